Background: an optimization exercise with open tools, aiming at small area and a short achievable clock period. Do not read the settings as production practice. Only simulation tests tie the RTL to the original design; equivalence was not proved. The runs stand in the order in which they began. Some may have run side by side, so a run need not build on the results above it, and the first need not be the original design. Some runs may be left out. An edit can pass the tests and still lose a function that they never use. Power is estimated from default activity; no workload was simulated.

==> design/flow/design.v <==
module bpred_table #(
    parameter int ADDR_W = 10,
    parameter int IDX_W  = 10,
    parameter int CTR_W  = 2,
    parameter int HIST_W = 8,
    parameter int MODE   = 1
) (
    input  logic              clk,
    input  logic              rst_n,
    input  logic              pred_valid,
    input  logic [ADDR_W-1:0] pred_addr,
    output logic              pred_ready,
    output logic              resp_valid,
    output logic              resp_taken,
    output logic [CTR_W-1:0]  resp_ctr,
    output logic [IDX_W-1:0]  resp_idx,
    input  logic              upd_valid,
    input  logic [IDX_W-1:0]  upd_idx,
    input  logic              upd_taken,
    output logic [HIST_W-1:0] ghr
);
    localparam int DEPTH = 1 << IDX_W;
    localparam logic [CTR_W-1:0] CTR_WNT = CTR_W'((1 << (CTR_W - 1)) - 1);
    typedef enum logic {
        ST_INIT,
        ST_READY
    } state_t;
    state_t             state;
    state_t             state_next;
    logic [IDX_W-1:0]   init_ptr;
    logic [CTR_W-1:0]   table_q [DEPTH];
    logic               pred_fire;
    logic               upd_fire;
    logic [IDX_W-1:0]   pred_idx;
    logic [CTR_W-1:0]   upd_old;
    logic [CTR_W-1:0]   upd_new;
    logic [HIST_W-1:0]  ghr_shift;
    logic               we;
    logic [IDX_W-1:0]   waddr;
    logic [CTR_W-1:0]   wdata;
    logic               addr_unused;
    assign addr_unused = ^pred_addr;
    always_ff @(posedge clk) begin
        if (!rst_n) begin
            state    <= ST_INIT;
            init_ptr <= '0;
        end else begin
            state <= state_next;
            if (state == ST_INIT) begin
                init_ptr <= init_ptr + IDX_W'(1);
            end
        end
    end
    always_comb begin
        state_next = state;
        pred_ready = 1'b0;
        case (state)
            ST_INIT: begin
                if (init_ptr == '1) begin
                    state_next = ST_READY;
                end
            end
            ST_READY: begin
                pred_ready = 1'b1;
            end
            default: state_next = ST_INIT;
        endcase
    end
    assign pred_fire = pred_valid && pred_ready;
    assign upd_fire  = upd_valid && pred_ready;
    generate
        if (MODE == 1) begin : g_gshare
            logic [IDX_W-1:0] ghr_ext;
            always_comb begin
                ghr_ext              = '0;
                ghr_ext[HIST_W-1:0]  = ghr;
            end
            assign pred_idx = pred_addr[IDX_W-1:0] ^ ghr_ext;
        end else begin : g_bimodal
            assign pred_idx = pred_addr[IDX_W-1:0];
        end
    endgenerate
    assign upd_old = table_q[upd_idx];
    always_comb begin
        upd_new = upd_old;
        if (upd_taken) begin
            if (upd_old != '1) upd_new = upd_old + CTR_W'(1);
        end else begin
            if (upd_old != '0) upd_new = upd_old - CTR_W'(1);
        end
    end
    generate
        if (HIST_W == 1) begin : g_hist1
            assign ghr_shift = upd_taken;
        end else begin : g_histn
            assign ghr_shift = {ghr[HIST_W-2:0], upd_taken};
        end
    endgenerate
    always_comb begin
        we    = 1'b0;
        waddr = upd_idx;
        wdata = upd_new;
        if (state == ST_INIT) begin
            we    = rst_n;
            waddr = init_ptr;
            wdata = CTR_WNT;
        end else if (upd_fire) begin
            we    = rst_n;
        end
    end
    always_ff @(posedge clk) begin
        if (we) begin
            table_q[waddr] <= wdata;
        end
    end
    always_ff @(posedge clk) begin
        if (!rst_n) begin
            resp_valid <= 1'b0;
            resp_taken <= 1'b0;
            resp_ctr   <= '0;
            resp_idx   <= '0;
            ghr        <= '0;
        end else begin
            resp_valid <= pred_fire;
            if (pred_fire) begin
                if (upd_fire && (upd_idx == pred_idx)) begin
                    resp_ctr   <= upd_new;
                    resp_taken <= upd_new[CTR_W-1];
                end else begin
                    resp_ctr   <= table_q[pred_idx];
                    resp_taken <= table_q[pred_idx][CTR_W-1];
                end
                resp_idx <= pred_idx;
            end
            if (upd_fire) begin
                ghr <= ghr_shift;
            end
        end
    end
endmodule
==> design/flow/run.sh <==
#!/bin/bash
# synth_recipe.tcl (not shown) runs the flow's synth.tcl, then flattens the netlist and writes it again
# the make line also repeats each setting of config.mk as NAME=value (left out here)
make -C /OpenROAD-flow-scripts/flow DESIGN_CONFIG=/design/flow/config.mk WORK_HOME=/design/flow/orfs CLKGATE_MAP_FILE= SYNTH_SCRIPT=/design/flow/synth_recipe.tcl finish
==> design/flow/config.mk <==
export PLATFORM = sky130hd
export DESIGN_NAME = bpred_table
export DESIGN_NICKNAME = bpred_table
export VERILOG_FILES = /design/flow/design.v
export SDC_FILE = /design/flow/constraint.sdc
export NUM_CORES = 4
export LEC_CHECK = 0
export CAP_MARGIN = 20
export CORE_MARGIN = 2
export CORE_UTILIZATION = 40
export SLEW_MARGIN = 20
==> design/flow/constraint.sdc <==
create_clock -name core_clock -period 6.5 [get_ports {clk}]
set_input_delay 1.3000 -clock core_clock [delete_from_list [all_inputs] [get_ports {clk}]]
set_output_delay 1.3000 -clock core_clock [all_outputs]
set_load 0.01 [all_outputs]
==> results of run 1 <==
==> synth_stat cells (all sizes together), types with 37 or more instances <==
cell    count  area [sq um]
mux4      948         21400
edfxtp   2048         61500
nand3     123           616
nor2     1120          4200
nand2     393          1480
nand4      37           231
a21oi     141           706
mux2i     271          2710
clkbuf    325          1220
nor3       58           290
o221ai     98           858
buf       256          1790
o21ai      55           275
o22ai      77           482
a22oi     115           863
==> cells in the final DEF (no fill, tap or decap), drive strengths merged, types with 16 or more instances in the layout <==
master            n
buf             453
nand2           393
clkdlybuf4s50    41
a21oi           141
nand2b           16
a22oi           115
o21ai            55
mux2i           271
o221ai           98
dfxtp            32
diode            18
nor2           1120
clkbuf          261
a31oi            30
a221oi           17
o22ai            77
nand3           123
nor3             58
clkinv          100
inv              16
nand4            37
a32oi            19
bufinv           27
mux4            948
edfxtp         2048
==> tightest hold or removal path, stage by stage (launching register included) <==
cell	delay [ps]
dfxtp_1	320
nand2_1	50
a21boi_0	60
==> logic make-up (layout without fill, tap and decap cells) <==
group,Yosys count,after routing,share of synthesized area
xor+xnor,32,32,0.00388
simple gates,1832,1832,0.0733
buf+inv,591,906,0.0299
mux,1227,1227,0.237
fa+ha+maj,2,2,0.000233
flops,2080,2080,0.609
compound gates,673,673,0.0463
other cells,0,18,0
==> stage by stage <==
stage,instances,util,hold WS (ps),cell area [sq um],total power [mW]
3_3_place_gp,9713,0.429,462,109000,16.9
4_1_cts,10118,0.457,476,116000,29.4
6_report,10136,0.457,478,116000,29.5
2_1_floorplan,6437,-,488,102000,16.0
5_1_grt,10120,0.457,493,116000,30.0
3_5_place_dp,9716,0.429,467,109000,16.9
==> power by group through the flow <==
stage | clock [mW] | sequential [mW] | combinational [mW]
CTS | 12.8 | 14.5 | 2.15
finish | 12.8 | 14.5 | 2.22
detailed placement | 0 | 14.8 | 2.15
floorplan | 0 | 14.8 | 1.24
global placement | 0 | 14.8 | 2.14
global route | 13.3 | 14.5 | 2.24
==> cell type report <==
class	instances	area, sq um	share of cell area
multi-input combinational	3766	37400	0.322
clock buffer	261	5610	0.0483
clock inverter	141	1570	0.0135
inverter	10	42.5	0.000366
tap	3366	4210	0.0363
timing repair buffer	494	5170	0.0445
sequential	2080	62100	0.535
antenna	18	45.0	0.000388
==> sequential cells by signal (all words and copies together) (netlist names) <==
signal and cells:
ghr 8, table_q 2048, state 1, init_ptr 10, resp_idx 10, resp_valid 1
resp_ctr 2
==> how the worst max path moves through the flow <==
stage / end / cells past startpoint / start
after floorplan: table_q[0][1] / 16 / upd_idx[0]
after global placement: table_q[243][1] / 14 / upd_idx[0]
after detailed placement: table_q[235][1] / 14 / upd_idx[0]
after CTS: table_q[235][1] / 14 / upd_idx[0]
final: table_q[235][1] / 15 / upd_idx[1]
after global routing: table_q[246][1] / 14 / upd_idx[0]
==> metal layers <==
layer  vias to the layer above  global-route usage  wire, um
met2                      5763               0.435    171000
met5                         -                   0       145
met3                      1115              0.0927     54200
met1                     35876               0.382    134000
li1                      26344                   -         -
met4                        20               0.158     24200
==> flow_summary_export.csv, run 1 <==
group,metric,value,unit
job,cap_violations,0,
floorplan,placeableCoreArea,254000,sq um
timing,post-route-period-util,0.871,
detailed_routing,avgRoutedWirePerCell,37.8,um
placement,routabilityCongestion,0.989,
clock_tree,cts_tree,"done",
synth,postSynthCellCount,6437,
clock_tree,numClockSinks,2080,
layout,fillers,21761,
worst_setup_path,crit_top_cell,"buf_12",
min_path,hold_path_class,"reg -> reg",
detailed_routing,drc,0,
placement,io_buffers,47,
power_and_ir_drop,max-vdd-ir-drop,0.295,mV
power_and_ir_drop,power.switching,6.94,mW
clock_tree,clk_latency,900,ps
detailed_routing,firstDrtPassIters,7,
timing,worst_slack,839,ps
grt,grt.overflow.total,0,
floorplan,rows,185,
power_and_ir_drop,seq_power_share,0.492,
min_path,min_to,"resp_idx[8]",
power_and_ir_drop,clkPwrFrac,0.433,
synth,synthFlopType,"edfxtp_1",
floorplan,fp.dieW,509,um
power_and_ir_drop,internal_power,22.5,mW
layout,final_nets,6593,
detailed_routing,ant_nets,0,
power_and_ir_drop,comb_power_share,0.075,
timing,maxClockFrequency,177,MHz
worst_setup_path,cpMaxStageDelayCell,"o21ai_0",
min_path,hold_path_depth,2,
placement,hpwl,252,mm
synth,yosysUniqueCellTypes,81,
worst_setup_path,path_delay_family,"compound AO/OA/AOI/OAI gates",
timing,drv_slew,0,
timing,rsz0062_at_grt,"false",
status,status,"finished clean",
worst_setup_path,critPathRequiredTime,7120,ps
floorplan,ios,48,
timing,finClkSkew,72.9,ps
timing,fin_crit,5660,ps
timing,setup_violations,0,
synth,syn_nets,6463,
worst_setup_path,rr_worst_depth,12,
placement,dp_slack,133,ps
grt,grt_max_degree,88,
detailed_routing,first_iter_violations,11563,
synth,synthArstFlopShare,0,
worst_setup_path,r2r_slack,1760,ps
worst_setup_path,path_cells,"buf_8, nand2_4, buf_12, buf_12, o221ai_1, o22ai_1, nor2_1, o22ai_1, o21ai_0, nand3_1, o2111ai_1, maj3_2, and2_4, buf_12, buf_12",
worst_setup_path,timing.critical_path.buf_inv,5,
detailed_routing,vias,69118,
synth,netlist_area,102000,sq um
clock_tree,cts_buffers,215,
clock_tree,clk_pin_slew,60,ps
detailed_routing,viasPerCell,6.82,
grt,grt_pass1_wl,529,mm
grt,antenna_found_initial,32,
synth,seq_area_frac_synth,0.609,
synth,ys_warn_count,1,
detailed_routing,routed_wl,384,mm
synth,syn_avg_cell_area,15.8,sq um
worst_setup_path,worstPathMaxFanout,87,
worst_setup_path,critPathLaunchType,"primary input",
power_and_ir_drop,p_sw_frac,0.236,
layout,drive_above_1_share,0.267,
floorplan,die_area,259000,sq um
timing,slew_headroom,0.126,
synth,synth_edf_count,2048,
clock_tree,clockRootBuffer,"clkbuf_16",
min_path,hp-start,"resp_idx[8]",
worst_setup_path,worst_setup_path_end_kind,"register",
floorplan,start_util,0.402,
worst_setup_path,rr_startpoint,"table_q[791][0]",
floorplan,die-height,509,um
clock_tree,h-tree-depth,4,
layout,area_growth,13.9,%
grt,grt_pass1_vias,67062,
worst_setup_path,slowest_delay,980,ps
worst_setup_path,arrival,6280,ps
clock_tree,cts_resized,0,
clock_tree,postCtsSetupBuffers,0,
worst_setup_path,path_class,"in -> reg",
power_and_ir_drop,p_per_area,254,nW/um^2
grt,track_usage,0.293,
clock_tree,ctsHoldBuffers,0,
timing,tightest_slew,1310,ps
timing,hold_violations,0,
worst_setup_path,r2r-end,"table_q[241][1]",
synth,ys_ff_latch,2080,
timing,timing.setup.tns,0,ps
clock_tree,cts_buffer_depth,3,
power_and_ir_drop,leakage,34.0,nW
==> inputs of run 2 (changes only) <==
==> design/flow/design.v (replaced) <==
module bpred_table #(
    parameter int ADDR_W = 10,
    parameter int IDX_W  = 10,
    parameter int CTR_W  = 2,
    parameter int HIST_W = 8,
    parameter int MODE   = 1
) (
    input  logic              clk,
    input  logic              rst_n,
    input  logic              pred_valid,
    input  logic [ADDR_W-1:0] pred_addr,
    output logic              pred_ready,
    output logic              resp_valid,
    output logic              resp_taken,
    output logic [CTR_W-1:0]  resp_ctr,
    output logic [IDX_W-1:0]  resp_idx,
    input  logic              upd_valid,
    input  logic [IDX_W-1:0]  upd_idx,
    input  logic              upd_taken,
    output logic [HIST_W-1:0] ghr
);
    localparam int DEPTH = 1 << IDX_W;
    localparam int COL_W = IDX_W / 2;
    localparam int ROW_W = IDX_W - COL_W;
    localparam int NCOL  = 1 << COL_W;
    localparam int NROW  = 1 << ROW_W;
    localparam logic [CTR_W-1:0] CTR_WNT = CTR_W'((1 << (CTR_W - 1)) - 1);
    logic               ready;
    logic [IDX_W-1:0]   init_cnt;
    logic [DEPTH*CTR_W-1:0] tq;
    logic               pend_v;
    logic [IDX_W-1:0]   pend_idx;
    logic [CTR_W-1:0]   pend_val;
    logic               pred_fire;
    logic               upd_fire;
    logic [IDX_W-1:0]   pred_idx;
    logic               addr_unused;
    assign addr_unused = ^pred_addr;
    assign pred_ready = ready;
    assign pred_fire  = pred_valid && ready;
    assign upd_fire   = upd_valid && ready;
    always_ff @(posedge clk) begin
        if (!rst_n) begin
            ready    <= 1'b0;
            init_cnt <= '0;
        end else if (!ready) begin
            init_cnt <= init_cnt + IDX_W'(1);
            if (init_cnt == '1) ready <= 1'b1;
        end
    end
    logic [NROW-1:0]  row_we;
    logic [NCOL-1:0]  col_we;
    logic [CTR_W-1:0] wdata;
    always_comb begin
        for (int r = 0; r < NROW; r++)
            row_we[r] = !ready || (pend_v && pend_idx[IDX_W-1:COL_W] == ROW_W'(r));
        for (int c = 0; c < NCOL; c++)
            col_we[c] = !ready || (pend_idx[COL_W-1:0] == COL_W'(c));
        wdata = ready ? pend_val : CTR_WNT;
    end
    logic [DEPTH-1:0] ent_we;
    for (genvar e = 0; e < DEPTH; e++) begin : g_ent
        bp_nor2 u_we (.a(!row_we[e / NCOL]), .b(!col_we[e % NCOL]), .y(ent_we[e]));
        always_ff @(posedge clk) begin
            if (ent_we[e])
                tq[e*CTR_W +: CTR_W] <= wdata;
        end
    end
    logic [NCOL-1:0] p_csel, u_csel;
    logic [NROW-1:0] p_rsel, u_rsel;
    always_comb begin
        for (int c = 0; c < NCOL; c++) begin
            p_csel[c] = (pred_idx[COL_W-1:0] == COL_W'(c));
            u_csel[c] = (upd_idx[COL_W-1:0] == COL_W'(c));
        end
        for (int r = 0; r < NROW; r++) begin
            p_rsel[r] = (pred_idx[IDX_W-1:COL_W] == ROW_W'(r));
            u_rsel[r] = (upd_idx[IDX_W-1:COL_W] == ROW_W'(r));
        end
    end
    function automatic logic [CTR_W-1:0] sat_upd(input logic [CTR_W-1:0] v, input logic tk);
        logic [CTR_W-1:0] n;
        n = v;
        if (tk) begin
            if (v != '1) n = v + CTR_W'(1);
        end else begin
            if (v != '0) n = v - CTR_W'(1);
        end
        sat_upd = n;
    endfunction
    generate
        if (MODE == 1) begin : g_gshare
            logic [IDX_W-1:0] ghr_ext;
            always_comb begin
                ghr_ext              = '0;
                ghr_ext[HIST_W-1:0]  = ghr;
            end
            assign pred_idx = pred_addr[IDX_W-1:0] ^ ghr_ext;
        end else begin : g_bimodal
            assign pred_idx = pred_addr[IDX_W-1:0];
        end
    endgenerate
    logic [CTR_W-1:0] pred_raw, pred_cur, pred_new;
    logic [CTR_W-1:0] upd_raw, upd_cur, upd_new;
    for (genvar b = 0; b < CTR_W; b++) begin : g_rd
        logic [DEPTH-1:0] tb;
        for (genvar e = 0; e < DEPTH; e++) begin : g_b
            assign tb[e] = tq[e*CTR_W + b];
        end
        bp_read u_pr (.t(tb), .csel(p_csel), .rsel(p_rsel), .y(pred_raw[b]));
        bp_read u_ur (.t(tb), .csel(u_csel), .rsel(u_rsel), .y(upd_raw[b]));
    end
    assign pred_cur = (pend_v && pend_idx == pred_idx) ? pend_val : pred_raw;
    assign pred_new = sat_upd(pred_cur, upd_taken);
    assign upd_cur  = (pend_v && pend_idx == upd_idx) ? pend_val : upd_raw;
    assign upd_new  = sat_upd(upd_cur, upd_taken);
    always_ff @(posedge clk) begin
        pend_v   <= upd_fire;
        pend_idx <= upd_idx;
        pend_val <= upd_new;
    end
    assign resp_taken = resp_ctr[CTR_W-1];
    always_ff @(posedge clk) begin
        if (!rst_n) begin
            resp_valid <= 1'b0;
            resp_ctr   <= '0;
            resp_idx   <= '0;
            ghr        <= '0;
        end else begin
            resp_valid <= pred_fire;
            if (pred_fire) begin
                if (upd_fire && (upd_idx == pred_idx))
                    resp_ctr <= pred_new;
                else
                    resp_ctr <= pred_cur;
                resp_idx <= pred_idx;
            end
            if (upd_fire) begin
                ghr <= {ghr[HIST_W-2:0], upd_taken};
            end
        end
    end
endmodule
module bp_read (
    input  logic [1023:0] t,
    input  logic [31:0]   csel,
    input  logic [31:0]   rsel,
    output logic          y
);
    logic [31:0] h;
    for (genvar r = 0; r < 32; r++) begin : g_row
        logic [10:0] a;
        logic [2:0]  g;
        for (genvar k = 0; k < 10; k++) begin : g_a
            bp_aoi222 u_a (.a1(csel[3*k]),   .a2(t[r*32+3*k]),
                           .b1(csel[3*k+1]), .b2(t[r*32+3*k+1]),
                           .c1(csel[3*k+2]), .c2(t[r*32+3*k+2]), .y(a[k]));
        end
        bp_aoi222 u_a10 (.a1(csel[30]), .a2(t[r*32+30]), .b1(csel[31]), .b2(t[r*32+31]),
                         .c1(csel[31]), .c2(t[r*32+31]), .y(a[10]));
        bp_nand4 u_g0 (.a(a[0]), .b(a[1]), .c(a[2]), .d(a[3]), .y(g[0]));
        bp_nand4 u_g1 (.a(a[4]), .b(a[5]), .c(a[6]), .d(a[7]), .y(g[1]));
        bp_nand3 u_g2 (.a(a[8]), .b(a[9]), .c(a[10]), .y(g[2]));
        assign h[r] = !(rsel[r] && (g[0] || g[1] || g[2]));
    end
    assign y = !(&h);
endmodule
module bp_aoi222 (input logic a1, a2, b1, b2, c1, c2, output logic y);
    assign y = !((a1 && a2) || (b1 && b2) || (c1 && c2));
endmodule
module bp_nand4 (input logic a, b, c, d, output logic y);
    assign y = !(a && b && c && d);
endmodule
module bp_nand3 (input logic a, b, c, output logic y);
    assign y = !(a && b && c);
endmodule
module bp_nand2 (input logic a, b, output logic y);
    assign y = !(a && b);
endmodule
module bp_nor2 (input logic a, b, output logic y);
    assign y = !(a || b);
endmodule
--- a/design/flow/config.mk
+++ b/design/flow/config.mk
@@ -9,3 +9,5 @@
 export CORE_MARGIN = 2
 export CORE_UTILIZATION = 40
 export SLEW_MARGIN = 20
+export SYNTH_HIERARCHICAL = 1
+export SYNTH_MINIMUM_KEEP_SIZE = 0
==> run 2 against run 1 <==
Utilization up 0.93 points. Global-route usage up 0.18 points. Highest routed layer unchanged. Design area down 13%. Critical path type unchanged. Flip-flop and latch count up 13. Largest cell class unchanged. Non-clock buffer count down 152. Total power down 7.2%.
==> flow_summary_export.csv, run 2 <==
group,metric,value,unit
status,status,"finished clean",
power_and_ir_drop,p_total,27.4,mW
timing,tightest_slew,1300,ps
worst_setup_path,critPathRequiredTime,7260,ps
timing,fin_crit,5880,ps
synth,yosysMostFrequentCell,"edfxtp_1",
synth,postSynthCellCount,5601,
job,cap_violations,0,
detailed_routing,firstDrtPassIters,17,
clock_tree,cts_buffers,209,
worst_setup_path,arrival,6640,ps
worst_setup_path,rr_startpoint,"ghr[0]",
clock_tree,cts_resized,0,
clock_tree,clk_latency,880,ps
placement,dp_cells,8742,
detailed_routing,first_iter_violations,18165,
synth,synthArstFlopShare,0,
power_and_ir_drop,max-vdd-ir-drop,0.267,mV
synth,netlist_area,87000,sq um
detailed_routing,avgRoutedWirePerCell,37.2,um
synth,synth_area_leaders,"edfxtp_1, a222oi_1, nor2_1, nand4_1, o31ai_1",
grt,grt_pass1_vias,66142,
grt,grt_pass1_wl,472,mm
synth,synth.largest_area_cell,"edfxtp_1",
power_and_ir_drop,p_per_area,270,nW/um^2
synth,synth_edf_count,2048,
timing,finClkSkew,57.1,ps
detailed_routing,vias,68328,
placement,hpwl,211,mm
placement,io_buffers,47,
synth,synth.top_cell.area_share,0.707,
detailed_routing,ant_nets,0,
layout,largest_reg_flops,2048,
synth,ys_ff_latch,2093,
timing,drv_slew,0,
grt,track_usage,0.294,
clock_tree,cts_tree,"done",
floorplan,fp.dieW,470,um
worst_setup_path,path_class,"in -> reg",
clock_tree,postCtsSetupBuffers,0,
synth,muxShareOfSynthArea,0.000489,
clock_tree,clk_pin_slew,60,ps
worst_setup_path,worst_setup_path_end_kind,"register",
clock_tree,numClockSinks,2093,
floorplan,rows,171,
synth,synth_compound_area_frac,0.182,
placement,dp_slack,85.0,ps
clock_tree,cts_buffer_depth,3,
timing,maxClockFrequency,170,MHz
floorplan,start_util,0.401,
layout,layout_commonest_cell,"edfxtp_1",
floorplan,placeableCoreArea,217000,sq um
synth,synth_comb_area_leader,"compound AO/OA/AOI/OAI gates",
layout,regMostFlops,"tq",
layout,area_growth,16.3,%
floorplan,ios,48,
floorplan,die-height,470,um
timing,rsz0062_at_grt,"false",
layout,mostFrequentLayoutCells,"edfxtp_1, a222oi_1, nor2_1",
layout,drive_above_1_share,0.113,
clock_tree,clockRootBuffer,"clkbuf_16",
grt,antenna_found_initial,4,
worst_setup_path,worstPathMaxFanout,39,
layout,final_nets,6126,
grt,grt_max_degree,254,
timing,worst_slack,621,ps
synth,synth-xor-area-share,0.00794,
layout,finalNonFillerCells,9128,
floorplan,die_area,221000,sq um
synth,syn_nets,5627,
detailed_routing,viasPerCell,7.49,
clock_tree,h-tree-depth,4,
synth,ys_warn_count,7,
min_path,hp-start,"resp_idx[8]",
detailed_routing,routed_wl,340,mm
synth,syn_avg_cell_area,15.5,sq um
timing,whs,485,ps
synth,yosysUniqueCellTypes,53,
timing,hold_violations,0,
detailed_routing,drc,0,
power_and_ir_drop,leakage,32.8,nW
synth,synthFlopType,"edfxtp_1",
worst_setup_path,critPathLaunchType,"primary input",
clock_tree,ctsHoldBuffers,0,
synth,synth_common_cells,"edfxtp_1, a222oi_1, nor2_1, nand4_1, nand3_1",
timing,slew_headroom,0.133,
grt,grt.overflow.total,0,
min_path,hold_path_class,"reg -> reg",
synth,synth_adder_area_share,0.000259,
timing,post-route-period-util,0.904,
worst_setup_path,crit_start,"pred_addr[4]",
placement,routabilityCongestion,1.05,
timing,setup_violations,0,
synth,seq_area_frac_synth,0.717,
synth,yosys.area_share.simple,0.0894,
## run 2: per-stage QoR
| stage | instance area [sq um] | TNS, ps | utilization |
|---|---|---|---|
| after CTS | 101000 | 0 | 0.467 |
| final | 101000 | 0 | 0.467 |
| after global placement | 94600 | 0 | 0.436 |
| after detailed placement | 94600 | 0 | 0.436 |
| after floorplan | 87000 | -3110 | - |
| after global routing | 101000 | 0 | 0.467 |
## run 2: critical path: stages
cell and delay, ps:
clkdlybuf4s50_1 690, xnor2_1 220, nand3_1 430, nor2_4 320, buf_12 300, a222oi_1 390
nand4_1 280, o31ai_1 540, nand4_1 410, nor4_1 460, buf_4 210, nand2_1 150
nand2b_1 200, mux2_1 290, a211oi_1 280, o21ai_1 100
## run 2: Yosys stat by module (local to each module, per instance)
module,times used,flip-flops and latches,cells
bp_nand4,256,0,1
bp_nor2,1024,0,1
bp_read,4,0,43
bp_aoi222,1408,0,1
bp_nand3,128,0,1
bpred_table,1,2093,2613
## run 2: path summary, 6_finish.rpt
check | cells after the start | slack (ps) | endpoint
hold reg to reg | 2 | 480 | resp_idx[8]
hold / removal | 2 | 480 | resp_idx[8]
setup / recovery | 16 | 620 | resp_ctr[0]
setup reg to reg | 16 | 1130 | resp_ctr[0]
## run 2: layout make-up
type / instances / area (sq um)
antenna: 3 / 7.51
clock buffer: 258 / 5480
clock inverter: 124 / 1060
fill: 18772 / 116000
inverter: 2 / 7.51
multi-input combinational: 3452 / 25200
sequential: 2093 / 62400
tap: 2854 / 3570
timing repair buffer: 342 / 3410
## run 2: kinds of logic after synthesis
family,Yosys count
xor+xnor,53
fa+ha+maj,2
compound gates,1638
simple gates,1755
buf+inv,56
flops,2093
mux,4
## run 2: metal layers
layer,wire length [um],vias to the layer above,track usage,part of all wire
li1,-,27101,-,-
met2,144000,6305,0.430,0.42
met4,27500,2,0.204,0.081
met3,52100,1128,0.0865,0.15
met1,116000,33792,0.377,0.34
met5,13,-,0,0.000038
## run 2: power breakdown
part	internal (mW)	leakage [nW]	total [mW]	switching, mW
clock	6.46	3.17	11.7	5.27
combinational	0.291	8.47	1.02	0.731
sequential	14.6	21.2	14.6	0.0187
total	21.3	32.8	27.4	6.02
==> inputs of run 3 (changes only) <==
--- a/design/flow/design.v
+++ b/design/flow/design.v
@@ -100,8 +100,8 @@
             assign pred_idx = pred_addr[IDX_W-1:0];
         end
     endgenerate
-    logic [CTR_W-1:0] pred_raw, pred_cur, pred_new;
-    logic [CTR_W-1:0] upd_raw, upd_cur, upd_new;
+    logic [CTR_W-1:0] pred_raw;
+    logic [CTR_W-1:0] upd_raw, upd_new;
     for (genvar b = 0; b < CTR_W; b++) begin : g_rd
         logic [DEPTH-1:0] tb;
         for (genvar e = 0; e < DEPTH; e++) begin : g_b
@@ -110,29 +110,48 @@
         bp_read u_pr (.t(tb), .csel(p_csel), .rsel(p_rsel), .y(pred_raw[b]));
         bp_read u_ur (.t(tb), .csel(u_csel), .rsel(u_rsel), .y(upd_raw[b]));
     end
-    assign pred_cur = (pend_v && pend_idx == pred_idx) ? pend_val : pred_raw;
-    assign pred_new = sat_upd(pred_cur, upd_taken);
-    assign upd_cur  = (pend_v && pend_idx == upd_idx) ? pend_val : upd_raw;
-    assign upd_new  = sat_upd(upd_cur, upd_taken);
+    logic             pred_hit, upd_hit, upd_byp;
+    logic [CTR_W-1:0] kq [4];
+    logic [CTR_W-1:0] jq [4];
+    logic [CTR_W-1:0] resp_ctr_d;
+    assign pred_hit = pend_v && (pend_idx == pred_idx);
+    assign upd_hit  = pend_v && (pend_idx == upd_idx);
+    assign upd_byp  = upd_fire && (upd_idx == pred_idx);
+    always_comb begin
+        for (int v = 0; v < 4; v++) begin
+            logic [CTR_W-1:0] cur;
+            cur = pred_hit ? pend_val : CTR_W'(v);
+            if (upd_byp) cur = sat_upd(cur, upd_taken);
+            if (!rst_n)
+                kq[v] = '0;
+            else if (pred_fire)
+                kq[v] = cur;
+            else
+                kq[v] = resp_ctr;
+            jq[v] = sat_upd(upd_hit ? pend_val : CTR_W'(v), upd_taken);
+        end
+    end
+    for (genvar b = 0; b < CTR_W; b++) begin : g_nx
+        bp_mux4 u_rc (.d0(kq[0][b]), .d1(kq[1][b]), .d2(kq[2][b]), .d3(kq[3][b]),
+                      .s0(pred_raw[0]), .s1(pred_raw[1]), .y(resp_ctr_d[b]));
+        bp_mux4 u_pv (.d0(jq[0][b]), .d1(jq[1][b]), .d2(jq[2][b]), .d3(jq[3][b]),
+                      .s0(upd_raw[0]), .s1(upd_raw[1]), .y(upd_new[b]));
+    end
     always_ff @(posedge clk) begin
         pend_v   <= upd_fire;
         pend_idx <= upd_idx;
         pend_val <= upd_new;
+        resp_ctr <= resp_ctr_d;
     end
     assign resp_taken = resp_ctr[CTR_W-1];
     always_ff @(posedge clk) begin
         if (!rst_n) begin
             resp_valid <= 1'b0;
-            resp_ctr   <= '0;
             resp_idx   <= '0;
             ghr        <= '0;
         end else begin
             resp_valid <= pred_fire;
             if (pred_fire) begin
-                if (upd_fire && (upd_idx == pred_idx))
-                    resp_ctr <= pred_new;
-                else
-                    resp_ctr <= pred_cur;
                 resp_idx <= pred_idx;
             end
             if (upd_fire) begin
@@ -149,25 +168,27 @@
 );
     logic [31:0] h;
     for (genvar r = 0; r < 32; r++) begin : g_row
-        logic [10:0] a;
-        logic [2:0]  g;
-        for (genvar k = 0; k < 10; k++) begin : g_a
-            bp_aoi222 u_a (.a1(csel[3*k]),   .a2(t[r*32+3*k]),
-                           .b1(csel[3*k+1]), .b2(t[r*32+3*k+1]),
-                           .c1(csel[3*k+2]), .c2(t[r*32+3*k+2]), .y(a[k]));
-        end
-        bp_aoi222 u_a10 (.a1(csel[30]), .a2(t[r*32+30]), .b1(csel[31]), .b2(t[r*32+31]),
-                         .c1(csel[31]), .c2(t[r*32+31]), .y(a[10]));
-        bp_nand4 u_g0 (.a(a[0]), .b(a[1]), .c(a[2]), .d(a[3]), .y(g[0]));
-        bp_nand4 u_g1 (.a(a[4]), .b(a[5]), .c(a[6]), .d(a[7]), .y(g[1]));
-        bp_nand3 u_g2 (.a(a[8]), .b(a[9]), .c(a[10]), .y(g[2]));
-        assign h[r] = !(rsel[r] && (g[0] || g[1] || g[2]));
+        logic [3:0]  g;
+        for (genvar k = 0; k < 4; k++) begin : g_g
+            bp_grp8 u_g (.cs(csel[8*k +: 8]), .t(t[r*32+8*k +: 8]), .y(g[k]));
+        end
+        assign h[r] = !(rsel[r] && (|g));
     end
     assign y = !(&h);
 endmodule
 module bp_aoi222 (input logic a1, a2, b1, b2, c1, c2, output logic y);
     assign y = !((a1 && a2) || (b1 && b2) || (c1 && c2));
 endmodule
+module bp_grp8 (input logic [7:0] cs, input logic [7:0] t, output logic y);
+    logic [3:0] a;
+    for (genvar k = 0; k < 4; k++) begin : g_a
+        assign a[k] = !((cs[2*k] && t[2*k]) || (cs[2*k+1] && t[2*k+1]));
+    end
+    assign y = !(&a);
+endmodule
+module bp_mux4 (input logic d0, d1, d2, d3, s0, s1, output logic y);
+    assign y = s1 ? (s0 ? d3 : d2) : (s0 ? d1 : d0);
+endmodule
 module bp_nand4 (input logic a, b, c, d, output logic y);
     assign y = !(a && b && c && d);
 endmodule
--- a/design/flow/config.mk
+++ b/design/flow/config.mk
@@ -8,6 +8,10 @@
 export CAP_MARGIN = 20
 export CORE_MARGIN = 2
 export CORE_UTILIZATION = 40
+export CTS_BUF_LIST = sky130_fd_sc_hd__clkbuf_16
+export CTS_CLUSTER_DIAMETER = 60
+export CTS_CLUSTER_SIZE = 30
+export SETUP_SLACK_MARGIN = 3
 export SLEW_MARGIN = 20
 export SYNTH_HIERARCHICAL = 1
 export SYNTH_MINIMUM_KEEP_SIZE = 0
==> run 3 against run 2 <==
Still clean on timing, DRC and antenna. Cell count rose by 13%. Sequential share of layout area fell by 3.8 points. Critical path type unchanged. Worst hold slack got worse by 7.8 ps. Critical endpoint is now resp_ctr[0]. Critical path depth unchanged.
==> flow_summary_export.csv, run 3 <==
group,metric,value,unit
status,status,"finished clean",
synth,yosys.area_share.simple,0.0982,
worst_setup_path,critPathRequiredTime,7220,ps
detailed_routing,vias,75056,
placement,io_buffers,47,
layout,fillers,19088,
placement,routabilityCongestion,1.04,
synth,syn_avg_cell_area,14.0,sq um
worst_setup_path,critPathLaunchType,"primary input",
synth,synth.largest_area_cell,"edfxtp_1",
floorplan,ios,48,
synth,synth_common_cells,"a22oi_1, edfxtp_1, nor2_1, nand4_1, o41ai_1",
detailed_routing,ant_nets,0,
timing,tightest_slew,1290,ps
timing,maxClockFrequency,223,MHz
timing,setup_violations,0,
worst_setup_path,worstPathMaxFanout,10,
timing,rsz0062_at_grt,"true",
grt,antenna_found_initial,29,
timing,drv_slew,0,
worst_setup_path,arrival,5200,ps
layout,regArea,62400,sq um
floorplan,rows,173,
synth,synthArstFlopShare,0,
synth,postSynthCellCount,6413,
worst_setup_path,r2r-end,"resp_ctr[0]",
clock_tree,clk_pin_slew,70,ps
layout,area_growth,20.2,%
floorplan,start_util,0.403,
detailed_routing,drc,0,
layout,largest_reg_flops,2048,
detailed_routing,first_iter_violations,14830,
power_and_ir_drop,leakage,34.5,nW
grt,grt_max_degree,195,
worst_setup_path,crit_end,"resp_ctr[0]",
timing,whs,477,ps
job,cap_violations,0,
worst_setup_path,rr_startpoint,"ghr[2]",
synth,synth_compound_area_frac,0.194,
worst_setup_path,path_class,"in -> reg",
grt,grt_pass1_wl,549,mm
timing,post-route-period-util,0.690,
worst_setup_path,rr_worst_depth,14,
placement,dp_cells,9726,
layout,layout_commonest_cell,"edfxtp_1",
synth,syn_nets,6439,
clock_tree,cts_buffer_depth,3,
power_and_ir_drop,max-vdd-ir-drop,0.314,mV
clock_tree,clk_latency,880,ps
timing,slew_headroom,0.141,
synth,ys_ff_latch,2093,
synth,synth_edf_count,2048,
synth,yosysMostFrequentCell,"a22oi_1",
synth,synth.top_cell.area_share,0.685,
layout,final_area,108000,sq um
synth,synth_area_leaders,"edfxtp_1, a22oi_1, nor2_1, nand4_1, o41ai_1",
timing,timing.setup.tns,0,ps
synth,synth-xor-area-share,0.00774,
detailed_routing,avgRoutedWirePerCell,39.3,um
layout,mostFrequentLayoutCells,"edfxtp_1, a22oi_1, nor2_1",
synth,yosysUniqueCellTypes,56,
grt,grt_pass1_vias,71420,
synth,muxShareOfSynthArea,0.00123,
detailed_routing,firstDrtPassIters,10,
floorplan,die-height,478,um
floorplan,fp.dieW,478,um
clock_tree,numClockSinks,2093,
synth,synthFlopType,"edfxtp_1",
layout,finalNonFillerCells,10270,
timing,fin_crit,4490,ps
worst_setup_path,r2r_slack,2100,ps
clock_tree,cts_buffers,145,
layout,multi_input_area,29400,sq um
synth,seq_area_frac_synth,0.695,
detailed_routing,routed_wl,403,mm
power_and_ir_drop,p_per_area,241,nW/um^2
clock_tree,h-tree-depth,4,
worst_setup_path,worst_setup_path_end_kind,"register",
clock_tree,clockRootBuffer,"clkbuf_16",
floorplan,placeableCoreArea,223000,sq um
synth,ys_warn_count,11,
placement,placed_cell_area,98000,sq um
grt,track_usage,0.341,
synth,synth_comb_area_leader,"compound AO/OA/AOI/OAI gates",
min_path,hold_path_class,"reg -> reg",
timing,hold_violations,0,
timing,worst_slack,2010,ps
layout,drive_above_1_share,0.163,
layout,final_nets,7168,
floorplan,die_area,228000,sq um
placement,hpwl,241,mm
synth,synth_adder_area_share,0.000251,
clock_tree,ctsHoldBuffers,0,
placement,dp_slack,-143,ps
timing,finClkSkew,45.6,ps
synth,netlist_area,89700,sq um
layout,regMostFlops,"tq",
detailed_routing,viasPerCell,7.31,
grt,grt.overflow.total,0,
clock_tree,cts_tree,"done",
worst_setup_path,crit_start,"pred_addr[0]",
run 3: cell types whose count changed after synthesis, sizes merged, moves of 5 or more:
cell and delta:
nand3 -132, xnor3 +5, nand4 +259, o31ai -127, xor3 -5, nand2 +14
a22oi +2049, nor4 +6, o41ai +129, a222oi -1408, nand2b -5
run 3: how the worst min path moves through the flow:
stage	start	to	slack (ps)	cells after the start
after floorplan	init_cnt[5]	init_cnt[5]	470	2
after global placement	resp_idx[9]	resp_idx[9]	470	2
after detailed placement	resp_idx[8]	resp_idx[8]	470	2
after CTS	resp_idx[8]	resp_idx[8]	480	2
after global routing	resp_idx[9]	resp_idx[9]	510	2
final	resp_idx[8]	resp_idx[8]	480	2
run 3: cell families (layout without fill, tap and decap cells):
| kind of cell | count (synthesis) | count (layout) |
|---|---|---|
| AO/OA/AOI/OAI | 2296 | 2296 |
| flip-flops | 2093 | 2093 |
| AND/OR/NAND/NOR | 1899 | 1907 |
| buffers and inverters | 63 | 908 |
| XOR/XNOR | 54 | 54 |
| multiplexers | 6 | 6 |
| adder cells (fa/ha/maj) | 2 | 2 |
| other | 0 | 29 |
run 3: per-module statistics from Yosys (local to each module, per instance):
module	copies in the design	area, sq um
bp_grp8	512	36.3
bp_mux4	4	22.5
bp_nor2	1024	3.75
bp_read	4	362
bpred_table	1	65800
run 3: repair_timing:
item	4_1_cts	5_1_grt
pin swaps	174	45
gates resized for setup	379	39
endpoints found under the setup margin	9	4
gates cloned	27	1
setup buffers	169	47
run 3: worst max-delay path, cell delays in order:
cell and delay (ps):
buf_8 110, buf_6 120, xor2_4 180, nand2_2 120, buf_12 130, buf_12 110
buf_4 110, nor2_4 150, buf_6 200, a22oi_2 140, nand4_1 310, o41ai_4 580
nand4_1 580, nor4_4 480, nand2_8 120, mux4_2 430
run 3: routing by layer:
layer	vias to the layer above	routed length, um	share of wire	global-route usage
met5	-	524	0.0013	0.00819
met4	32	36500	0.090	0.254
met3	1872	61700	0.15	0.131
met2	6991	172000	0.43	0.500
met1	37131	133000	0.33	0.406
li1	29030	-	-	-
run 3: metrics by stage:
step	utilization	power [mW]
after floorplan	-	15.3
after global placement	0.440	15.8
after detailed placement	0.440	15.8
after CTS	0.481	25.9
after global routing	0.484	26.4
final	0.484	26.0
run 3: cell type report:
| type | count | share of cell area |
|---|---|---|
| tap | 2975 | 0.0345 |
| antenna | 29 | 0.000673 |
| sequential | 2093 | 0.579 |
| clock buffer | 150 | 0.0348 |
| multi-input combinational | 4265 | 0.272 |
| inverter | 4 | 0.000139 |
| clock inverter | 121 | 0.0132 |
| timing repair buffer | 633 | 0.0657 |
run 3: where the power goes:
group / switching (mW) / leakage [nW] / total (mW) / internal [mW]
registers: 0.0301 / 21.2 / 14.6 / 14.6
clock network: 5.42 / 2.52 / 10.2 / 4.76
logic: 0.815 / 10.8 / 1.20 / 0.384
==> inputs of run 4 (changes only) <==
--- a/design/flow/design.v
+++ b/design/flow/design.v
@@ -100,15 +100,15 @@
             assign pred_idx = pred_addr[IDX_W-1:0];
         end
     endgenerate
-    logic [CTR_W-1:0] pred_raw;
-    logic [CTR_W-1:0] upd_raw, upd_new;
+    logic [CTR_W-1:0] pred_rawn;    
+    logic [CTR_W-1:0] upd_rawn, upd_new;
     for (genvar b = 0; b < CTR_W; b++) begin : g_rd
         logic [DEPTH-1:0] tb;
         for (genvar e = 0; e < DEPTH; e++) begin : g_b
             assign tb[e] = tq[e*CTR_W + b];
         end
-        bp_read u_pr (.t(tb), .csel(p_csel), .rsel(p_rsel), .y(pred_raw[b]));
-        bp_read u_ur (.t(tb), .csel(u_csel), .rsel(u_rsel), .y(upd_raw[b]));
+        bp_read u_pr (.t(tb), .csel(p_csel), .rsel(p_rsel), .yn(pred_rawn[b]));
+        bp_read u_ur (.t(tb), .csel(u_csel), .rsel(u_rsel), .yn(upd_rawn[b]));
     end
     logic             pred_hit, upd_hit, upd_byp;
     logic [CTR_W-1:0] kq [4];
@@ -132,10 +132,10 @@
         end
     end
     for (genvar b = 0; b < CTR_W; b++) begin : g_nx
-        bp_mux4 u_rc (.d0(kq[0][b]), .d1(kq[1][b]), .d2(kq[2][b]), .d3(kq[3][b]),
-                      .s0(pred_raw[0]), .s1(pred_raw[1]), .y(resp_ctr_d[b]));
-        bp_mux4 u_pv (.d0(jq[0][b]), .d1(jq[1][b]), .d2(jq[2][b]), .d3(jq[3][b]),
-                      .s0(upd_raw[0]), .s1(upd_raw[1]), .y(upd_new[b]));
+        bp_mux4 u_rc (.d0(kq[3][b]), .d1(kq[2][b]), .d2(kq[1][b]), .d3(kq[0][b]),
+                      .s0(pred_rawn[0]), .s1(pred_rawn[1]), .y(resp_ctr_d[b]));
+        bp_mux4 u_pv (.d0(jq[3][b]), .d1(jq[2][b]), .d2(jq[1][b]), .d3(jq[0][b]),
+                      .s0(upd_rawn[0]), .s1(upd_rawn[1]), .y(upd_new[b]));
     end
     always_ff @(posedge clk) begin
         pend_v   <= upd_fire;
@@ -164,17 +164,39 @@
     input  logic [1023:0] t,
     input  logic [31:0]   csel,
     input  logic [31:0]   rsel,
-    output logic          y
+    output logic          yn
 );
-    logic [31:0] h;
+    logic [127:0] g;
+    logic [63:0]  h;
     for (genvar r = 0; r < 32; r++) begin : g_row
-        logic [3:0]  g;
         for (genvar k = 0; k < 4; k++) begin : g_g
-            bp_grp8 u_g (.cs(csel[8*k +: 8]), .t(t[r*32+8*k +: 8]), .y(g[k]));
-        end
-        assign h[r] = !(rsel[r] && (|g));
-    end
-    assign y = !(&h);
+            bp_grp8 u_g (.cs(csel[8*k +: 8]), .t(t[r*32+8*k +: 8]), .y(g[4*r+k]));
+        end
+        for (genvar j = 0; j < 2; j++) begin : g_h
+            bp_oai21 u_h (.a1(g[4*r+2*j]), .a2(g[4*r+2*j+1]), .b1(rsel[r]), .y(h[2*r+j]));
+        end
+    end
+    logic [31:0] l1;
+    logic [15:0] l2;
+    logic [7:0]  l3;
+    logic [3:0]  l4;
+    logic [1:0]  l5;
+    for (genvar i = 0; i < 32; i++) begin : g_l1
+        bp_nand2 u (.a(h[2*i]), .b(h[2*i+1]), .y(l1[i]));
+    end
+    for (genvar i = 0; i < 16; i++) begin : g_l2
+        bp_nor2 u (.a(l1[2*i]), .b(l1[2*i+1]), .y(l2[i]));
+    end
+    for (genvar i = 0; i < 8; i++) begin : g_l3
+        bp_nand2 u (.a(l2[2*i]), .b(l2[2*i+1]), .y(l3[i]));
+    end
+    for (genvar i = 0; i < 4; i++) begin : g_l4
+        bp_nor2 u (.a(l3[2*i]), .b(l3[2*i+1]), .y(l4[i]));
+    end
+    for (genvar i = 0; i < 2; i++) begin : g_l5
+        bp_nand2 u (.a(l4[2*i]), .b(l4[2*i+1]), .y(l5[i]));
+    end
+    bp_nor2 u_y (.a(l5[0]), .b(l5[1]), .y(yn));
 endmodule
 module bp_aoi222 (input logic a1, a2, b1, b2, c1, c2, output logic y);
     assign y = !((a1 && a2) || (b1 && b2) || (c1 && c2));
@@ -186,6 +208,9 @@
     end
     assign y = !(&a);
 endmodule
+module bp_oai21 (input logic a1, a2, b1, output logic y);
+    assign y = !((a1 || a2) && b1);
+endmodule
 module bp_mux4 (input logic d0, d1, d2, d3, s0, s1, output logic y);
     assign y = s1 ? (s0 ? d3 : d2) : (s0 ? d1 : d0);
 endmodule
--- a/design/flow/config.mk
+++ b/design/flow/config.mk
@@ -11,6 +11,7 @@
 export CTS_BUF_LIST = sky130_fd_sc_hd__clkbuf_16
 export CTS_CLUSTER_DIAMETER = 60
 export CTS_CLUSTER_SIZE = 30
+export PLACE_DENSITY = 0.8
 export SETUP_SLACK_MARGIN = 3
 export SLEW_MARGIN = 20
 export SYNTH_HIERARCHICAL = 1
==> run 4 against run 3 <==
Highest routed layer unchanged. Still clean. Cell count up 2.7%. Critical path type unchanged. Area after synthesis increased by 0.87%. First-iteration DRC count increased by 8.4%. Critical endpoint is now pend_val[0]. Die area is 0.86% higher. Sequential share of layout area shrank 0.26 points. Via count increased by 2.7%. Register-to-register slack gained 450 ps. Non-clock buffer count fell by 25. Clock power is 11% lower.
==> flow_summary_export.csv, run 4 <==
group,metric,value,unit
status,status,"finished clean",
clock_tree,cts_buffer_depth,3,
min_path,hold_path_class,"reg -> reg",
timing,post-route-period-util,0.641,
power_and_ir_drop,leakage,34.7,nW
layout,layout_commonest_cell,"edfxtp_1",
grt,use_met2,0.445,
timing,setup_violations,0,
grt,grt_max_degree,240,
worst_setup_path,critPathRequiredTime,7190,ps
power_and_ir_drop,p_per_area,230,nW/um^2
worst_setup_path,path_class,"in -> reg",
synth,synthArstFlopShare,0,
layout,multi_input_area,30700,sq um
placement,placed_cell_area,98400,sq um
timing,maxClockFrequency,240,MHz
worst_setup_path,arrival,4850,ps
timing,rsz0062_at_grt,"true",
timing,fin_crit,4160,ps
clock_tree,cts_buffers,118,
placement,hpwl,217,mm
synth,syn_nets,6775,
detailed_routing,vias,77111,
synth,seq_area_frac_synth,0.689,
timing,drv_slew,0,
layout,final_nets,7457,
clock_tree,clockRootBuffer,"clkbuf_16",
timing,hold_violations,0,
worst_setup_path,r2r-end,"resp_ctr[1]",
detailed_routing,ant_nets,0,
detailed_routing,drc,0,
power_and_ir_drop,max-vdd-ir-drop,0.277,mV
timing,timing.setup.tns,0,ps
grt,use_met3,0.138,
layout,final_area,108000,sq um
clock_tree,clk_pin_slew,90,ps
power_and_ir_drop,p_total,24.9,mW
job,cap_violations,0,
grt,track_usage,0.307,
worst_setup_path,r2r_slack,2550,ps
clock_tree,numClockSinks,2093,
timing,finClkSkew,64.9,ps
grt,antenna_found_initial,19,
layout,regArea,62400,sq um
detailed_routing,first_iter_violations,16075,
layout,area_growth,19.6,%
layout,largest_reg_flops,2048,
timing,worst_slack,2340,ps
placement,io_buffers,47,
synth,synth_edf_count,2048,
worst_setup_path,crit_end,"pend_val[0]",
synth,synth_common_cells,"a22oi_1, edfxtp_1, nor2_1, nand4_1, o21ai_1",
synth,yosysUniqueCellTypes,56,
synth,syn_avg_cell_area,13.4,sq um
layout,fillers,18499,
clock_tree,clk_latency,870,ps
grt,grt_busiest_layer,"met2",
synth,synth_area_leaders,"edfxtp_1, a22oi_1, nor2_1, nand4_1, o21ai_1",
worst_setup_path,worst_setup_path_end_kind,"register",
detailed_routing,viasPerCell,7.31,
worst_setup_path,rr_startpoint,"ghr[2]",
grt,grt_pass1_vias,74817,
synth,netlist_area,90500,sq um
floorplan,ios,48,
floorplan,start_util,0.403,
synth,ys_ff_latch,2093,
timing,slew_headroom,0.158,
clock_tree,cts_tree,"done",
placement,dp_slack,119,ps
layout,drive_above_1_share,0.167,
grt,grtUsageMet1,0.342,
worst_setup_path,worstPathMaxFanout,53,
synth,postSynthCellCount,6749,
synth,yosysMostFrequentCell,"a22oi_1",
worst_setup_path,crit_start,"upd_idx[0]",
floorplan,placeableCoreArea,225000,sq um
detailed_routing,firstDrtPassIters,12,
detailed_routing,routed_wl,368,mm
worst_setup_path,rr_worst_depth,16,
layout,mostFrequentLayoutCells,"edfxtp_1, a22oi_1, nor2_1",
clock_tree,h-tree-depth,3,
placement,routabilityCongestion,1.13,
synth,synth.top_cell.area_share,0.679,
floorplan,die_area,230000,sq um
synth,synthFlopType,"edfxtp_1",
grt,grt_pass1_wl,515,mm
timing,tightest_slew,1260,ps
floorplan,die-height,480,um
floorplan,fp.dieW,480,um
detailed_routing,avgRoutedWirePerCell,34.9,um
timing,whs,505,ps
synth,synth.largest_area_cell,"edfxtp_1",
grt,grt.overflow.total,0,
floorplan,rows,174,
worst_setup_path,critPathLaunchType,"primary input",
synth,ys_warn_count,11,
layout,regMostFlops,"tq",
==> run 4: changes by cell type in the layout (fill, tap and decap cells not counted), sizes merged, moves of 3 or more <==
cell	delta
o21ai	+256
nand2	+164
nand4	-32
nor4	-8
nor2	+89
clkbuf	-28
diode	-14
o41ai	-128
inv	-13
clkinvlp	-3
buf	-24
==> run 4: through the flow <==
stage	instances	util
after floorplan	6749	-
after global placement	10056	0.437
after detailed placement	10056	0.437
after CTS	10500	0.480
after global routing	10531	0.481
final	10543	0.482
==> run 4: area by class of cell <==
cell class                 count  share of cell area
antenna                       15            0.000347
clock buffer                 120              0.0277
clock inverter               105              0.0137
inverter                       4            0.000139
multi-input combinational   4606               0.283
sequential                  2093               0.576
tap                         2992              0.0346
timing repair buffer         608              0.0640
==> run 4: modules after synthesis (local to each module, per instance), excerpt <==
module       cell area, sq um  flip-flops and latches  cells  times used
bpred_table             65800                    2093   2653           1
bp_grp8                  36.3                       0      5         512
bp_mux4                  22.5                       0      1           4
bp_oai21                 5.00                       0      1         256
bp_nand2                 3.75                       0      1         168
bp_nor2                  3.75                       0      1        1108
==> run 4: worst min path at each step <==
stage | cells past startpoint | slack [ps] | startpoint | to
2_1_floorplan | 2 | 470 | init_cnt[5] | init_cnt[5]
3_3_place_gp | 1 | 490 | resp_idx[0] | resp_idx[0]
3_5_place_dp | 1 | 490 | resp_idx[0] | resp_idx[0]
4_1_cts | 2 | 510 | resp_idx[9] | resp_idx[9]
5_1_grt | 2 | 540 | resp_idx[8] | resp_idx[8]
6_report | 2 | 500 | resp_idx[8] | resp_idx[8]
==> run 4: kinds of logic after synthesis <==
group           count (synthesis)  synth area share
fa+ha+maj                       2          0.000249
compound gates               2424             0.194
simple gates                 2107             0.105
buf+inv                        63           0.00282
xor+xnor                       54           0.00767
flops                        2093             0.689
mux                             6           0.00122
==> run 4: worst max-delay path, cell delays in order <==
cell     delay, ps
buf_6          140
nand2_8         80
buf_4          210
buf_4          200
nor2_4          60
buf_12         170
a22oi_2        240
nand4_1        270
o21ai_2        260
nand2_1        100
nor2_1         130
nand2_1        120
nor2_4         480
nand2_2        120
nor2_4         190
buf_6          130
mux4_2         490
==> run 4: where the power goes <==
group	switching, mW	internal, mW
logic	0.788	0.401
registers	0.0332	14.6
clock network	5.21	3.91
==> run 4: per-layer routing <==
metal,vias up,routed length [um],part of all wire
li1,29711,-,-
met1,36555,108000,0.29
met2,8310,151000,0.41
met3,2513,66200,0.18
met4,22,42200,0.11
met5,-,355,0.00097
==> run 4: timing repair <==
action / 4_1_cts / 5_1_grt
hold buffers: 0 / 0
resized for setup: 628 / 27
setup buffers: 182 / 26
endpoints found under the setup margin: 7 / 5
pin swaps: 268 / 57
gates cloned: 37 / 2
==> inputs of run 5 (changes only) <==
--- a/design/flow/design.v
+++ b/design/flow/design.v
@@ -28,9 +28,11 @@
     logic               ready;
     logic [IDX_W-1:0]   init_cnt;
     logic [DEPTH*CTR_W-1:0] tq;
+    localparam int NPAIR = DEPTH / 2;
+    localparam int PCOL  = NCOL / 2;
     logic               pend_v;
-    logic [IDX_W-1:0]   pend_idx;
-    logic [CTR_W-1:0]   pend_val;
+    logic [IDX_W-2:0]   pend_pidx;
+    logic [2*CTR_W-1:0] pend_val;
     logic               pred_fire;
     logic               upd_fire;
     logic [IDX_W-1:0]   pred_idx;
@@ -48,31 +50,44 @@
             if (init_cnt == '1) ready <= 1'b1;
         end
     end
-    logic [NROW-1:0]  row_we;
-    logic [NCOL-1:0]  col_we;
-    logic [CTR_W-1:0] wdata;
+    logic [NROW-1:0]    row_we;
+    logic [PCOL-1:0]    col_we;
+    logic [2*CTR_W-1:0] wdata;
     always_comb begin
         for (int r = 0; r < NROW; r++)
-            row_we[r] = !ready || (pend_v && pend_idx[IDX_W-1:COL_W] == ROW_W'(r));
-        for (int c = 0; c < NCOL; c++)
-            col_we[c] = !ready || (pend_idx[COL_W-1:0] == COL_W'(c));
-        wdata = ready ? pend_val : CTR_WNT;
-    end
-    logic [DEPTH-1:0] ent_we;
-    for (genvar e = 0; e < DEPTH; e++) begin : g_ent
-        bp_nor2 u_we (.a(!row_we[e / NCOL]), .b(!col_we[e % NCOL]), .y(ent_we[e]));
+            row_we[r] = !ready || (pend_v && pend_pidx[IDX_W-2:COL_W-1] == ROW_W'(r));
+        for (int c = 0; c < PCOL; c++)
+            col_we[c] = !ready || (pend_pidx[COL_W-2:0] == (COL_W-1)'(c));
+        wdata = ready ? pend_val : {CTR_WNT, CTR_WNT};
+    end
+    logic [NPAIR-1:0] pair_we;
+    for (genvar p = 0; p < NPAIR; p++) begin : g_ent
+        bp_nor2 u_we (.a(!row_we[p / PCOL]), .b(!col_we[p % PCOL]), .y(pair_we[p]));
         always_ff @(posedge clk) begin
-            if (ent_we[e])
-                tq[e*CTR_W +: CTR_W] <= wdata;
-        end
-    end
-    logic [NCOL-1:0] p_csel, u_csel;
+            if (pair_we[p])
+                tq[p*2*CTR_W +: 2*CTR_W] <= wdata;
+        end
+    end
+    generate
+        if (MODE == 1) begin : g_gshare
+            logic [IDX_W-1:0] ghr_ext;
+            always_comb begin
+                ghr_ext              = '0;
+                ghr_ext[HIST_W-1:0]  = ghr;
+            end
+            assign pred_idx = pred_addr[IDX_W-1:0] ^ ghr_ext;
+        end else begin : g_bimodal
+            assign pred_idx = pred_addr[IDX_W-1:0];
+        end
+    endgenerate
+    logic [NCOL-1:0] p_csel;
+    logic [PCOL-1:0] u_csel;
     logic [NROW-1:0] p_rsel, u_rsel;
     always_comb begin
-        for (int c = 0; c < NCOL; c++) begin
+        for (int c = 0; c < NCOL; c++)
             p_csel[c] = (pred_idx[COL_W-1:0] == COL_W'(c));
-            u_csel[c] = (upd_idx[COL_W-1:0] == COL_W'(c));
-        end
+        for (int c = 0; c < PCOL; c++)
+            u_csel[c] = (upd_idx[COL_W-1:1] == (COL_W-1)'(c));
         for (int r = 0; r < NROW; r++) begin
             p_rsel[r] = (pred_idx[IDX_W-1:COL_W] == ROW_W'(r));
             u_rsel[r] = (upd_idx[IDX_W-1:COL_W] == ROW_W'(r));
@@ -88,39 +103,36 @@
         end
         sat_upd = n;
     endfunction
-    generate
-        if (MODE == 1) begin : g_gshare
-            logic [IDX_W-1:0] ghr_ext;
-            always_comb begin
-                ghr_ext              = '0;
-                ghr_ext[HIST_W-1:0]  = ghr;
-            end
-            assign pred_idx = pred_addr[IDX_W-1:0] ^ ghr_ext;
-        end else begin : g_bimodal
-            assign pred_idx = pred_addr[IDX_W-1:0];
-        end
-    endgenerate
-    logic [CTR_W-1:0] pred_rawn;    
-    logic [CTR_W-1:0] upd_rawn, upd_new;
+    logic [CTR_W-1:0]   pred_rawn;    
+    logic [2*CTR_W-1:0] upd_raw;
+    logic [2*CTR_W-1:0] upd_new;
     for (genvar b = 0; b < CTR_W; b++) begin : g_rd
         logic [DEPTH-1:0] tb;
         for (genvar e = 0; e < DEPTH; e++) begin : g_b
             assign tb[e] = tq[e*CTR_W + b];
         end
         bp_read u_pr (.t(tb), .csel(p_csel), .rsel(p_rsel), .yn(pred_rawn[b]));
-        bp_read u_ur (.t(tb), .csel(u_csel), .rsel(u_rsel), .yn(upd_rawn[b]));
+        for (genvar j = 0; j < 2; j++) begin : g_j
+            logic [NPAIR-1:0] tp;
+            for (genvar p = 0; p < NPAIR; p++) begin : g_p
+                assign tp[p] = tb[2*p + j];
+            end
+            bp_read_half u_ur (.t(tp), .csel(u_csel), .rsel(u_rsel), .y(upd_raw[j*CTR_W + b]));
+        end
     end
     logic             pred_hit, upd_hit, upd_byp;
+    logic [CTR_W-1:0] pred_pend;
     logic [CTR_W-1:0] kq [4];
-    logic [CTR_W-1:0] jq [4];
+    logic [CTR_W-1:0] jq [2][4];
     logic [CTR_W-1:0] resp_ctr_d;
-    assign pred_hit = pend_v && (pend_idx == pred_idx);
-    assign upd_hit  = pend_v && (pend_idx == upd_idx);
-    assign upd_byp  = upd_fire && (upd_idx == pred_idx);
+    assign pred_hit  = pend_v && (pend_pidx == pred_idx[IDX_W-1:1]);
+    assign pred_pend = pend_val[pred_idx[0]*CTR_W +: CTR_W];
+    assign upd_hit   = pend_v && (pend_pidx == upd_idx[IDX_W-1:1]);
+    assign upd_byp   = upd_fire && (upd_idx == pred_idx);
     always_comb begin
         for (int v = 0; v < 4; v++) begin
             logic [CTR_W-1:0] cur;
-            cur = pred_hit ? pend_val : CTR_W'(v);
+            cur = pred_hit ? pred_pend : CTR_W'(v);
             if (upd_byp) cur = sat_upd(cur, upd_taken);
             if (!rst_n)
                 kq[v] = '0;
@@ -128,20 +140,26 @@
                 kq[v] = cur;
             else
                 kq[v] = resp_ctr;
-            jq[v] = sat_upd(upd_hit ? pend_val : CTR_W'(v), upd_taken);
+            for (int j = 0; j < 2; j++) begin
+                cur = upd_hit ? pend_val[j*CTR_W +: CTR_W] : CTR_W'(v);
+                if (upd_idx[0] == j[0]) cur = sat_upd(cur, upd_taken);
+                jq[j][v] = cur;
+            end
         end
     end
     for (genvar b = 0; b < CTR_W; b++) begin : g_nx
-        bp_mux4 u_rc (.d0(kq[3][b]), .d1(kq[2][b]), .d2(kq[1][b]), .d3(kq[0][b]),
+        bp_sel4 u_rc (.d0(kq[3][b]), .d1(kq[2][b]), .d2(kq[1][b]), .d3(kq[0][b]),
                       .s0(pred_rawn[0]), .s1(pred_rawn[1]), .y(resp_ctr_d[b]));
-        bp_mux4 u_pv (.d0(jq[3][b]), .d1(jq[2][b]), .d2(jq[1][b]), .d3(jq[0][b]),
-                      .s0(upd_rawn[0]), .s1(upd_rawn[1]), .y(upd_new[b]));
+        for (genvar j = 0; j < 2; j++) begin : g_j
+            bp_sel4 u_pv (.d0(jq[j][0][b]), .d1(jq[j][1][b]), .d2(jq[j][2][b]), .d3(jq[j][3][b]),
+                          .s0(upd_raw[j*CTR_W]), .s1(upd_raw[j*CTR_W+1]), .y(upd_new[j*CTR_W+b]));
+        end
     end
     always_ff @(posedge clk) begin
-        pend_v   <= upd_fire;
-        pend_idx <= upd_idx;
-        pend_val <= upd_new;
-        resp_ctr <= resp_ctr_d;
+        pend_v    <= upd_fire;
+        pend_pidx <= upd_idx[IDX_W-1:1];
+        pend_val  <= upd_new;
+        resp_ctr  <= resp_ctr_d;
     end
     assign resp_taken = resp_ctr[CTR_W-1];
     always_ff @(posedge clk) begin
@@ -201,6 +219,38 @@
 module bp_aoi222 (input logic a1, a2, b1, b2, c1, c2, output logic y);
     assign y = !((a1 && a2) || (b1 && b2) || (c1 && c2));
 endmodule
+module bp_read_half (
+    input  logic [511:0] t,
+    input  logic [15:0]  csel,
+    input  logic [31:0]  rsel,
+    output logic         y
+);
+    logic [63:0] g;
+    logic [31:0] h;
+    for (genvar r = 0; r < 32; r++) begin : g_row
+        for (genvar k = 0; k < 2; k++) begin : g_g
+            bp_grp8 u_g (.cs(csel[8*k +: 8]), .t(t[r*16+8*k +: 8]), .y(g[2*r+k]));
+        end
+        bp_oai21 u_h (.a1(g[2*r]), .a2(g[2*r+1]), .b1(rsel[r]), .y(h[r]));
+    end
+    logic [15:0] l1;
+    logic [7:0]  l2;
+    logic [3:0]  l3;
+    logic [1:0]  l4;
+    for (genvar i = 0; i < 16; i++) begin : g_l1
+        bp_nand2 u (.a(h[2*i]), .b(h[2*i+1]), .y(l1[i]));
+    end
+    for (genvar i = 0; i < 8; i++) begin : g_l2
+        bp_nor2 u (.a(l1[2*i]), .b(l1[2*i+1]), .y(l2[i]));
+    end
+    for (genvar i = 0; i < 4; i++) begin : g_l3
+        bp_nand2 u (.a(l2[2*i]), .b(l2[2*i+1]), .y(l3[i]));
+    end
+    for (genvar i = 0; i < 2; i++) begin : g_l4
+        bp_nor2 u (.a(l3[2*i]), .b(l3[2*i+1]), .y(l4[i]));
+    end
+    bp_nand2 u_y (.a(l4[0]), .b(l4[1]), .y(y));
+endmodule
 module bp_grp8 (input logic [7:0] cs, input logic [7:0] t, output logic y);
     logic [3:0] a;
     for (genvar k = 0; k < 4; k++) begin : g_a
@@ -211,8 +261,14 @@
 module bp_oai21 (input logic a1, a2, b1, output logic y);
     assign y = !((a1 || a2) && b1);
 endmodule
-module bp_mux4 (input logic d0, d1, d2, d3, s0, s1, output logic y);
-    assign y = s1 ? (s0 ? d3 : d2) : (s0 ? d1 : d0);
+module bp_sel4 (input logic d0, d1, d2, d3, s0, s1, output logic y);
+    logic lo_n, hi_n;
+    bp_mux2i u_lo (.a(d0), .b(d1), .s(s0), .y(lo_n));
+    bp_mux2i u_hi (.a(d2), .b(d3), .s(s0), .y(hi_n));
+    bp_mux2i u_y  (.a(lo_n), .b(hi_n), .s(s1), .y(y));
+endmodule
+module bp_mux2i (input logic a, b, s, output logic y);
+    assign y = !(s ? b : a);
 endmodule
 module bp_nand4 (input logic a, b, c, d, output logic y);
     assign y = !(a && b && c && d);
--- a/design/flow/config.mk
+++ b/design/flow/config.mk
@@ -10,9 +10,9 @@
 export CORE_UTILIZATION = 40
 export CTS_BUF_LIST = sky130_fd_sc_hd__clkbuf_16
 export CTS_CLUSTER_DIAMETER = 60
-export CTS_CLUSTER_SIZE = 30
+export CTS_CLUSTER_SIZE = 24
 export PLACE_DENSITY = 0.8
-export SETUP_SLACK_MARGIN = 3
+export SETUP_SLACK_MARGIN = 4
 export SLEW_MARGIN = 20
 export SYNTH_HIERARCHICAL = 1
 export SYNTH_MINIMUM_KEEP_SIZE = 0
==> run 5 against run 4 <==
Routed wire length up 7.0%. Design area is 1.7% lower. Worst setup slack improved by 320 ps. Maximum frequency grew 8.5%. Cell count down 5.2%. Via count grew 1.3%. Non-clock buffer count fell by 24. Synthesized cell count shrank 7.5%. Area after synthesis down 2.1%. Sequential power about the same. Combinational power increased by about 20%. Critical path type unchanged. Largest cell class unchanged. Largest power group unchanged.
==> flow_summary_export.csv, run 5 <==
group,metric,value,unit
detailed_routing,first_iter_violations,21616,
power_and_ir_drop,max-vdd-ir-drop,0.269,mV
detailed_routing,ant_nets,0,
synth,postSynthCellCount,6246,
worst_setup_path,arrival,4640,ps
synth,synth.top_cell.area_share,0.694,
grt,grt_pass1_wl,535,mm
status,status,"finished clean",
power_and_ir_drop,seq_power_share,0.594,
layout,area_growth,20.1,%
detailed_routing,avgRoutedWirePerCell,39.3,um
power_and_ir_drop,p_per_area,231,nW/um^2
grt,grt_max_degree,216,
synth,synth_area_leaders,"edfxtp_1, a22oi_1, nand4_1, nor2_1, o21ai_1",
floorplan,ios,48,
synth,syn_avg_cell_area,14.2,sq um
layout,final_area,106000,sq um
grt,grt.overflow.total,0,
grt,track_usage,0.333,
clock_tree,clockRootBuffer,"clkbuf_16",
synth,netlist_area,88700,sq um
detailed_routing,routed_wl,393,mm
synth,synth_common_cells,"a22oi_1, edfxtp_1, nor2_1, nand4_1, o21ai_1",
worst_setup_path,slowest_delay,260,ps
floorplan,rows,172,
worst_setup_path,worstPathMaxFanout,20,
synth,seq_area_frac_synth,0.704,
timing,finClkSkew,59.3,ps
worst_setup_path,path_delay_family,"simple AND/OR/NAND/NOR gates",
clock_tree,clk_pin_slew,100,ps
power_and_ir_drop,p_sw_frac,0.234,
worst_setup_path,path_class,"in -> reg",
synth,syn_nets,6272,
synth,ys_warn_count,11,
placement,hpwl,205,mm
detailed_routing,vias,78093,
placement,routabilityCongestion,1.04,
worst_setup_path,timing.critical_path.buf_inv,6,
layout,drive_above_1_share,0.180,
timing,fin_crit,3840,ps
timing,slew_headroom,0.214,
floorplan,start_util,0.403,
power_and_ir_drop,power.switching,5.75,mW
clock_tree,numClockSinks,2094,
synth,synth.largest_area_cell,"edfxtp_1",
layout,reg.largest.list,"tq (2048), init_cnt (10), resp_idx (10)",
floorplan,die_area,225000,sq um
synth,yosysMostFrequentCell,"a22oi_1",
timing,timing.setup.tns,0,ps
layout,regMostFlops,"tq",
clock_tree,cts_tree,"done",
timing,tightest_slew,1180,ps
floorplan,placeableCoreArea,220000,sq um
min_path,hold_path_class,"reg -> reg",
placement,dp_cells,9435,
power_and_ir_drop,p_total,24.6,mW
timing,drv_slew,0,
placement,placed_cell_area,95800,sq um
layout,finalNonFillerCells,10000,
power_and_ir_drop,leakage,34.6,nW
detailed_routing,firstDrtPassIters,28,
clock_tree,clk_latency,870,ps
worst_setup_path,worst_setup_path_end_kind,"register",
synth,yosysUniqueCellTypes,62,
layout,fillers,17889,
detailed_routing,drc,0,
job,cap_violations,0,
synth,synthFlopType,"edfxtp_1",
power_and_ir_drop,comb_power_share,0.058,
timing,post-route-period-util,0.591,
floorplan,fp.dieW,475,um
worst_setup_path,path_cells,"buf_12, xnor2_4, or2_4, inv_4, nand2_8, buf_4, nor2_4, buf_12, buf_12, a22oi_1, nand4_1, o21ai_2, nand2_1, nor2_4, nand2_2, nor2_4, nand2_4, nor2_2, buf_6, mux2i_1",
timing,whs,496,ps
worst_setup_path,critPathRequiredTime,7300,ps
timing,setup_violations,0,
worst_setup_path,cpMaxStageDelayCell,"nor2_4",
layout,largest_reg_flops,2048,
layout,layout_commonest_cell,"edfxtp_1",
worst_setup_path,critPathLaunchType,"primary input",
floorplan,die-height,475,um
clock_tree,cts_buffer_depth,3,
clock_tree,cts_buffers,118,
timing,rsz0062_at_grt,"true",
synth,synthArstFlopShare,0,
grt,grt_pass1_vias,73050,
timing,maxClockFrequency,260,MHz
layout,mostFrequentLayoutCells,"edfxtp_1, a22oi_1, nor2_1",
grt,antenna_found_initial,39,
synth,synth_edf_count,2048,
power_and_ir_drop,internal_power,18.8,mW
timing,hold_violations,0,
synth,ys_ff_latch,2094,
clock_tree,h-tree-depth,3,
power_and_ir_drop,clkPwrFrac,0.348,
placement,io_buffers,47,
layout,final_nets,6930,
detailed_routing,viasPerCell,7.81,
## run 5: tightest hold or removal path: stages (launching register included)
cell      delay [ps]
dfxtp_2          340
nand2_1           40
a21boi_0          70
## run 5: repair_timing
action / CTS / global route
gates cloned: 42 / 2
endpoints found under the setup margin: 2204 / 2049
pin swaps: 233 / 85
hold buffers: 0 / 0
resized for setup: 775 / 118
setup buffers: 229 / 33
## run 5: final cells by class
class	instances	area [sq um]	share of cell area
Antenna cell	57	143	0.00134
Clock buffer	121	3030	0.0285
Clock inverter	80	878	0.00825
Inverter	8	45.0	0.000423
Multi-Input combinational cell	4098	28500	0.268
Sequential cell	2094	62500	0.587
Tap cell	2958	3700	0.0348
Timing Repair Buffer	584	7640	0.0718
## run 5: cells by family (layout without fill, tap and decap cells)
family | Yosys count | count (layout) | synth area share
AO/OA/AOI/OAI | 2400 | 2400 | 0.195
XOR/XNOR | 49 | 49 | 0.00720
adder cells (fa/ha/maj) | 4 | 4 | 0.000480
buffers and inverters | 60 | 793 | 0.00368
flip-flops | 2094 | 2094 | 0.704
multiplexers | 25 | 25 | 0.00302
other | 0 | 57 | 0
AND/OR/NAND/NOR | 1614 | 1620 | 0.0868
## run 5: path summary, 6_finish.rpt
path / startpoint / to / slack [ps] / cells after the start
worst max-delay path: pred_addr[0] / resp_ctr[1] / 2660 / 20
worst min-delay path: resp_idx[8] / resp_idx[8] / 500 / 2
worst min register to register: resp_idx[8] / resp_idx[8] / 500 / 2
worst max register to register: ghr[1] / resp_ctr[1] / 2790 / 20
## run 5: Yosys stat by module (local to each module, per instance), excerpt
module | cells inside | area, sq um | flops+latches | copies in the design
bpred_table | 2650 | 65800 | 2094 | 1
bp_grp8 | 5 | 36.3 | 0 | 512
bp_nor2 | 1 | 3.75 | 0 | 594
bp_mux2i | 1 | 10.0 | 0 | 18
bp_oai21 | 1 | 5.00 | 0 | 256
bp_nand2 | 1 | 3.75 | 0 | 168
## run 5: metrics by stage
step / util / setup slack, ps
after floorplan: - / 779
after global placement: 0.435 / 323
after detailed placement: 0.435 / 304
after CTS: 0.479 / 3030
after global routing: 0.483 / 2770
final: 0.484 / 2660
## run 5: per-layer routing
metal  wire, um  vias to the layer above  GRT usage  part of all wire
met3      85900                     3228      0.197              0.22
met1     113000                    36112      0.381              0.29
met5       1140                        -     0.0305            0.0029
met4      42200                       57      0.249              0.11
li1           -                    28059          -                 -
met2     152000                    10637      0.450              0.39
## run 5: power groups by stage
stage,Combinational (mW),Clock [mW],Sequential [mW]
floorplan,0.566,0,14.9
global route,1.40,8.89,14.6
global placement,0.967,0,14.9
detailed placement,0.983,0,14.9
CTS,1.25,8.40,14.6
finish,1.43,8.55,14.6
==> inputs of run 6 (changes only) <==
==> design/flow/flow/run.sh (new file) <==
#!/bin/bash
# Own flow: the standard layout (standard.sh, standard synthesis unchanged), with
# clock tree synthesis told not to add dummy loads for balancing. make's output goes to
# flow_make.log; each ORFS step's own log is copied to step_logs/ when the flow ends.
set -uo pipefail
CTS="-sink_clustering_enable -repair_clock_nets -dont_use_dummy_load"
CTS="$CTS -buf_list sky130_fd_sc_hd__clkbuf_16 -sink_clustering_size 24 -sink_clustering_max_diameter 60"
bash standard.sh "CTS_ARGS=$CTS" finish > flow_make.log 2>&1
rc=$?
mkdir -p step_logs
cp orfs/logs/*/*/*/*.log step_logs/ 2>/dev/null || true
exit $rc
==> design/flow/standard.sh (new file) <==
#!/bin/bash
# synth_recipe.tcl (not shown) runs the flow's synth.tcl, then flattens the netlist and writes it again
# the make line also repeats each setting of config.mk as NAME=value (left out here)
make -C /OpenROAD-flow-scripts/flow DESIGN_CONFIG=/design/flow/config.mk WORK_HOME=/design/flow/orfs CLKGATE_MAP_FILE= SYNTH_SCRIPT=/design/flow/synth_recipe.tcl "${@:-finish}"
removed: design/flow/run.sh
==> run 6 against run 5 <==
Still clean. Utilization about the same. Clock skew increased by 52 ps. Maximum frequency fell by 3.3%. First-iteration DRC count decreased by 0.49%. Worst setup slack worse by 130 ps. Synthesized cell count did not move. Non-clock buffer count is 29 higher. Worst hold slack worse by 0.76 ps. Global-route usage rose by 0.47 points. Critical endpoint is now resp_ctr[0]. Highest routed layer unchanged.
==> flow_summary_export.csv, run 6 <==
group,metric,value,unit
timing,drv_slew,0,
power_and_ir_drop,max-vdd-ir-drop,0.251,mV
synth,synthArstFlopShare,0,
worst_setup_path,worstPathMaxFanout,6,
synth,seq_area_frac_synth,0.704,
grt,grt_pass1_vias,73525,
clock_tree,clk_pin_slew,90,ps
detailed_routing,routed_wl,402,mm
floorplan,ios,48,
layout,layout_commonest_cell,"edfxtp_1",
detailed_routing,avgRoutedWirePerCell,40.4,um
layout,area_growth,20.0,%
timing,maxClockFrequency,252,MHz
detailed_routing,firstDrtPassIters,22,
synth,yosysMostFrequentCell,"a22oi_1",
grt,grt.overflow.total,0,
placement,hpwl,205,mm
layout,drive_above_1_share,0.187,
worst_setup_path,crit_top_cell,"nor2_4",
timing,timing.setup.tns,0,ps
worst_setup_path,cpMaxStageDelayCell,"nand2b_4",
job,cap_violations,0,
synth,synth_edf_count,2048,
timing,hold_violations,0,
floorplan,die_area,225000,sq um
detailed_routing,ant_nets,0,
detailed_routing,first_iter_violations,21511,
grt,grt_pass1_wl,541,mm
synth,ys_ff_latch,2094,
detailed_routing,drc,0,
clock_tree,clockRootBuffer,"clkbuf_16",
grt,antenna_found_initial,31,
synth,ys_warn_count,11,
floorplan,die-height,475,um
worst_setup_path,slowest_delay,270,ps
clock_tree,clk_latency,880,ps
synth,yosysUniqueCellTypes,62,
layout,final_core_util,0.484,
synth,synth_area_leaders,"edfxtp_1, a22oi_1, nand4_1, nor2_1, o21ai_1",
timing,fin_crit,3970,ps
floorplan,placeableCoreArea,220000,sq um
power_and_ir_drop,leakage,34.4,nW
timing,finClkSkew,111,ps
placement,io_buffers,47,
power_and_ir_drop,clkPwrFrac,0.316,
timing,slew_headroom,0.181,
worst_setup_path,critPathRequiredTime,7240,ps
worst_setup_path,worst_setup_path_end_kind,"register",
layout,final_nets,6959,
worst_setup_path,timing.critical_path.buf_inv,5,
synth,syn_nets,6272,
synth,synth.top_cell.area_share,0.694,
power_and_ir_drop,seq_power_share,0.621,
worst_setup_path,arrival,4710,ps
power_and_ir_drop,comb_power_share,0.063,
placement,routabilityCongestion,1.04,
worst_setup_path,critPathLaunchType,"primary input",
floorplan,fp.dieW,475,um
power_and_ir_drop,p_per_area,221,nW/um^2
power_and_ir_drop,p_total,23.5,mW
synth,synthFlopType,"edfxtp_1",
placement,dp_cells,9435,
synth,synth.largest_area_cell,"edfxtp_1",
layout,finalNonFillerCells,9935,
clock_tree,ctsHoldBuffers,0,
layout,largest_reg_flops,2048,
detailed_routing,viasPerCell,7.87,
synth,netlist_area,88700,sq um
clock_tree,cts_buffer_depth,3,
synth,synth_common_cells,"a22oi_1, edfxtp_1, nor2_1, nand4_1, o21ai_1",
grt,grt_max_degree,216,
timing,setup_violations,0,
power_and_ir_drop,p_sw_frac,0.223,
clock_tree,cts_buffers,118,
min_path,hold_path_class,"reg -> reg",
floorplan,rows,172,
clock_tree,cts_tree,"done",
worst_setup_path,path_cells,"buf_12, xnor2_4, nand2b_4, buf_12, nor2_4, buf_12, buf_4, a22oi_1, nand4_1, o21ai_2, nand2_2, nor2_4, nand2_2, nor2_4, nand2_4, nor2_4, buf_6, mux2i_1, mux2i_1",
synth,postSynthCellCount,6246,
grt,track_usage,0.338,
floorplan,start_util,0.403,
timing,post-route-period-util,0.611,
clock_tree,numClockSinks,2094,
worst_setup_path,path_delay_family,"simple AND/OR/NAND/NOR gates",
clock_tree,h-tree-depth,3,
layout,reg.largest.list,"tq (2048), init_cnt (10), resp_idx (10)",
power_and_ir_drop,internal_power,18.3,mW
power_and_ir_drop,power.switching,5.25,mW
timing,tightest_slew,1230,ps
detailed_routing,vias,78139,
timing,rsz0062_at_grt,"true",
layout,regMostFlops,"tq",
status,status,"finished clean",
layout,mostFrequentLayoutCells,"edfxtp_1, a22oi_1, nor2_1",
worst_setup_path,path_class,"in -> reg",
synth,syn_avg_cell_area,14.2,sq um
run 6: power by group through the flow:
| stage | Combinational [mW] | Sequential, mW | Clock, mW |
|---|---|---|---|
| 4_1_cts | 1.28 | 14.6 | 7.26 |
| 3_3_place_gp | 0.967 | 14.9 | 0 |
| 3_5_place_dp | 0.983 | 14.9 | 0 |
| 2_1_floorplan | 0.566 | 14.9 | 0 |
| 6_report | 1.49 | 14.6 | 7.43 |
| 5_1_grt | 1.45 | 14.6 | 7.75 |
run 6: through the flow:
stage	hold slack, ps	area [sq um]	setup slack [ps]
finish	495	106000	2530
global route	521	106000	2530
CTS	493	105000	3010
detailed placement	482	95800	304
global placement	458	95700	323
floorplan	464	88800	779
run 6: worst paths after layout:
path	startpoint	to	slack, ps	cells after the start
max	pred_addr[0]	resp_ctr[0]	2530	19
min	resp_idx[8]	resp_idx[8]	490	2
max reg2reg	ghr[0]	resp_ctr[0]	2670	18
min reg2reg	resp_idx[8]	resp_idx[8]	490	2
run 6: what timing repair did:
item                                    4_1_cts  5_1_grt
pin swaps                                   279      149
resized for setup                           825      183
setup buffers                               252       25
endpoints found under the setup margin     2204     1409
gates cloned                                 56        3
run 6: modules after synthesis, one instance, submodules excluded, excerpt:
module	cells	area [sq um]	flops+latches	copies in the design
bp_mux2i	1	10.0	0	18
bpred_table	2650	65800	2094	1
bp_nor2	1	3.75	0	594
bp_oai21	1	5.00	0	256
bp_nand2	1	3.75	0	168
bp_grp8	5	36.3	0	512
run 6: cell families (layout without fill, tap and decap cells):
kind of cell,Yosys count,in the layout,synth area share
simple gates,1614,1620,0.0868
mux,25,25,0.00302
other cells,0,46,0
flops,2094,2094,0.704
xor+xnor,49,49,0.00720
fa+ha+maj,4,4,0.000480
compound gates,2400,2400,0.195
buf+inv,60,739,0.00368
run 6: final cells by class:
class / instances / area, sq um
Sequential cell: 2094 / 62500
Multi-Input combinational cell: 4098 / 28800
Tap cell: 2958 / 3700
Fill cell: 17882 / 114000
Clock buffer: 118 / 2950
Timing Repair Buffer: 613 / 8270
Antenna cell: 46 / 115
Inverter: 8 / 42.5
run 6: tightest hold or removal path: cells and delay by family (launching register included):
family,cells,cell delay (ps)
AO/OA/AOI/OAI,1,70
flip-flops,1,340
AND/OR/NAND/NOR,1,40
run 6: routing by layer:
metal | vias to the layer above | part of all wire | global-route usage
met1 | 36249 | 0.29 | 0.381
li1 | 28036 | - | -
met5 | - | 0.0045 | 0.0292
met2 | 10452 | 0.38 | 0.456
met3 | 3344 | 0.22 | 0.206
met4 | 58 | 0.11 | 0.257
==> inputs of run 7 (changes only) <==
==> design/flow/flow/run.sh (replaced) <==
#!/bin/bash
# Own flow: the standard layout (standard.sh, standard synthesis unchanged) with two
# changes: clock tree synthesis adds no dummy loads for balancing, and repair_design at
# placement limits fanout (flow/fanout.tcl). make's output goes to flow_make.log; each
# ORFS step's own log is copied to step_logs/ when the flow ends.
set -uo pipefail
CTS="-sink_clustering_enable -repair_clock_nets -dont_use_dummy_load"
CTS="$CTS -buf_list sky130_fd_sc_hd__clkbuf_16 -sink_clustering_size 24 -sink_clustering_max_diameter 60"
bash standard.sh "CTS_ARGS=$CTS" "PRE_RESIZE_TCL=$PWD/flow/fanout.tcl" finish > flow_make.log 2>&1
rc=$?
mkdir -p step_logs
cp orfs/logs/*/*/*/*.log step_logs/ 2>/dev/null || true
exit $rc
==> design/flow/flow/fanout.tcl (new file) <==
# Sourced by ORFS before repair_design at placement: keeps the buffer trees that
# repair_design builds for high-fanout nets (the table's write data) to nets of
# at most 64 pins.
set_max_fanout 64 [current_design]
==> run 7 against run 6 <==
Register-to-register slack about the same. Worst hold slack better by 18 ps. First-iteration DRC count shrank 2.4%. Sequential power is essentially flat. Sequential share of layout area rose by 0.30 points. Design area fell by 0.51%. Non-clock buffer count down 11. Critical endpoint unchanged.
==> flow_summary_export.csv, run 7 <==
group,metric,value,unit
detailed_routing,viasPerCell,7.89,
clock_tree,ctsHoldBuffers,0,
placement,placed_cell_area,96000,sq um
worst_setup_path,path_class,"in -> reg",
layout,largest_reg_flops,2048,
layout,final_area,106000,sq um
min_path,hold_path_class,"reg -> reg",
grt,grt_pass1_wl,524,mm
timing,timing.setup.tns,0,ps
job,cap_violations,0,
floorplan,fp.dieW,475,um
synth,synth.largest_area_cell,"edfxtp_1",
synth,yosysMostFrequentCell,"a22oi_1",
synth,syn_avg_cell_area,14.2,sq um
worst_setup_path,critPathRequiredTime,7230,ps
floorplan,die_area,225000,sq um
layout,drive_above_1_share,0.177,
timing,post-route-period-util,0.605,
floorplan,ios,48,
timing,rsz0062_at_grt,"true",
detailed_routing,first_iter_violations,20990,
layout,reg.largest.list,"tq (2048), init_cnt (10), resp_idx (10)",
synth,ys_ff_latch,2094,
synth,syn_nets,6272,
synth,synthFlopType,"edfxtp_1",
power_and_ir_drop,comb_power_share,0.061,
timing,slew_headroom,0.293,
grt,grt_max_degree,65,
power_and_ir_drop,p_total,23.5,mW
detailed_routing,vias,78524,
timing,hold_violations,0,
synth,postSynthCellCount,6246,
placement,hpwl,213,mm
placement,dp_cells,9475,
synth,yosysUniqueCellTypes,62,
clock_tree,clockRootBuffer,"clkbuf_16",
worst_setup_path,critPathLaunchType,"primary input",
power_and_ir_drop,clkPwrFrac,0.316,
power_and_ir_drop,power.switching,5.19,mW
timing,worst_slack,2570,ps
synth,ys_warn_count,11,
power_and_ir_drop,seq_power_share,0.622,
layout,area_growth,19.4,%
timing,drv_slew,0,
floorplan,placeableCoreArea,220000,sq um
placement,routabilityCongestion,1.04,
placement,dp_slack,291,ps
timing,finClkSkew,116,ps
power_and_ir_drop,leakage,34.2,nW
clock_tree,clk_latency,870,ps
clock_tree,cts_buffer_depth,3,
power_and_ir_drop,p_sw_frac,0.221,
grt,antenna_found_initial,32,
timing,tightest_slew,1060,ps
synth,synth_area_leaders,"edfxtp_1, a22oi_1, nand4_1, nor2_1, o21ai_1",
timing,setup_violations,0,
power_and_ir_drop,p_per_area,222,nW/um^2
timing,maxClockFrequency,254,MHz
power_and_ir_drop,internal_power,18.3,mW
status,status,"finished clean",
layout,mostFrequentLayoutCells,"edfxtp_1, a22oi_1, nor2_1",
layout,finalNonFillerCells,9949,
detailed_routing,routed_wl,396,mm
synth,synth.top_cell.area_share,0.694,
worst_setup_path,worstPathMaxFanout,11,
floorplan,start_util,0.403,
power_and_ir_drop,max-vdd-ir-drop,0.237,mV
synth,synth_common_cells,"a22oi_1, edfxtp_1, nor2_1, nand4_1, o21ai_1",
detailed_routing,ant_nets,0,
clock_tree,h-tree-depth,3,
clock_tree,clk_pin_slew,60,ps
worst_setup_path,arrival,4660,ps
synth,synth_edf_count,2048,
layout,layout_commonest_cell,"edfxtp_1",
floorplan,rows,172,
grt,grt_pass1_vias,72115,
detailed_routing,drc,0,
synth,seq_area_frac_synth,0.704,
layout,final_nets,6948,
clock_tree,cts_buffers,119,
clock_tree,cts_tree,"done",
grt,grt.overflow.total,0,
synth,netlist_area,88700,sq um
layout,fillers,17891,
timing,fin_crit,3930,ps
placement,io_buffers,47,
floorplan,die-height,475,um
worst_setup_path,worst_setup_path_end_kind,"register",
grt,track_usage,0.324,
synth,synthArstFlopShare,0,
detailed_routing,firstDrtPassIters,33,
clock_tree,numClockSinks,2094,
detailed_routing,avgRoutedWirePerCell,39.8,um
layout,regMostFlops,"tq",
timing,whs,513,ps
layout,final_core_util,0.481,
-- run 7: cell type report --
type	instances	area (sq um)	area share
sequential	2094	62500	0.590
multi-input combinational	4097	28700	0.271
timing repair buffer	602	7780	0.0735
tap	2958	3700	0.0350
clock buffer	119	2980	0.0281
antenna	71	178	0.00168
inverter	8	40.0	0.000378
-- run 7: metal layers --
| layer | GRT usage | vias up | wire (um) | part of all wire |
|---|---|---|---|---|
| met1 | 0.375 | 36123 | 113000 | 0.29 |
| met2 | 0.438 | 10872 | 151000 | 0.38 |
| met5 | 0.00692 | - | 906 | 0.0023 |
| li1 | - | 28050 | - | - |
| met4 | 0.235 | 30 | 44000 | 0.11 |
| met3 | 0.194 | 3449 | 86500 | 0.22 |
-- run 7: Yosys stat by module (local to each module, per instance), excerpt --
module | cells inside | copies in the design
bpred_table | 2650 | 1
bp_oai21 | 1 | 256
bp_nor2 | 1 | 594
bp_nand2 | 1 | 168
bp_grp8 | 5 | 512
bp_mux2i | 1 | 18
-- run 7: worst max-delay path, stage by stage --
cell	delay (ps)
buf_6	120
xnor2_4	280
or3_4	280
nor2_4	80
buf_4	240
a22oi_1	390
nand4_1	320
o21ai_4	280
nand2_1	120
nor2_4	150
nand2_1	110
nor2_4	220
nand2_4	100
nor2_4	150
buf_6	150
mux2i_1	230
mux2i_1	110
-- run 7: logic make-up (layout without fill, tap and decap cells) --
kind of cell,count (synthesis),count (layout),share of synthesized area
compound gates,2400,2400,0.195
flops,2094,2094,0.704
simple gates,1614,1619,0.0868
buf+inv,60,729,0.00368
xor+xnor,49,49,0.00720
mux,25,25,0.00302
fa+ha+maj,4,4,0.000480
other cells,0,71,0
-- run 7: repair_timing --
action	4_1_cts	5_1_grt
pin swaps	139	147
cloned	28	21
resized for setup	697	276
endpoints found under the hold margin	0	0
setup endpoints to repair	2980	1834
setup buffers	191	44
-- run 7: worst paths after layout --
kind                            cells past startpoint  slack [ps]     endpoint    startpoint
worst max-delay path                               17        2570  resp_ctr[0]  pred_addr[3]
worst min-delay path                                2         510  init_cnt[0]   init_cnt[0]
worst max register to register                     16        2680  resp_ctr[0]        ghr[3]
worst min register to register                      2         510  init_cnt[0]   init_cnt[0]
-- run 7: power by group through the flow --
stage | Sequential (mW) | Clock (mW) | Combinational, mW
2_1_floorplan | 14.9 | 0 | 0.566
3_3_place_gp | 14.9 | 0 | 0.967
3_5_place_dp | 14.9 | 0 | 0.989
4_1_cts | 14.6 | 7.31 | 1.19
5_1_grt | 14.6 | 7.77 | 1.40
6_report | 14.6 | 7.43 | 1.44

static timing again, ports no longer ideal:
How much do the figures lean on ideal ports? The routed layouts below were timed once more, with nothing changed but the port constraints.
Step 1 sets driving cells, clkbuf_16 on the clock port and buf_2 on the other inputs (assumed; they add their load-dependent delay and slew).
Step 2 also shifts input and output timing later by t, the mid clock arrival at the registers, as if the neighbouring blocks saw the same clock.
Slacks: ideal / step 1 / step 2; pairs: ideal / step 1.
run	t, ns	setup slack, ns	hold WS [ns]	worst setup path at the end	cell pins on the clock port's net
run 1	0.963	0.839 / 0.889 / -0.074	0.478 / 0.478 / 0.478	input to register	1
run 2	0.938	0.621 / 0.675 / -0.263	0.485 / 0.485 / 0.485	input to register	1
run 3	0.944	2.015 / 1.978 / 1.034	0.477 / 0.477 / 0.477	input to register	1
run 4	0.920	2.336 / 2.350 / 1.430	0.505 / 0.505 / 0.505	input to register	1
run 5	0.940	2.660 / 2.556 / 1.616	0.496 / 0.496 / 0.496	input to register	1
run 6	0.923	2.531 / 2.478 / 1.555	0.495 / 0.495 / 0.495	input to register	1
run 7	0.913	2.566 / 2.470 / 1.557	0.513 / 0.513 / 0.513	input to register	1
With both steps, setup timing fails in run 1 and run 2, where it was met with ideal ports. For run 5, which loses most, drivers alone change the setup slack by -0.104 ns; drivers and shift together by -1.044 ns.
